This is an optimization exercise on Yosys and OpenROAD, whose aim is small area, not a production implementation.
In this exercise RTL edits were held to simulation tests only and were not proved equivalent to the original.
Runs are listed by start time; runs that overlapped did not see each other's results, and the first one shown may already differ from the original design.
Not every run is shown, and edits may drop behaviour that the tests do not exercise.
Power and IR drop assume default switching activity. The clock port is modelled as an ideal driver; clocking choices that lean on that would not hold on a real chip.

==> flow/design.v <==
module imem_icache #(
  parameter int ADDR_WIDTH     = 32,
  parameter int INST_WIDTH     = 32,
  parameter int LINES          = 16,
  parameter int WORDS_PER_LINE = 4
) (
  input  logic                  clk,
  input  logic                  rst,
  input  logic [ADDR_WIDTH-1:0] cpu_addr,
  input  logic                  cpu_read,
  output logic [INST_WIDTH-1:0] cpu_rdata,
  output logic                  cpu_stall,
  input  logic                  inv,
  output logic                  mem_req,
  output logic [ADDR_WIDTH-1:0] mem_addr,
  input  logic                  mem_gnt,
  input  logic                  mem_rvalid,
  input  logic [INST_WIDTH-1:0] mem_rdata
);
  localparam int OFF   = $clog2(WORDS_PER_LINE);
  localparam int IDX   = $clog2(LINES);
  localparam int TAG_W = ADDR_WIDTH - 2 - OFF - IDX;
  localparam int NW    = LINES * WORDS_PER_LINE;
  localparam logic [INST_WIDTH-1:0] NOP = INST_WIDTH'(32'h0000_0013);
  logic                       stall_q, req_q;
  logic                       inv_pend_q;
  logic [LINES-1:0]           valid_q;
  logic [ADDR_WIDTH-1:2]      maddr_q;    
  logic [OFF-1:0]             loff_q;
  logic [INST_WIDTH-1:0]      rdata_q;
  logic [LINES-1:0][TAG_W-1:0]   tag_q;
  logic [NW-1:0][INST_WIDTH-1:0] data_q;
  logic [OFF-1:0]   c_off;
  logic [IDX-1:0]   c_idx;
  logic [TAG_W-1:0] c_tag;
  logic [IDX-1:0]   lidx;
  logic [OFF-1:0]   cnt;
  assign c_off = cpu_addr[2 +: OFF];
  assign c_idx = cpu_addr[2+OFF +: IDX];
  assign c_tag = cpu_addr[ADDR_WIDTH-1 -: TAG_W];
  assign lidx  = maddr_q[2+OFF +: IDX];
  assign cnt   = maddr_q[2 +: OFF];
  logic [LINES-1:0] c_line;
  logic [TAG_W-1:0] tag_rd;
  logic             hit_s;
  always_comb begin
    tag_rd = '0;
    for (int l = 0; l < LINES; l++) begin
      c_line[l] = (c_idx == IDX'(l));
      tag_rd = tag_rd | ({TAG_W{c_line[l]}} & tag_q[l]);
    end
  end
  assign hit_s = |(valid_q & c_line) && (tag_rd == c_tag);
  logic lookup, miss, rvalid_w, done;
  assign lookup   = !stall_q && cpu_read;
  assign miss     = lookup && !hit_s;
  assign rvalid_w = stall_q && !req_q && mem_rvalid;
  assign done     = rvalid_w && (&cnt);
  logic [IDX+OFF-1:0]    ra;
  logic [NW-1:0]         rsel;
  logic [INST_WIDTH-1:0] rd_word;
  assign ra = stall_q ? {lidx, loff_q} : {c_idx, c_off};
  always_comb begin
    rd_word = '0;
    for (int i = 0; i < NW; i++) begin
      rsel[i] = (ra == (IDX+OFF)'(i));
      rd_word = rd_word | ({INST_WIDTH{rsel[i]}} & data_q[i]);
    end
  end
  always_ff @(posedge clk) begin
    if (rst) begin
      stall_q <= 1'b0;
      req_q   <= 1'b0;
    end else if (!stall_q) begin
      stall_q <= miss;
      req_q   <= miss;
    end else if (req_q) begin
      req_q   <= !mem_gnt;
    end else if (mem_rvalid) begin
      stall_q <= !(&cnt);
      req_q   <= !(&cnt);
    end
  end
  always_ff @(posedge clk) begin
    inv_pend_q <= stall_q && (inv_pend_q || inv);
  end
  always_ff @(posedge clk) begin
    if (rst || inv) begin
      valid_q <= '0;
    end else if (done && !inv_pend_q) begin
      valid_q[lidx] <= 1'b1;
    end
  end
  always_ff @(posedge clk) begin
    if (rst) begin
      maddr_q <= '0;
    end else if (miss) begin
      maddr_q <= {cpu_addr[ADDR_WIDTH-1:2+OFF], {OFF{1'b0}}};
    end else if (rvalid_w && !(&cnt)) begin
      maddr_q[2 +: OFF] <= cnt + OFF'(1);
    end
  end
  always_ff @(posedge clk) begin
    if (miss) loff_q <= c_off;
  end
  always_ff @(posedge clk) begin
    if (rst) begin
      rdata_q <= NOP;
    end else if (lookup && hit_s) begin
      rdata_q <= rd_word;
    end else if (done) begin
      rdata_q <= (&loff_q) ? mem_rdata : rd_word;
    end
  end
  for (genvar l = 0; l < LINES; l++) begin : g_tag
    always_ff @(posedge clk) begin
      if (miss && c_line[l]) tag_q[l] <= c_tag;
    end
  end
  for (genvar i = 0; i < NW; i++) begin : g_data
    always_ff @(posedge clk) begin
      if (rvalid_w && ({lidx, cnt} == (IDX+OFF)'(i))) data_q[i] <= mem_rdata;
    end
  end
  assign cpu_rdata = rdata_q;
  assign cpu_stall = stall_q;
  assign mem_req   = req_q;
  assign mem_addr  = {maddr_q, 2'b00};
endmodule
==> flow/run.sh <==
#!/bin/bash
# synth_recipe.tcl (not shown) runs the flow's synth.tcl, then flattens the netlist and writes it again
# the make line also repeats each setting of config.mk as NAME=value (left out here)
make -C /OpenROAD-flow-scripts/flow DESIGN_CONFIG=/design/flow/config.mk WORK_HOME=/design/flow/orfs CLKGATE_MAP_FILE= SYNTH_SCRIPT=/design/flow/synth_recipe.tcl finish
==> flow/config.mk <==
export PLATFORM = sky130hd
export DESIGN_NAME = imem_icache
export DESIGN_NICKNAME = imem_icache
export VERILOG_FILES = /design/flow/design.v
export SDC_FILE = /design/flow/constraint.sdc
export NUM_CORES = 4
export LEC_CHECK = 0
export CAP_MARGIN = 20
export CORE_MARGIN = 2
export CORE_UTILIZATION = 40
export SLEW_MARGIN = 20
==> flow/constraint.sdc <==
create_clock -name core_clock -period 8.0 [get_ports {clk}]
set_input_delay 1.6000 -clock core_clock [delete_from_list [all_inputs] [get_ports {clk}]]
set_output_delay 1.6000 -clock core_clock [all_outputs]
set_load 0.01 [all_outputs]
==> impl_metrics.csv, run 1 <==
group,metric,value,unit
sta,final_hold_viol_count,0,
cts,cts_made_buffers,276,
finish,multi_input_area,0.01729,mm^2
place,dp_hpwl,203200,um
place,port_buffers,131,
sta,drv_slew,0,
die,core_area,0.2299,mm^2
sta,fin_ws,2.136,ns
global_route,track_usage,0.3082,
sta,setup_violations,0,
sta,worst_pin_slew,1.369,ns
logic_synthesis,ys_warn_count,1,
worst_setup_path,arrival,6.46,ns
worst_setup_path,critPathKind,"input port to flop",
global_route,grt_max_degree,66,
route,drcViolationCount,0,
route,wirelength,371500,um
sta,finalClockSkew,0.07374,ns
die,row_count,176,
finish,regArea,0.07471,mm^2
pwr,ir_drop,149.1,uV
route,drt_pass1_iterations,9,
route,vias,60300,
place,gp_congestion,0.8993,
sta,fmax,0.1705,GHz
logic_synthesis,synth.distinct_cells,86,
logic_synthesis,synth_seq_area_share,0.8079,
worst_setup_path,crit_required,8.60,ns
die,die_y,484.8,um
finish,nFillCells,19140,
die,fp.dieW,484.8,um
die,start_util,0.4022,
sta,min_period_over_period,0.7331,
pwr,p_total,27.62,mW
global_route,overflow,0,
route,avgRoutedWirePerCell,42.44,um
logic_synthesis,async_flop_share,0,
finish,drive_above_1_share,0.1670,
worst_setup_path,start_kind,"input port",
cts,cts_resized,0,
run_status,status,"complete, no violations",
sta,timing.slew.headroom,0.08494,
place,placed_area,0.09992,mm^2
global_route,grt_pass1_wl,490700,um
finish,final_area,0.1083,mm^2
route,viasPerCell,6.888,
place,dpl_worst_slack,1.166,ns
cts,clk_pin_slew,0.05,ns
route,postRouteAntennaNets,0,
logic_synthesis,ys_ff_latch,2515,
finish,num-nets-final,5609,
route,drt-initial-drc-count,12030,
worst_setup_path,crit_fanout,41,
job,cap_violations,0,
finish,area_delta_synth_final,17.10,%
pwr,power.density,255.0,mW/mm^2
sta,fin_crit,5.864,ns
die,top_level_ports,136,
worst_setup_path,endpoint_kind,"flop",
hold_path,hp-class,"flop to flop",
cts,clk_latency,0.95,ns
die,dieArea,0.2351,mm^2
finish,final_cells,8754,
sta,rsz0062_at_grt,"no",
global_route,grt_pass1_vias,55190,
place,dpl.cell_count,8275,
logic_synthesis,avgSynthCellArea,18.13,um^2
cts,postCtsHoldBufs,0,
logic_synthesis,netlist_area,0.09248,mm^2
cts,cts_tree,"done",
cts,h-tree-depth,5,
global_route,antenna_found_initial,18,
pwr,p_leak,33.78,nW
cts,cts_setup_buffers,0,
logic_synthesis,synthFlopType,"edfxtp_1",
cts,cts-root-buf,"clkbuf_16",
cts,clockBufferDepth,4,
cts,clock-sinks,2515,
logic_synthesis,synth_edf_count,2434,
sta,finalSetupTns,0,ns
logic_synthesis,synth_cells,5102,
==> final timing paths <==
kind,from,end,slack [ns],cells past startpoint
max,cpu_addr[5],tag_q[207],2.14,13
min,valid_q[13],valid_q[13],0.47,2
max reg2reg,stall_q,rdata_q[26],2.67,10
min reg2reg,valid_q[13],valid_q[13],0.47,2
==> routing by layer <==
metal / global-route usage / up-vias / wire length [um]
met2: 0.4496 / 5927 / 158800
met3: 0.1016 / 1291 / 59270
met4: 0.1582 / 4 / 23400
met1: 0.4110 / 30750 / 130000
met5: 0.002858 / - / 93
li1: - / 22330 / -
==> power by group <==
part,leakage [nW],switching [mW],internal (mW)
Clock,4.08,5.11,6.87
Combinational,7.16,0.848,0.289
Sequential,22.5,0.0204,14.5
==> registers in the layout, indices dropped and copies added, names as in the netlist <==
| register | count |
|---|---|
| maddr_q | 30 |
| data_q | 2048 |
| stall_q | 1 |
| valid_q | 16 |
| rdata_q | 32 |
| tag_q | 384 |
| req_q | 1 |
| loff_q | 2 |
| inv_pend_q | 1 |
==> critical path, cell delays in order <==
cell and delay, ns:
buf_2 0.78, buf_4 0.36, and2_1 0.60, a22oi_1 0.21, a221o_1 0.34, nand4_1 0.09
xor2_1 0.40, a2111oi_4 0.08, nand3_1 0.13, o21ba_4 0.74, nand2_1 0.39, nor2_2 0.39
buf_12 0.26
==> layout by cell type (no fill, tap or decap), types with 14 or more instances in the layout <==
cell / count
a21oi_1: 65
a221oi_1: 202
a222oi_1: 23
a22o_1: 201
a22oi_1: 666
a32oi_1: 20
buf_12: 38
buf_2: 28
buf_4: 290
clkbuf_1: 56
clkbuf_16: 281
clkdlybuf4s50_1: 94
clkinv_1: 49
clkinv_2: 51
dfxtp_1: 81
edfxtp_1: 2434
inv_1: 17
mux2_2: 29
mux2i_1: 69
nand2_1: 94
nand3_1: 78
nand4_1: 159
nor2_1: 123
nor2_4: 93
nor2b_1: 16
nor3_1: 39
nor3_2: 42
nor4_1: 47
o21ai_0: 22
o221a_4: 18
o22ai_1: 19
xnor2_1: 14
==> cells in the mapped netlist, types with 54 or more instances <==
cell | instances | area, um^2
nor3_1 | 80 | 400.4
dfxtp_1 | 81 | 1622
nor2_1 | 225 | 844.6
buf_1 | 54 | 202.7
a221oi_1 | 202 | 1769
nand2_1 | 94 | 352.8
nand3_1 | 79 | 395.4
mux2i_1 | 69 | 690.7
a21oi_1 | 67 | 335.3
edfxtp_1 | 2434 | 73090
a22oi_1 | 667 | 5007
nand4_1 | 159 | 994.7
clkbuf_1 | 172 | 645.6
a22o_1 | 201 | 1760
==> per-stage QoR <==
step | hold slack [ns] | util
global route | 0.4952 | 0.4710
floorplan | 0.4313 | -
finish | 0.4676 | 0.4710
global placement | 0.4449 | 0.4337
CTS | 0.4750 | 0.4706
detailed placement | 0.4618 | 0.4346
==> cell type report <==
| cell class | instances | area share |
|---|---|---|
| clock buffers | 345 | 0.06789 |
| well taps | 3026 | 0.03496 |
| multi-input cells | 2265 | 0.1597 |
| inverters | 17 | 0.0005893 |
| clock inverters | 123 | 0.008411 |
| diodes | 8 | 0.0001849 |
| flip-flops and latches | 2515 | 0.6899 |
| repair buffers | 455 | 0.03838 |
==> kinds of logic after synthesis <==
kind of cell,Yosys count,share of synthesized area
xor+xnor,25,0.002368
other cells,1,0.00004055
mux,107,0.01242
buf+inv,323,0.01575
fa+ha+maj,9,0.001218
compound gates,1340,0.1167
simple gates,782,0.04365
flops,2515,0.8079
==> run 2, diff against run 1 <==
--- a/flow/design.v
+++ b/flow/design.v
@@ -23,2 +23,4 @@
   localparam int NW    = LINES * WORDS_PER_LINE;
+  localparam int SW    = IDX + OFF;           
+  localparam int TSTEP = 8;                   
   localparam logic [INST_WIDTH-1:0] NOP = INST_WIDTH'(32'h0000_0013);
@@ -30,4 +32,8 @@
   logic [INST_WIDTH-1:0]      rdata_q;
-  logic [LINES-1:0][TAG_W-1:0]   tag_q;
-  logic [NW-1:0][INST_WIDTH-1:0] data_q;
+  logic [SW-1:0]              ph_q;       
+  logic [LINES-1:0][TAG_W-1:0]   tag_q;   
+  logic [NW-1:0][INST_WIDTH-1:0] data_q;  
+  logic                  pend_q;
+  logic [OFF-1:0]        poff_q;
+  logic [INST_WIDTH-1:0] hold_q;
   logic [OFF-1:0]   c_off;
@@ -42,13 +48,12 @@
   assign cnt   = maddr_q[2 +: OFF];
-  logic [LINES-1:0] c_line;
+  logic [IDX-1:0]   tstage;
   logic [TAG_W-1:0] tag_rd;
   logic             hit_s;
+  assign tstage = c_idx + ph_q[IDX-1:0];
   always_comb begin
     tag_rd = '0;
-    for (int l = 0; l < LINES; l++) begin
-      c_line[l] = (c_idx == IDX'(l));
-      tag_rd = tag_rd | ({TAG_W{c_line[l]}} & tag_q[l]);
-    end
+    for (int l = 0; l < LINES; l++)
+      tag_rd = tag_rd | ({TAG_W{tstage == IDX'(l)}} & tag_q[l]);
   end
-  assign hit_s = |(valid_q & c_line) && (tag_rd == c_tag);
+  assign hit_s = valid_q[c_idx] && (tag_rd == c_tag);
   logic lookup, miss, rvalid_w, done;
@@ -58,12 +63,42 @@
   assign done     = rvalid_w && (&cnt);
-  logic [IDX+OFF-1:0]    ra;
-  logic [NW-1:0]         rsel;
-  logic [INST_WIDTH-1:0] rd_word;
-  assign ra = stall_q ? {lidx, loff_q} : {c_idx, c_off};
+  logic [SW-1:0]         rslot, rstage;
+  logic [INST_WIDTH-1:0] ring_rd, rd_word;
+  assign rslot  = stall_q ? {lidx, loff_q} : {c_idx, c_off};
+  assign rstage = rslot + ph_q;
   always_comb begin
-    rd_word = '0;
+    ring_rd = '0;
+    for (int i = 0; i < NW; i++)
+      ring_rd = ring_rd | ({INST_WIDTH{rstage == SW'(i)}} & data_q[i]);
+  end
+  assign rd_word = (pend_q && rslot == {lidx, poff_q}) ? hold_q : ring_rd;
+  logic [SW-1:0]         wslot, wstage;
+  logic                  wnow, wen;
+  logic [INST_WIDTH-1:0] wdata;
+  assign wslot  = pend_q ? {lidx, poff_q} : {lidx, cnt};
+  assign wstage = wslot + ph_q + SW'(1);
+  assign wnow   = rvalid_w && !wstage[0];
+  assign wen    = wnow || pend_q;
+  assign wdata  = pend_q ? hold_q : mem_rdata;
+  always_ff @(posedge clk) begin
+    hold_q <= mem_rdata;
+    pend_q <= rvalid_w && wstage[0];
+    poff_q <= cnt;
+  end
+  always_ff @(posedge clk) begin
     for (int i = 0; i < NW; i++) begin
-      rsel[i] = (ra == (IDX+OFF)'(i));
-      rd_word = rd_word | ({INST_WIDTH{rsel[i]}} & data_q[i]);
+      if ((i % 2) == 0 && wen && wstage == SW'(i)) data_q[i] <= wdata;
+      else data_q[i] <= data_q[(i + NW - 1) % NW];
     end
+  end
+  logic [IDX-1:0] twstage;
+  assign twstage = lidx + ph_q[IDX-1:0] + IDX'(1);
+  always_ff @(posedge clk) begin
+    for (int l = 0; l < LINES; l++) begin
+      if ((l % TSTEP) == 0 && stall_q && twstage == IDX'(l)) tag_q[l] <= maddr_q[ADDR_WIDTH-1 -: TAG_W];
+      else tag_q[l] <= tag_q[(l + LINES - 1) % LINES];
+    end
+  end
+  always_ff @(posedge clk) begin
+    if (rst) ph_q <= '0;
+    else     ph_q <= ph_q + SW'(1);
   end
@@ -114,12 +149,2 @@
   end
-  for (genvar l = 0; l < LINES; l++) begin : g_tag
-    always_ff @(posedge clk) begin
-      if (miss && c_line[l]) tag_q[l] <= c_tag;
-    end
-  end
-  for (genvar i = 0; i < NW; i++) begin : g_data
-    always_ff @(posedge clk) begin
-      if (rvalid_w && ({lidx, cnt} == (IDX+OFF)'(i))) data_q[i] <= mem_rdata;
-    end
-  end
   assign cpu_rdata = rdata_q;
==> run 2 against run 1 <==
Against the previous run: first-iteration DRC count grew 0.97%; critical path depth is 5 higher; fmax decreased by 17%; sequential power is 4% lower; core utilization increased by 0.55 points; setup slack worse by 1.2 ns; now fails the layout checks on max-capacitance violations, max-slew violations; area after synthesis is 9.6% lower; clock power barely moved; count of clock-buffer cells in the layout grew 12; cell area down 8.7%; via count increased by 24%; wire length is 8.2% higher; largest power group unchanged.
==> impl_metrics.csv, run 2 <==
group,metric,value,unit
run_status,status,"complete, but fails checks",
run_status,failed_checks,"max-capacitance violations, max-slew violations",
route,vias,74520,
logic_synthesis,async_flop_share,0,
worst_setup_path,crit_path_top_delay_cell,"a2111oi_1",
finish,final_area,0.09887,mm^2
route,drt_pass1_iterations,9,
global_route,track_usage,0.3662,
cts,cts-root-buf,"clkbuf_16",
logic_synthesis,netlist_area,0.08357,mm^2
route,viasPerCell,6.495,
worst_setup_path,critPathKind,"input port to flop",
place,placed_area,0.09051,mm^2
worst_setup_path,crit_fanout,39,
pwr,p_leak,36.49,nW
sta,worst_pin_slew,1.479,ns
worst_setup_path,worstPathCellList,"clkdlybuf4s50_1, mux2_2, ha_4, inv_1, fa_2, buf_4, nor2b_2, nand2_1, nor3_2, buf_12, a222oi_1, a31oi_1, a2111oi_0, o21ai_0, a2111oi_1, buf_4, a21o_1, o21ai_0",
pwr,ir_drop,234.6,uV
worst_setup_path,crit_path_max_incr_delay,0.94,ns
finish,drive_above_1_share,0.1296,
logic_synthesis,avgSynthCellArea,10.07,um^2
finish,largest-register,"data_q",
finish,reg_top3,"data_q x2048, tag_q x384",
logic_synthesis,ys_ff_latch,2556,
logic_synthesis,synthTopCellsByArea,"dfxtp_1 61%, o21ai_0 5.3%, nand2_1 5.0%",
logic_synthesis,yosysTopAreaCell,"dfxtp_1",
sta,min_period_over_period,0.8822,
pwr,p_int,21.01,mW
sta,fmax,0.1417,GHz
pwr,clockPowerShare,0.405,
route,wirelength,402100,um
logic_synthesis,synth_edf_count,2,
die,row_count,167,
job,cap_violations,1,
die,start_util,0.4028,
place,dpl_worst_slack,0.5170,ns
route,avgRoutedWirePerCell,35.05,um
finish,final_cell_mix,"2,553 x dfxtp_1, 1,084 x nand2_1, 876 x o21ai_0",
die,core_area,0.2075,mm^2
finish,num-nets-final,8529,
logic_synthesis,synth_seq_area_share,0.6125,
logic_synthesis,synth_most_common_cell,"dfxtp_1",
cts,cts_tree,"done",
pwr,swShare,0.2845,
place,dp_hpwl,249000,um
global_route,overflow,0,
die,top_level_ports,136,
pwr,comb_power_share,0.121,
die,die_y,461.1,um
cts,h-tree-depth,4,
cts,clk_pin_slew,0.06,ns
sta,finalSetupTns,0,ns
cts,cts_setup_buffers,0,
finish,final_common_cell,"dfxtp_1",
global_route,grt_max_degree,75,
worst_setup_path,arrival,7.83,ns
finish,nFillCells,19180,
logic_synthesis,synth_cells,8299,
route,postRouteAntennaNets,0,
sta,drv_slew,1,
cts,clockBufferDepth,3,
pwr,power.density,297.0,mW/mm^2
place,gp_congestion,1.017,
global_route,grt_pass1_wl,545700,um
route,drcViolationCount,0,
sta,finalClockSkew,0.07579,ns
global_route,antenna_found_initial,59,
hold_path,hp-class,"flop to flop",
die,fp.dieW,461.1,um
finish,area_delta_synth_final,18.31,%
pwr,p_sw,8.356,mW
logic_synthesis,synth_common_cells,"2,554 x dfxtp_1, 1,110 x nand2_1, 877 x o21ai_0, 557 x clkbuf_1, 534 x nor2_1",
route,drt-initial-drc-count,12150,
sta,rsz0062_at_grt,"no",
worst_setup_path,endpoint_kind,"flop",
sta,timing.slew.headroom,-0.01121,
cts,clock-sinks,2556,
logic_synthesis,synth.distinct_cells,78,
worst_setup_path,crit_required,8.77,ns
place,port_buffers,131,
logic_synthesis,synth_top_area_share,0.6118,
logic_synthesis,ys_warn_count,1,
cts,cts_made_buffers,241,
sta,setup_violations,0,
pwr,p_seq_frac,0.473,
finish,largest_reg_flops,2048,
cts,cts_resized,0,
sta,final_hold_viol_count,0,
worst_setup_path,start_kind,"input port",
die,dieArea,0.2126,mm^2
cts,postCtsHoldBufs,0,
global_route,grt_pass1_vias,68960,
sta,fin_ws,0.9424,ns
cts,clk_latency,0.93,ns
logic_synthesis,synthFlopType,"dfxtp_1",
sta,fin_crit,7.058,ns
## run 2: power by group through the flow
stage | Combinational [mW] | Clock [mW] | Sequential [mW]
global placement | 3.26 | 0 | 14.1
finish | 3.56 | 11.9 | 13.9
detailed placement | 3.27 | 0 | 14.1
global route | 3.47 | 12.4 | 14.0
floorplan | 1.44 | 0 | 14.0
CTS | 3.28 | 11.9 | 13.9
## run 2: layout make-up
type / count / area [um^2] / area share
diodes: 49 / 122.6 / 0.001240
clock buffers: 357 / 7097 / 0.07178
clock inverters: 88 / 1139 / 0.01152
inverters: 16 / 60.06 / 0.0006074
multi-input cells: 5070 / 30740 / 0.3109
flip-flops and latches: 2556 / 51190 / 0.5178
well taps: 2788 / 3488 / 0.03528
repair buffers: 549 / 5030 / 0.05087
## run 2: cells by family (layout without fill, tap and decap cells)
family	count (synthesis)	count (layout)	share of synthesized area
and+or+nand+nor	2140	2140	0.1081
AOI/OAI and AO/OA	2547	2547	0.1950
adders and majority gates	25	25	0.004012
xor gates and xnor gates	50	50	0.005330
other	1	51	0.00004487
DFF	2556	2556	0.6125
buffers and inverters	674	1010	0.03129
muxes	306	306	0.04372
## run 2: worst paths after layout
kind	depth (start not counted)	to	from	slack [ns]
max	18	rdata_q[4]	cpu_addr[2]	0.94
min	0	data_q[1380]	data_q[1348]	0.31
max reg2reg	17	rdata_q[4]	stall_q	1.30
min reg2reg	0	data_q[1380]	data_q[1348]	0.31
## run 2: per-stage QoR
step	hold WS, ns	power, mW	utilization	instances
finish	0.3077	29.37	0.4765	11470
CTS	0.3084	29.03	0.4759	11420
detailed placement	0.3287	17.42	0.4362	10980
global route	0.3113	29.81	0.4761	11440
global placement	0.3238	17.40	0.4360	10980
floorplan	0.3231	15.42	-	8300
## run 2: layer usage
layer  share of wire  wire (um)  track usage
met1            0.36     146600       0.4621
met2            0.40     160000       0.5146
met3            0.16      63150       0.1459
met4           0.079      31890       0.2363
met5          0.0013        504      0.01033
## run 2: critical path, delay by kind of cell
kind                     cells  cell delay, ns
AND/OR/NAND/NOR              3            1.01
buffers and inverters        5            1.46
multiplexers                 1            0.35
adder cells (fa/ha/maj)      2            0.98
AO/OA/AOI/OAI                7            2.35
==> run 3, diff against run 2 <==
--- a/flow/design.v
+++ b/flow/design.v
@@ -1 +1,62 @@
+module icg_aoi222 (input logic a1, a2, b1, b2, c1, c2, output logic y);
+  assign y = ~((a1 & a2) | (b1 & b2) | (c1 & c2));
+endmodule
+module icg_nand2 (input logic a, b, output logic y);
+  assign y = ~(a & b);
+endmodule
+module icg_nand3 (input logic a, b, c, output logic y);
+  assign y = ~(a & b & c);
+endmodule
+module icg_nand4 (input logic a, b, c, d, output logic y);
+  assign y = ~(a & b & c & d);
+endmodule
+module icg_ao22 (input logic a1, a2, b1, b2, output logic y);
+  assign y = (a1 & a2) | (b1 & b2);
+endmodule
+module icg_oai22 (input logic a1, a2, b1, b2, output logic y);
+  assign y = ~((a1 | a2) & (b1 | b2));
+endmodule
+module icg_nor2 (input logic a, b, output logic y);
+  assign y = ~(a | b);
+endmodule
+module icg_mux64p (input logic [31:0] st, input logic [31:0] dt,
+                   input logic [31:0] nsi, input logic [31:0] di, output logic y);
+  logic [19:0] o;    
+  logic [15:0] oi;   
+  logic [5:0]  n;
+  logic [2:0]  p;
+  for (genvar k = 0; k < 10; k++) begin : g_t
+    icg_aoi222 u (.a1(st[3*k]), .a2(dt[3*k]), .b1(st[3*k+1]), .b2(dt[3*k+1]),
+                  .c1(st[3*k+2]), .c2(dt[3*k+2]), .y(o[k]));
+  end
+  icg_nand2 ut0 (.a(st[30]), .b(dt[30]), .y(o[10]));
+  icg_nand2 ut1 (.a(st[31]), .b(dt[31]), .y(o[19]));
+  for (genvar k = 0; k < 16; k++) begin : g_i
+    icg_oai22 u (.a1(nsi[2*k]), .a2(di[2*k]), .b1(nsi[2*k+1]), .b2(di[2*k+1]), .y(oi[k]));
+  end
+  for (genvar k = 0; k < 8; k++) begin : g_i2
+    icg_nor2 u (.a(oi[2*k]), .b(oi[2*k+1]), .y(o[11+k]));
+  end
+  for (genvar m = 0; m < 4; m++) begin : g_l2
+    icg_nand4 v (.a(o[4*m]), .b(o[4*m+1]), .c(o[4*m+2]), .d(o[4*m+3]), .y(n[m]));
+  end
+  icg_nand2 v4 (.a(o[16]), .b(o[17]), .y(n[4]));
+  icg_nand2 v5 (.a(o[18]), .b(o[19]), .y(n[5]));
+  for (genvar m = 0; m < 3; m++) begin : g_l3
+    icg_nor2 w (.a(n[2*m]), .b(n[2*m+1]), .y(p[m]));
+  end
+  icg_nand3 x (.a(p[0]), .b(p[1]), .c(p[2]), .y(y));
+endmodule
+module icg_mux16n (input logic [15:0] s, input logic [15:0] d, output logic yn);
+  logic [5:0] o;
+  logic [1:0] n;
+  for (genvar k = 0; k < 5; k++) begin : g_l1
+    icg_aoi222 u (.a1(s[3*k]), .a2(d[3*k]), .b1(s[3*k+1]), .b2(d[3*k+1]),
+                  .c1(s[3*k+2]), .c2(d[3*k+2]), .y(o[k]));
+  end
+  icg_nand2 u5 (.a(s[15]), .b(d[15]), .y(o[5]));
+  icg_nand3 v0 (.a(o[0]), .b(o[1]), .c(o[2]), .y(n[0]));
+  icg_nand3 v1 (.a(o[3]), .b(o[4]), .c(o[5]), .y(n[1]));
+  icg_nor2 w (.a(n[0]), .b(n[1]), .y(yn));
+endmodule
 module imem_icache #(
@@ -24,2 +85,5 @@
   localparam int SW    = IDX + OFF;           
+  localparam int DSTEP = 4;                   
+  localparam int DB    = $clog2(DSTEP);
+  localparam int DL    = DSTEP - 1;           
   localparam int TSTEP = 8;                   
@@ -35,5 +99,6 @@
   logic [NW-1:0][INST_WIDTH-1:0] data_q;  
-  logic                  pend_q;
-  logic [OFF-1:0]        poff_q;
-  logic [INST_WIDTH-1:0] hold_q;
+  logic [DL-1:0][INST_WIDTH-1:0] hold_q;
+  logic [DL-1:0]                 pv_q;
+  logic [DL-1:0][OFF-1:0]        poff_q;
+  logic [IDX-1:0]                wline_q;
   logic [OFF-1:0]   c_off;
@@ -49,2 +114,5 @@
   logic [IDX-1:0]   tstage;
+  logic [3:0]       tan, tbn;
+  logic [LINES-1:0] tsel;
+  logic [TAG_W-1:0] tag_rdn;
   logic [TAG_W-1:0] tag_rd;
@@ -53,6 +121,18 @@
   always_comb begin
-    tag_rd = '0;
-    for (int l = 0; l < LINES; l++)
-      tag_rd = tag_rd | ({TAG_W{tstage == IDX'(l)}} & tag_q[l]);
-  end
+    for (int i = 0; i < 4; i++) begin
+      tan[i] = (tstage[1:0] != 2'(i));
+      tbn[i] = (tstage[3:2] != 2'(i));
+    end
+  end
+  for (genvar l = 0; l < LINES; l++) begin : g_tsel
+    icg_nor2 u (.a(tan[l % 4]), .b(tbn[l / 4]), .y(tsel[l]));
+  end
+  for (genvar b = 0; b < TAG_W; b++) begin : g_tmux
+    logic [LINES-1:0] col;
+    for (genvar l = 0; l < LINES; l++) begin : g_col
+      assign col[l] = tag_q[l][b];
+    end
+    icg_mux16n m (.s(tsel), .d(col), .yn(tag_rdn[b]));
+  end
+  assign tag_rd = ~tag_rdn;
   assign hit_s = valid_q[c_idx] && (tag_rd == c_tag);
@@ -64,2 +144,4 @@
   logic [SW-1:0]         rslot, rstage;
+  logic [7:0]            ra, rb, ran, rbn;
+  logic [NW-1:0]         rsel;     
   logic [INST_WIDTH-1:0] ring_rd, rd_word;
@@ -68,25 +150,86 @@
   always_comb begin
-    ring_rd = '0;
-    for (int i = 0; i < NW; i++)
-      ring_rd = ring_rd | ({INST_WIDTH{rstage == SW'(i)}} & data_q[i]);
-  end
-  assign rd_word = (pend_q && rslot == {lidx, poff_q}) ? hold_q : ring_rd;
-  logic [SW-1:0]         wslot, wstage;
-  logic                  wnow, wen;
+    for (int i = 0; i < 8; i++) begin
+      ra[i]  = (rstage[2:0] == 3'(i));
+      rb[i]  = (rstage[5:3] == 3'(i));
+      ran[i] = !ra[i];
+      rbn[i] = !rb[i];
+    end
+  end
+  for (genvar i = 0; i < NW; i++) begin : g_rsel
+    if (((i / DSTEP) % 2) == 0) begin : g_t
+      icg_nor2 u (.a(ran[i % 8]), .b(rbn[i / 8]), .y(rsel[i]));
+    end else begin : g_i
+      icg_nand2 u (.a(ra[i % 8]), .b(rb[i / 8]), .y(rsel[i]));
+    end
+  end
+  for (genvar b = 0; b < INST_WIDTH; b++) begin : g_rmux
+    logic [NW/2-1:0] st, dt, nsi, di;
+    for (genvar i = 0; i < NW; i++) begin : g_col
+      if (((i / DSTEP) % 2) == 0) begin : g_t
+        assign st[(i / (2*DSTEP)) * DSTEP + i % DSTEP] = rsel[i];
+        assign dt[(i / (2*DSTEP)) * DSTEP + i % DSTEP] = data_q[i][b];
+      end else begin : g_i
+        assign nsi[(i / (2*DSTEP)) * DSTEP + i % DSTEP] = rsel[i];
+        assign di[(i / (2*DSTEP)) * DSTEP + i % DSTEP]  = data_q[i][b];
+      end
+    end
+    icg_mux64p m (.st(st), .dt(dt), .nsi(nsi), .di(di), .y(ring_rd[b]));
+  end
+  logic [DL-1:0] pmatch;
+  always_comb begin
+    rd_word = ring_rd;
+    for (int j = 0; j < DL; j++) begin
+      pmatch[j] = pv_q[j] && (rslot == {wline_q, poff_q[j]});
+      if (pmatch[j]) rd_word = hold_q[j];
+    end
+  end
+  logic [DB-1:0]         wo;
+  logic                  wdir;
+  logic [DL-1:0]         wdl;
+  logic                  wen;
+  logic [IDX-1:0]        wline;
   logic [INST_WIDTH-1:0] wdata;
-  assign wslot  = pend_q ? {lidx, poff_q} : {lidx, cnt};
-  assign wstage = wslot + ph_q + SW'(1);
-  assign wnow   = rvalid_w && !wstage[0];
-  assign wen    = wnow || pend_q;
-  assign wdata  = pend_q ? hold_q : mem_rdata;
-  always_ff @(posedge clk) begin
-    hold_q <= mem_rdata;
-    pend_q <= rvalid_w && wstage[0];
-    poff_q <= cnt;
-  end
-  always_ff @(posedge clk) begin
-    for (int i = 0; i < NW; i++) begin
-      if ((i % 2) == 0 && wen && wstage == SW'(i)) data_q[i] <= wdata;
-      else data_q[i] <= data_q[(i + NW - 1) % NW];
-    end
+  logic [SW-1:0]         wstage;
+  assign wo   = ~ph_q[DB-1:0];
+  assign wdir = rvalid_w && (cnt[DB-1:0] == wo);
+  always_comb begin
+    wdata = {INST_WIDTH{wdir}} & mem_rdata;
+    wline = lidx;
+    for (int j = 0; j < DL; j++) begin
+      wdl[j] = pv_q[j] && (poff_q[j][DB-1:0] == wo);
+      wdata  = wdata | ({INST_WIDTH{wdl[j]}} & hold_q[j]);
+    end
+    if (|wdl) wline = wline_q;
+  end
+  assign wen    = wdir || (|wdl);
+  assign wstage = {wline, {OFF{1'b0}}} + SW'(DSTEP) * (SW'(ph_q) / SW'(DSTEP)) + SW'(DSTEP);
+  always_ff @(posedge clk) begin
+    hold_q[0] <= mem_rdata;
+    poff_q[0] <= cnt;
+    pv_q[0]   <= !rst && rvalid_w && !wdir;
+    for (int j = 1; j < DL; j++) begin
+      hold_q[j] <= hold_q[j-1];
+      poff_q[j] <= poff_q[j-1];
+      pv_q[j]   <= !rst && pv_q[j-1] && !wdl[j-1];
+    end
+    if (rvalid_w) wline_q <= lidx;
+  end
+  logic [NW-1:0][INST_WIDTH-1:0] data_d;
+  logic [INST_WIDTH-1:0]         wdata_n;
+  assign wdata_n = ~wdata;
+  for (genvar i = 0; i < NW; i++) begin : g_dring
+    if ((i % DSTEP) == 0) begin : g_wr
+      logic sel, nsel;
+      assign sel  = wen && (wstage[SW-1:DB] == (SW-DB)'(i / DSTEP));
+      assign nsel = !sel;
+      for (genvar b = 0; b < INST_WIDTH; b++) begin : g_b
+        icg_oai22 u (.a1(nsel), .a2(((i / DSTEP) % 2) == 0 ? wdata_n[b] : wdata[b]),
+                     .b1(sel), .b2(data_q[(i + NW - 1) % NW][b]), .y(data_d[i][b]));
+      end
+    end else begin : g_sh
+      assign data_d[i] = data_q[(i + NW - 1) % NW];
+    end
+  end
+  always_ff @(posedge clk) begin
+    data_q <= data_d;
   end
@@ -94,7 +237,17 @@
   assign twstage = lidx + ph_q[IDX-1:0] + IDX'(1);
-  always_ff @(posedge clk) begin
-    for (int l = 0; l < LINES; l++) begin
-      if ((l % TSTEP) == 0 && stall_q && twstage == IDX'(l)) tag_q[l] <= maddr_q[ADDR_WIDTH-1 -: TAG_W];
-      else tag_q[l] <= tag_q[(l + LINES - 1) % LINES];
-    end
+  logic [LINES-1:0][TAG_W-1:0] tag_d;
+  for (genvar l = 0; l < LINES; l++) begin : g_tring
+    if ((l % TSTEP) == 0) begin : g_wr
+      logic sel, nsel;
+      assign sel  = stall_q && (twstage == IDX'(l));
+      assign nsel = !sel;
+      for (genvar b = 0; b < TAG_W; b++) begin : g_b
+        icg_ao22 u (.a1(sel), .a2(maddr_q[ADDR_WIDTH-TAG_W+b]), .b1(nsel), .b2(tag_q[(l + LINES - 1) % LINES][b]), .y(tag_d[l][b]));
+      end
+    end else begin : g_sh
+      assign tag_d[l] = tag_q[(l + LINES - 1) % LINES];
+    end
+  end
+  always_ff @(posedge clk) begin
+    tag_q <= tag_d;
   end
--- a/flow/config.mk
+++ b/flow/config.mk
@@ -7,5 +7,6 @@
 export LEC_CHECK = 0
-export CAP_MARGIN = 20
+export CAP_MARGIN = 30
 export CORE_MARGIN = 2
-export CORE_UTILIZATION = 40
-export SLEW_MARGIN = 20
+export CORE_UTILIZATION = 60
+export SLEW_MARGIN = 30
+export SYNTH_HIERARCHICAL = 1
==> run 3 against run 2 <==
Against the previous run: cell area down 13%; non-clock buffer count is 205 lower; setup slack gained 0.30 ns; combinational power shrank 46%; critical path type unchanged; global-route usage fell by 0.26 points; the run now finishes clean; wire length shrank 42%; via count down 28%; first-iteration DRC count shrank 34%; sequential power about the same; clock power fell by 4%; synthesized cell count is 30% lower.
==> impl_metrics.csv, run 3 <==
group,metric,value,unit
run_status,status,"complete, no violations",
global_route,grt_pass1_vias,51370,
die,core_area,0.1212,mm^2
logic_synthesis,synthTopCellsByArea,"dfxtp_1 72%, o22ai_1 8.8%, a222oi_1 6.0%",
logic_synthesis,synth.distinct_cells,54,
cts,clk_latency,0.86,ns
logic_synthesis,avgSynthCellArea,12.64,um^2
route,drt-initial-drc-count,8004,
finish,n_antenna_cell,0,
die,top_level_ports,136,
route,drcViolationCount,0,
route,postRouteAntennaNets,0,
logic_synthesis,netlist_area,0.07303,mm^2
logic_synthesis,synth_edf_count,6,
finish,largest-register,"data_q",
pwr,p_leak,33.24,nW
pwr,comb_power_share,0.072,
cts,cts_made_buffers,236,
route,drt_pass1_iterations,10,
finish,final_cell_mix,"2,624 x dfxtp_1, 1,022 x o22ai_1, 476 x nor2_1",
worst_setup_path,cp_top_family,"simple AND/OR/NAND/NOR gates",
global_route,grt_pass1_wl,338300,um
route,wirelength,232600,um
die,row_count,128,
pwr,clockPowerShare,0.424,
logic_synthesis,synth_top_area_share,0.7193,
sta,worst_pin_slew,1.039,ns
worst_setup_path,critPathKind,"input port to flop",
global_route,overflow,0,
sta,fin_crit,6.756,ns
finish,final_common_cell,"dfxtp_1",
cts,cts_resized,0,
place,gp_congestion,0.9335,
worst_setup_path,crit_path_max_incr_delay,0.68,ns
sta,timing.slew.headroom,0.3057,
finish,num-nets-final,6383,
logic_synthesis,synth_seq_area_share,0.7218,
cts,h-tree-depth,4,
logic_synthesis,synthFlopType,"dfxtp_1",
die,start_util,0.6024,
die,die_y,352.9,um
global_route,track_usage,0.3636,
logic_synthesis,synth_common_cells,"2,624 x dfxtp_1, 1,024 x o22ai_1, 534 x nor2_1, 440 x a222oi_1, 218 x nand2_1",
cts,cts_setup_buffers,0,
worst_setup_path,arrival,7.46,ns
finish,reg_top3,"data_q x2048, tag_q x384, hold_q x96",
sta,rsz0062_at_grt,"no",
logic_synthesis,async_flop_share,0,
sta,fmax,0.1480,GHz
pwr,ir_drop,323.0,uV
sta,finalClockSkew,0.02417,ns
route,avgRoutedWirePerCell,28.67,um
logic_synthesis,ys_ff_latch,2630,
cts,clk_pin_slew,0.07,ns
worst_setup_path,crit_path_top_delay_cell,"clkdlybuf4s50_1",
global_route,grt_max_degree,44,
place,port_buffers,131,
route,vias,53320,
die,dieArea,0.1245,mm^2
hold_path,hp-class,"flop to flop",
pwr,p_total,26.95,mW
sta,whs,0.3300,ns
cts,cts-root-buf,"clkbuf_16",
cts,postCtsHoldBufs,0,
pwr,power.density,312.2,mW/mm^2
place,dp_hpwl,155600,um
worst_setup_path,crit_fanout,10,
worst_setup_path,crit_required,8.71,ns
die,fp.dieW,352.9,um
logic_synthesis,ys_warn_count,7,
pwr,p_seq_frac,0.504,
worst_setup_path,worstPathCellList,"clkdlybuf4s50_1, mux2_2, ha_1, a21oi_1, o21bai_1, a21oi_1, xnor2_1, nand2_1, inv_1, nand2_2, buf_4, o22ai_1, nor2_1, nand4_1, nor2_1, nand3_1, o21ai_0, o211ai_2, a221oi_2, o32ai_1",
route,viasPerCell,6.571,
pwr,p_sw,6.347,mW
sta,finalSetupTns,0,ns
sta,drv_slew,0,
logic_synthesis,synth_most_common_cell,"dfxtp_1",
sta,setup_violations,0,
cts,clockBufferDepth,3,
pwr,swShare,0.2355,
finish,drive_above_1_share,0.1180,
global_route,antenna_found_initial,9,
worst_setup_path,crit_buf_inv,3,
cts,clock-sinks,2630,
worst_setup_path,start_kind,"input port",
sta,min_period_over_period,0.8445,
sta,final_hold_viol_count,0,
finish,area_delta_synth_final,18.22,%
finish,fin_util,0.7122,
worst_setup_path,endpoint_kind,"flop",
logic_synthesis,yosysTopAreaCell,"dfxtp_1",
job,cap_violations,0,
logic_synthesis,synth_cells,5779,
pwr,p_int,20.61,mW
finish,largest_reg_flops,2048,
cts,cts_tree,"done",
==> run 3: cell types whose count changed after synthesis, moves of 91 or more <==
cell / change
nand2_1: -892
nand3_1: -91
a22oi_1: -413
mux2i_1: -143
a222oi_1: +380
a21oi_1: -499
o22ai_1: +989
a221oi_1: -129
clkbuf_1: -510
inv_1: +116
o21ai_0: -842
==> run 3: layout make-up <==
cell class | count | area [um^2]
clock buffers | 355 | 7123
clock inverters | 83 | 833.3
fillers | 8612 | 34900
inverters | 131 | 491.7
multi-input cells | 2946 | 19950
flip-flops and latches | 2630 | 52710
well taps | 1625 | 2033
repair buffers | 344 | 3201
==> run 3: path summary, 6_finish.rpt <==
path | endpoint | cells after the start | startpoint | slack [ns]
max | rdata_q[5] | 20 | cpu_addr[4] | 1.24
min | data_q[1612] | 0 | data_q[1580] | 0.33
min reg2reg | data_q[1612] | 0 | data_q[1580] | 0.33
max reg2reg | rdata_q[5] | 21 | stall_q | 1.54
==> run 3: per-module statistics from Yosys (local to each module, per instance), excerpt <==
module | times used | cells | cell area (um^2)
icg_ao22 | 48 | 1 | 8.758
icg_nand3 | 80 | 1 | 5.005
imem_icache | 1 | 3451 | 58320
icg_nor2 | 424 | 1 | 3.754
icg_nand2 | 184 | 1 | 3.754
icg_aoi222 | 440 | 1 | 10.01
==> run 3: power by group through the flow <==
stage | clock (mW) | sequential (mW) | combinational, mW
after CTS | 11.5 | 13.6 | 1.85
after global routing | 12.0 | 13.6 | 2.02
after global placement | 0 | 13.9 | 1.83
after detailed placement | 0 | 13.9 | 1.84
after floorplan | 0 | 13.8 | 0.960
final | 11.4 | 13.6 | 1.94
==> run 3: cells by family (layout without fill, tap and decap cells) <==
kind of cell             Yosys count  count (layout)  share of synthesized area
AO/OA/AOI/OAI                   1772            1772                     0.1854
flip-flops                      2630            2630                     0.7218
multiplexers                      45              45                   0.007144
AND/OR/NAND/NOR                 1034            1034                    0.06139
buffers and inverters            204             913                    0.01153
other                              1               2                 0.00005135
adder cells (fa/ha/maj)           24              24                   0.004420
XOR/XNOR                          69              69                   0.008275
==> run 3: metrics by stage <==
| stage | worst slack (ns) | cell area (um^2) | std cells |
|---|---|---|---|
| 6_report | 1.244 | 86340 | 8114 |
| 3_3_place_gp | 0.8101 | 78270 | 7672 |
| 3_5_place_dp | 0.7060 | 78330 | 7674 |
| 2_1_floorplan | 1.490 | 73030 | 5780 |
| 5_1_grt | 1.116 | 86340 | 8114 |
| 4_1_cts | 1.551 | 86280 | 8112 |
==> run 3: per-layer routing <==
metal  global-route usage  routed length (um)
met2               0.5373               98850
met3               0.1068               28580
met5                    0                  51
met4               0.1097                6153
met1               0.5171               98980
==> run 4, diff against run 3 <==
--- a/flow/config.mk
+++ b/flow/config.mk
@@ -10,2 +10,4 @@
 export CORE_UTILIZATION = 60
+export CTS_CLUSTER_DIAMETER = 60
+export CTS_CLUSTER_SIZE = 25
 export SLEW_MARGIN = 30
==> run 4 against run 3 <==
Against the previous run: core utilization is 2.7 points lower; critical path depth decreased by 3; sequential power is essentially flat; largest power group unchanged; global-route usage fell by 0.60 points; cell area fell by 3.7%; critical endpoint is now data_q[1417]; still clean on timing, DRC and antenna.
==> impl_metrics.csv, run 4 <==
group,metric,value,unit
sta,finalSetupTns,0,ns
finish,area_delta_synth_final,13.80,%
route,postRouteAntennaNets,0,
pwr,p_int,17.99,mW
logic_synthesis,synthTopCellsByArea,"dfxtp_1 72%, o22ai_1 8.8%, a222oi_1 6.0%",
global_route,grt_max_degree,44,
logic_synthesis,avgSynthCellArea,12.64,um^2
finish,final_common_cell,"dfxtp_1",
logic_synthesis,ys_ff_latch,2630,
finish,largest_reg_flops,2048,
finish,largest-register,"data_q",
die,die_y,352.9,um
logic_synthesis,synth.area.mux_share,0.007144,
logic_synthesis,synth_common_cells,"2,624 x dfxtp_1, 1,024 x o22ai_1, 534 x nor2_1, 440 x a222oi_1, 218 x nand2_1",
worst_setup_path,reg2reg_to,"data_q[1417]",
cts,cts_made_buffers,143,
logic_synthesis,synth_comb_area_leader,"compound AO/OA/AOI/OAI gates",
route,drt-initial-drc-count,7894,
worst_setup_path,endpoint_kind,"flop",
route,wirelength,229400,um
cts,cts-root-buf,"clkbuf_16",
logic_synthesis,synthFlopType,"dfxtp_1",
worst_setup_path,cp-startpoint,"ph_q[1]",
cts,clock-sinks,2630,
worst_setup_path,r2r_start,"ph_q[1]",
sta,timing.slew.headroom,0.2951,
route,viasPerCell,6.627,
route,drcViolationCount,0,
cts,postCtsHoldBufs,0,
pwr,p_sw,5.818,mW
worst_setup_path,r2r_slack,1.07,ns
place,gp_congestion,0.9335,
route,vias,52440,
finish,final_cells,7913,
logic_synthesis,synth_top_area_share,0.7193,
place,dp_hpwl,155600,um
global_route,track_usage,0.3576,
cts,h-tree-depth,4,
pwr,power.density,286.4,mW/mm^2
die,top_level_ports,136,
sta,setup_violations,0,
global_route,grt_pass1_wl,331900,um
finish,drive_above_1_share,0.09656,
logic_synthesis,synth_most_common_cell,"dfxtp_1",
sta,final_hold_viol_count,0,
die,core_area,0.1212,mm^2
global_route,antenna_found_initial,8,
finish,reg_top3,"data_q x2048, tag_q x384, hold_q x96",
pwr,comb_power_share,0.081,
cts,cts_tree,"done",
logic_synthesis,synth_compound_area_frac,0.1854,
logic_synthesis,synth_edf_count,6,
pwr,ir_drop,254.3,uV
die,fp.dieW,352.9,um
pwr,clockPowerShare,0.349,
worst_setup_path,r2r.worst_path.cells,17,
logic_synthesis,async_flop_share,0,
logic_synthesis,ys_warn_count,7,
worst_setup_path,arrival,7.53,ns
global_route,grt_pass1_vias,49760,
finish,final_cell_mix,"2,624 x dfxtp_1, 1,022 x o22ai_1, 476 x nor2_1",
die,row_count,128,
cts,clk_latency,0.80,ns
place,port_buffers,131,
sta,worst_pin_slew,1.057,ns
logic_synthesis,synth-simple-area-share,0.06139,
cts,cts_resized,0,
global_route,overflow,0,
cts,clockBufferDepth,3,
route,drt_pass1_iterations,10,
sta,drv_slew,0,
logic_synthesis,synth_adder_area_share,0.004420,
logic_synthesis,yosysTopAreaCell,"dfxtp_1",
worst_setup_path,crit_path_end,"data_q[1417]",
logic_synthesis,synth_cells,5779,
die,start_util,0.6024,
sta,fmax,0.1444,GHz
hold_path,whs_path_depth,0,
cts,cts_setup_buffers,0,
place,dpl.cell_count,7674,
sta,rsz0062_at_grt,"no",
sta,finalClockSkew,0.03515,ns
cts,clk_pin_slew,0.09,ns
sta,min_period_over_period,0.8657,
pwr,swShare,0.2444,
logic_synthesis,synth.distinct_cells,54,
pwr,p_leak,31.59,nW
route,avgRoutedWirePerCell,28.99,um
worst_setup_path,crit_required,8.60,ns
logic_synthesis,synth_seq_area_share,0.7218,
sta,fin_crit,6.925,ns
finish,num-nets-final,6289,
run_status,status,"complete, no violations",
worst_setup_path,crit_fanout,33,
pwr,p_seq_frac,0.570,
die,dieArea,0.1245,mm^2
finish,fin_util,0.6855,
worst_setup_path,critPathKind,"flop to flop",
logic_synthesis,netlist_area,0.07303,mm^2
logic_synthesis,synth_xor_area_frac,0.008275,
pwr,p_total,23.80,mW
job,cap_violations,0,
hold_path,hp-class,"flop to flop",
worst_setup_path,start_kind,"flop",
run 4: changes by cell type in the layout (fill, tap and decap cells not counted), moves of 4 or more:
cell	previous run	this run
inv_8	0	7
clkinvlp_4	10	14
clkinv_8	0	7
inv_6	5	9
clkbuf_1	51	7
clkinv_4	2	8
clkbuf_8	60	9
clkbuf_16	244	143
clkinv_2	50	16
run 4: cell families after synthesis:
kind of cell             Yosys count
adder cells (fa/ha/maj)           24
XOR/XNOR                          69
AND/OR/NAND/NOR                 1034
other                              1
AO/OA/AOI/OAI                   1772
buffers and inverters            204
multiplexers                      45
flip-flops                      2630
run 4: worst max-delay path, cell delays in order, from the launching register on:
cell,delay (ns)
dfxtp_1,0.76
xor2_1,0.19
and3_1,0.16
buf_4,0.44
or3_1,0.45
mux2_2,0.41
ha_1,0.29
ha_1,0.14
inv_1,0.04
fa_1,0.38
xor2_1,0.20
xnor2_1,0.16
xnor2_1,0.10
buf_4,0.21
nand3_2,0.11
buf_4,0.50
clkinv_1,0.98
o22ai_1,1.17
run 4: Yosys stat by module, one instance, submodules excluded, a selection:
module       cells inside  flip-flops and latches  cell area, um^2
imem_icache          3451                    2630            58320
icg_aoi222              1                       0            10.01
icg_ao22                1                       0            8.758
icg_nand4               1                       0            6.256
icg_oai22               1                       0            6.256
icg_nand3               1                       0            5.005
icg_nand2               1                       0            3.754
icg_nor2                1                       0            3.754
run 4: metrics by stage:
step / hold slack (ns) / instance area (um^2) / setup slack (ns)
6_report: 0.3346 / 83110 / 1.075
5_1_grt: 0.3449 / 83100 / 0.9811
4_1_cts: 0.3409 / 83060 / 1.536
3_5_place_dp: 0.3345 / 78330 / 0.7060
3_3_place_gp: 0.3310 / 78270 / 0.8101
2_1_floorplan: 0.3298 / 73030 / 1.490
run 4: how the worst min path moves through the flow:
| stage | from | to | slack, ns |
|---|---|---|---|
| after detailed placement | tag_q[306] | tag_q[330] | 0.33 |
| final | data_q[1842] | data_q[1874] | 0.33 |
| after CTS | tag_q[103] | tag_q[127] | 0.34 |
| after floorplan | data_q[1088] | data_q[1120] | 0.33 |
| after global routing | data_q[1942] | data_q[1974] | 0.34 |
| after global placement | data_q[1316] | data_q[1348] | 0.33 |
run 4: layer usage:
metal / track usage / vias to the layer above / routed length, um
li1: - / 23260 / -
met1: 0.5177 / 25930 / 98680
met2: 0.5264 / 2825 / 97330
met3: 0.09845 / 416 / 27530
met4: 0.1003 / 6 / 5816
met5: 0 / - / 40
run 4: final cells by class:
| type | instances | area (um^2) |
|---|---|---|
| tap | 1625 | 2033 |
| clock buffer | 159 | 3729 |
| inverter | 131 | 491.7 |
| antenna | 2 | 5.005 |
| timing repair buffer | 343 | 3186 |
| fill | 8990 | 38130 |
| multi-input combinational | 2946 | 19950 |
| sequential | 2630 | 52710 |
| clock inverter | 77 | 1007 |
run 4: power by group through the flow:
stage	logic [mW]	registers [mW]	clock network, mW
2_1_floorplan	0.960	13.8	0
3_3_place_gp	1.83	13.9	0
3_5_place_dp	1.84	13.9	0
4_1_cts	1.85	13.6	8.35
5_1_grt	2.02	13.6	8.82
6_report	1.93	13.6	8.30
==> run 5, diff against run 4 <==
==> flow/flow/run.sh (new file) <==
#!/bin/bash
# The standard layout (standard.sh, unchanged synthesis and steps) with two
# settings changed through ORFS's own variables:
#  - the input and output ports are buffered with buf_1 cells instead of the
#    default buffer cell;
#  - the clock tree clusters at most 25 sinks within 60 um per leaf buffer and
#    inserts no dummy loads.
# make's full output goes to standard.log; ORFS keeps each step's log under orfs/logs.
set -euo pipefail
export BUFFER_PORTS_ARGS="-buffer_cell sky130_fd_sc_hd__buf_1"
export CTS_ARGS="-sink_clustering_enable -repair_clock_nets -sink_clustering_size 25 -sink_clustering_max_diameter 60 -dont_use_dummy_load"
bash standard.sh > standard.log 2>&1
==> flow/standard.sh (new file) <==
#!/bin/bash
# synth_recipe.tcl (not shown) runs the flow's synth.tcl, then flattens the netlist and writes it again
# the make line also repeats each setting of config.mk as NAME=value (left out here)
make -C /OpenROAD-flow-scripts/flow DESIGN_CONFIG=/design/flow/config.mk WORK_HOME=/design/flow/orfs CLKGATE_MAP_FILE= SYNTH_SCRIPT=/design/flow/synth_recipe.tcl "${@:-finish}"
--- a/flow/config.mk
+++ b/flow/config.mk
@@ -10,4 +10,2 @@
 export CORE_UTILIZATION = 60
-export CTS_CLUSTER_DIAMETER = 60
-export CTS_CLUSTER_SIZE = 25
 export SLEW_MARGIN = 30
removed: flow/run.sh
==> run 5 against run 4 <==
Against the previous run: core utilization fell by 1.7 points; largest power group unchanged; largest cell class unchanged; register-to-register slack improved by 0.64 ns; cell count fell by 1.2%; wire length fell by 0.83%.
==> impl_metrics.csv, run 5 <==
group,metric,value,unit
finish,final_common_cell,"dfxtp_1",
route,vias,52130,
logic_synthesis,synth-simple-area-share,0.06139,
sta,min_period_over_period,0.7942,
logic_synthesis,synth_cells,5779,
die,start_util,0.6024,
route,drcViolationCount,0,
logic_synthesis,avgSynthCellArea,12.64,um^2
finish,final_cell_mix,"2,624 x dfxtp_1, 1,021 x o22ai_1, 476 x nor2_1",
cts,cts_setup_buffers,0,
worst_setup_path,critPathKind,"input port to flop",
cts,h-tree-depth,4,
pwr,power.density,279.6,mW/mm^2
route,drt-initial-drc-count,7810,
global_route,grtUsageMet1,0.5131,
route,avgRoutedWirePerCell,29.09,um
route,drt_pass1_iterations,10,
die,fp.dieW,352.9,um
place,dpl.cell_count,7671,
finish,reg_top3,"data_q x2048, tag_q x384, hold_q x96",
die,core_area,0.1212,mm^2
cts,cts_made_buffers,145,
die,die_y,352.9,um
logic_synthesis,yosysTopAreaCell,"dfxtp_1",
sta,final_hold_viol_count,0,
logic_synthesis,synth_adder_area_share,0.004420,
route,wirelength,227500,um
worst_setup_path,crit_required,8.61,ns
finish,largest-register,"data_q",
logic_synthesis,synth_most_common_cell,"dfxtp_1",
sta,timing.slew.headroom,0.2515,
cts,cts_tree,"done",
cts,clock-sinks,2630,
cts,clk_pin_slew,0.09,ns
logic_synthesis,synthTopCellsByArea,"dfxtp_1 72%, o22ai_1 8.8%, a222oi_1 6.0%",
sta,worst_pin_slew,1.123,ns
die,dieArea,0.1245,mm^2
finish,area_delta_synth_final,11.02,%
worst_setup_path,worstPathCellList,"buf_1, mux2_2, ha_1, a21oi_1, o21bai_1, a21oi_1, xnor2_1, nand2_1, inv_1, nand2_2, buf_4, o22ai_1, nor2_1, nand4_1, nor2_1, nand3_1, o21ai_0, o211ai_2, a221oi_2, o32ai_1",
finish,drive_above_1_share,0.08414,
sta,fin_crit,6.354,ns
finish,final_area,0.08108,mm^2
sta,rsz0062_at_grt,"no",
finish,largest_reg_flops,2048,
logic_synthesis,synth_edf_count,6,
cts,clockBufferDepth,3,
worst_setup_path,start_kind,"input port",
pwr,p_leak,30.73,nW
global_route,gr-max-usage-layer,"met2",
worst_setup_path,endpoint_kind,"flop",
worst_setup_path,crit_fanout,13,
global_route,grt_pass1_wl,329800,um
global_route,gr-usage-met2,0.5300,
sta,finalClockSkew,0.05774,ns
cts,clk_latency,0.78,ns
logic_synthesis,synth_comb_area_leader,"compound AO/OA/AOI/OAI gates",
cts,postCtsHoldBufs,0,
job,cap_violations,0,
finish,num-nets-final,6288,
run_status,status,"complete, no violations",
logic_synthesis,synth_seq_area_share,0.7218,
logic_synthesis,ys_warn_count,7,
global_route,track_usage,0.3549,
worst_setup_path,crit_path_max_incr_delay,0.55,ns
cts,cts-root-buf,"clkbuf_16",
logic_synthesis,synth_xor_area_frac,0.008275,
logic_synthesis,synth_common_cells,"2,624 x dfxtp_1, 1,024 x o22ai_1, 534 x nor2_1, 440 x a222oi_1, 218 x nand2_1",
logic_synthesis,synthFlopType,"dfxtp_1",
global_route,grt_max_degree,44,
hold_path,hp-class,"flop to flop",
logic_synthesis,netlist_area,0.07303,mm^2
sta,finalSetupTns,0,ns
sta,fmax,0.1574,GHz
place,port_buffers,131,
logic_synthesis,ys_ff_latch,2630,
global_route,overflow,0,
worst_setup_path,arrival,6.96,ns
worst_setup_path,crit_path_top_delay_cell,"nand2_1",
logic_synthesis,async_flop_share,0,
place,gp_congestion,0.8916,
global_route,antenna_found_initial,14,
logic_synthesis,synth_compound_area_frac,0.1854,
worst_setup_path,crit_buf_inv,3,
place,dp_hpwl,155200,um
route,viasPerCell,6.667,
die,top_level_ports,136,
finish,final_cells,7820,
route,postRouteAntennaNets,0,
global_route,grt_pass1_vias,49930,
worst_setup_path,cp_top_family,"simple AND/OR/NAND/NOR gates",
logic_synthesis,synth.distinct_cells,54,
global_route,use_met3,0.09245,
cts,cts_resized,0,
sta,setup_violations,0,
place,placed_area,0.07739,mm^2
sta,drv_slew,0,
logic_synthesis,synth.area.mux_share,0.007144,
logic_synthesis,synth_top_area_share,0.7193,
die,row_count,128,
pwr,ir_drop,249.5,uV
==> run 5: cell types whose count changed in the layout (fill, tap and decap cells not counted), moves of 9 or more <==
cell             change
clkinvlp_4          -14
clkinv_2            -16
bufinv_16           -16
clkbuf_8             -9
buf_1              +130
inv_6                -9
clkdlybuf4s50_1    -130
==> run 5: area by class of cell <==
class | instances | area, um^2
Fill cell | 9286 | 40160
Tap cell | 1625 | 2033
Clock buffer | 145 | 3628
Antenna cell | 3 | 7.507
Inverter | 131 | 491.7
Sequential cell | 2630 | 52710
Multi-Input combinational cell | 2946 | 19960
Timing Repair Buffer | 340 | 2245
==> run 5: worst register-to-register path: stages, from the launching register on <==
cell,delay [ns]
dfxtp_1,0.85
mux2i_1,0.27
buf_4,0.19
inv_1,0.08
ha_1,0.28
a21o_1,0.17
a21oi_1,0.31
o21bai_1,0.10
a21oi_1,0.28
xnor2_1,0.19
nand2_1,0.55
inv_1,0.27
nand2_2,0.40
buf_4,0.33
o22ai_1,0.11
nor2_1,0.25
nand4_1,0.40
nor2_1,0.21
nand3_1,0.20
o21ai_0,0.23
o211ai_2,0.14
a221oi_2,0.23
o32ai_1,0.11
==> run 5: power breakdown <==
group          switching, mW  internal (mW)
Sequential             0.183           13.4
Clock                   3.97           3.23
Combinational           1.32          0.585
Total                   5.47           17.2
==> run 5: cell families after synthesis <==
family	after synthesis
DFF	2630
AOI/OAI and AO/OA	1772
and+or+nand+nor	1034
buffers and inverters	204
xor gates and xnor gates	69
muxes	45
adders and majority gates	24
other	1
==> run 5: layer usage <==
metal / wire (um) / share of wire
met5: 158 / 0.00069
met4: 5384 / 0.024
met2: 97770 / 0.43
met3: 26170 / 0.12
met1: 98010 / 0.43
==> run 5: Yosys stat by module, one instance, submodules excluded, a selection <==
module / copies in the design / cell area [um^2]
imem_icache: 1 / 58320
icg_aoi222: 440 / 10.01
icg_ao22: 48 / 8.758
icg_nand4: 128 / 6.256
icg_oai22: 1024 / 6.256
icg_nand3: 80 / 5.005
icg_nand2: 184 / 3.754
icg_nor2: 424 / 3.754
==> run 5: worst paths after layout <==
| path | start | endpoint | slack, ns | cells past startpoint |
|---|---|---|---|---|
| worst max-delay path | cpu_addr[4] | rdata_q[5] | 1.65 | 20 |
| worst max register to register | stall_q | rdata_q[5] | 1.71 | 22 |
| worst min-delay path | tag_q[239] | tag_q[263] | 0.31 | 0 |
| worst min register to register | tag_q[239] | tag_q[263] | 0.31 | 0 |
==> run 5: stage by stage <==
stage	setup slack (ns)	total power [mW]	hold WS, ns	utilization
after floorplan	1.490	14.77	0.3298	-
after global placement	1.161	15.66	0.3301	0.6383
after global routing	1.288	23.31	0.2979	0.6687
after CTS	1.855	22.62	0.2969	0.6682
final	1.646	22.67	0.3060	0.6687
after detailed placement	1.083	15.68	0.3346	0.6383
==> run 6, diff against run 5 <==
--- a/flow/flow/run.sh
+++ b/flow/flow/run.sh
@@ -5,3 +5,3 @@
 #    default buffer cell;
-#  - the clock tree clusters at most 25 sinks within 60 um per leaf buffer and
+#  - the clock tree clusters at most 25 sinks within 100 um per leaf buffer and
 #    inserts no dummy loads.
@@ -10,3 +10,3 @@
 export BUFFER_PORTS_ARGS="-buffer_cell sky130_fd_sc_hd__buf_1"
-export CTS_ARGS="-sink_clustering_enable -repair_clock_nets -sink_clustering_size 25 -sink_clustering_max_diameter 60 -dont_use_dummy_load"
+export CTS_ARGS="-sink_clustering_enable -repair_clock_nets -sink_clustering_size 25 -sink_clustering_max_diameter 100 -dont_use_dummy_load"
 bash standard.sh > standard.log 2>&1
--- a/flow/config.mk
+++ b/flow/config.mk
@@ -9,3 +9,3 @@
 export CORE_MARGIN = 2
-export CORE_UTILIZATION = 60
+export CORE_UTILIZATION = 65
 export SLEW_MARGIN = 30
==> run 6 against run 5 <==
Against the previous run: total power is 3.8% lower; critical path type unchanged; register-to-register slack worse by 0.22 ns; largest cell class unchanged; combinational power is 2% lower; still clean; worst hold slack got worse by 0.017 ns; flip-flop and latch count unchanged.
==> impl_metrics.csv, run 6 <==
group,metric,value,unit
logic_synthesis,netlist_area,0.07303,mm^2
finish,multi_input_area,0.01994,mm^2
sta,finalSetupTns,0,ns
die,start_util,0.6572,
pwr,swShare,0.2423,
hold_path,hp-class,"flop to flop",
logic_synthesis,async_flop_share,0,
cts,clk_pin_slew,0.09,ns
sta,drv_slew,0,
sta,final_hold_viol_count,0,
die,core_area,0.1111,mm^2
worst_setup_path,start_kind,"input port",
finish,final_common_cell,"dfxtp_1",
route,drt_pass1_iterations,9,
cts,cts_setup_buffers,0,
cts,clock-sinks,2630,
worst_setup_path,crit_path_max_incr_delay,0.51,ns
logic_synthesis,synthTopCellsByArea,"dfxtp_1 72%, o22ai_1 8.8%, a222oi_1 6.0%",
die,top_level_ports,136,
die,fp.dieW,339.2,um
global_route,grt_pass1_vias,49560,
sta,timing.slew.headroom,0.2559,
pwr,ir_drop,226.3,uV
sta,worst_pin_slew,1.113,ns
sta,finalClockSkew,0.05740,ns
cts,postCtsHoldBufs,0,
global_route,grt_max_degree,44,
pwr,p_sw,5.287,mW
cts,cts_made_buffers,115,
logic_synthesis,yosysTopAreaCell,"dfxtp_1",
place,gp_congestion,0.9378,
pwr,p_leak,30.25,nW
cts,h-tree-depth,3,
worst_setup_path,worstPathCellList,"buf_1, mux2i_1, buf_4, inv_1, ha_1, a21o_1, a21oi_1, o21bai_1, a21oi_1, xnor2_1, nand2_1, inv_1, nand2_2, buf_4, o22ai_1, nor2_1, nand4_1, nor2_1, nand3_1, o21ai_0, o211ai_2, a221oi_2, o32ai_1",
finish,area_delta_synth_final,9.507,%
sta,fmax,0.1528,GHz
worst_setup_path,endpoint_kind,"flop",
pwr,comb_power_share,0.085,
cts,cts_resized,0,
die,die_y,339.2,um
route,wl_met2,94910,um
global_route,grt_pass1_wl,324100,um
route,vias,52350,
finish,nFillCells,8069,
global_route,track_usage,0.3744,
logic_synthesis,avgSynthCellArea,12.64,um^2
logic_synthesis,synth_common_cells,"2,624 x dfxtp_1, 1,024 x o22ai_1, 534 x nor2_1, 440 x a222oi_1, 218 x nand2_1",
worst_setup_path,critPathKind,"input port to flop",
route,drcViolationCount,0,
worst_setup_path,crit_required,8.59,ns
cts,clk_latency,0.73,ns
place,port_buffers,131,
logic_synthesis,synth_seq_area_share,0.7218,
finish,largest_reg_flops,2048,
logic_synthesis,ys_warn_count,7,
die,row_count,122,
pwr,clockPowerShare,0.292,
logic_synthesis,synth_cells,5779,
cts,cts_tree,"done",
finish,num-nets-final,6238,
worst_setup_path,crit_fanout,17,
logic_synthesis,synth.distinct_cells,54,
pwr,p_int,16.53,mW
global_route,overflow,0,
logic_synthesis,synth_most_common_cell,"dfxtp_1",
route,postRouteAntennaNets,0,
finish,drive_above_1_share,0.07587,
route,met1_length,93470,um
route,wirelength,223500,um
logic_synthesis,synth_top_area_share,0.7193,
route,viasPerCell,6.858,
finish,reg_top3,"data_q x2048, tag_q x384, hold_q x96",
worst_setup_path,crit_path_top_delay_cell,"nand2_1",
global_route,antenna_found_initial,4,
sta,min_period_over_period,0.8182,
finish,fin_util,0.7197,
die,dieArea,0.1151,mm^2
sta,fin_crit,6.546,ns
logic_synthesis,synthFlopType,"dfxtp_1",
pwr,p_total,21.82,mW
run_status,status,"complete, no violations",
route,dr.max_layer_used,"met4",
sta,rsz0062_at_grt,"no",
worst_setup_path,arrival,7.13,ns
cts,clockBufferDepth,3,
pwr,power.density,272.8,mW/mm^2
place,dp_hpwl,152700,um
finish,regArea,0.05271,mm^2
finish,final_cell_mix,"2,624 x dfxtp_1, 1,024 x o22ai_1, 476 x nor2_1",
logic_synthesis,synth_edf_count,6,
sta,setup_violations,0,
job,cap_violations,0,
route,avgRoutedWirePerCell,29.28,um
finish,largest-register,"data_q",
pwr,p_seq_frac,0.622,
route,met3_length,29110,um
route,drt-initial-drc-count,7329,
cts,cts-root-buf,"clkbuf_16",
logic_synthesis,ys_ff_latch,2630,
[run 6: cell counts after synthesis]
Identical to the previous run, type by type.
[run 6: area by class of cell]
class / count / share of cell area
inverter: 131 / 0.006149
antenna: 3 / 0.00009387
multi-input combinational: 2946 / 0.2493
tap: 1488 / 0.02328
clock buffer: 115 / 0.03598
sequential: 2630 / 0.6591
timing repair buffer: 320 / 0.02607
[run 6: path summary, 6_finish.rpt]
check                                 start          to  slack, ns  depth (start not counted)
worst min register to register    tag_q[30]   tag_q[54]       0.29                          0
worst max register to register      stall_q  rdata_q[2]       1.49                         22
worst max-delay path            cpu_addr[3]  rdata_q[2]       1.45                         23
worst min-delay path              tag_q[30]   tag_q[54]       0.29                          0
[run 6: cell families after synthesis]
kind of cell	Yosys count	share of synthesized area
other	1	0.00005135
AOI/OAI and AO/OA	1772	0.1854
DFF	2630	0.7218
adders and majority gates	24	0.004420
xor gates and xnor gates	69	0.008275
and+or+nand+nor	1034	0.06139
muxes	45	0.007144
buffers and inverters	204	0.01153
[run 6: critical path: cells and delay by family]
kind | cells | cell delay, ns
mux | 1 | 0.10
compound gates | 9 | 1.89
xor+xnor | 1 | 0.24
fa+ha+maj | 1 | 0.24
simple gates | 6 | 1.95
buf+inv | 5 | 1.11
[run 6: metrics by stage]
step / hold slack [ns] / setup WS, ns / cells / area [um^2]
global placement: 0.3311 / 1.198 / 7512 / 77020
finish: 0.2890 / 1.454 / 7633 / 79970
detailed placement: 0.3345 / 1.053 / 7515 / 77090
floorplan: 0.3298 / 1.490 / 5780 / 73030
global route: 0.2907 / 1.248 / 7631 / 79970
CTS: 0.2919 / 1.804 / 7630 / 79970
[run 6: power groups by stage]
stage / sequential (mW) / combinational (mW) / clock, mW
5_1_grt: 13.6 / 1.94 / 6.85
4_1_cts: 13.6 / 1.78 / 6.40
2_1_floorplan: 13.8 / 0.960 / 0
3_5_place_dp: 13.9 / 1.77 / 0
6_report: 13.6 / 1.86 / 6.38
3_3_place_gp: 13.9 / 1.75 / 0
[run 6: metal layers]
layer / vias to the layer above / GRT usage
met5: - / 0
met4: 0 / 0.1026
met3: 451 / 0.1090
met2: 3061 / 0.5519
met1: 25780 / 0.5402
li1: 23050 / -
[run 6: modules after synthesis (local to each module, per instance), a selection]
module       copies in the design  flops+latches  cell area [um^2]  cells inside
icg_nand3                      80              0             5.005             1
icg_nand4                     128              0             6.256             1
icg_nand2                     184              0             3.754             1
icg_aoi222                    440              0             10.01             1
icg_ao22                       48              0             8.758             1
icg_nor2                      424              0             3.754             1
icg_oai22                    1024              0             6.256             1
imem_icache                     1           2630             58320          3451
==> run 7, diff against run 6 <==
--- a/flow/design.v
+++ b/flow/design.v
@@ -146,3 +146,3 @@
   logic [NW-1:0]         rsel;     
-  logic [INST_WIDTH-1:0] ring_rd, rd_word;
+  logic [INST_WIDTH-1:0] ring_rd;
   assign rslot  = stall_q ? {lidx, loff_q} : {c_idx, c_off};
@@ -179,7 +179,4 @@
   always_comb begin
-    rd_word = ring_rd;
-    for (int j = 0; j < DL; j++) begin
+    for (int j = 0; j < DL; j++)
       pmatch[j] = pv_q[j] && (rslot == {wline_q, poff_q[j]});
-      if (pmatch[j]) rd_word = hold_q[j];
-    end
   end
@@ -194,10 +191,14 @@
   assign wdir = rvalid_w && (cnt[DB-1:0] == wo);
-  always_comb begin
-    wdata = {INST_WIDTH{wdir}} & mem_rdata;
-    wline = lidx;
-    for (int j = 0; j < DL; j++) begin
-      wdl[j] = pv_q[j] && (poff_q[j][DB-1:0] == wo);
-      wdata  = wdata | ({INST_WIDTH{wdl[j]}} & hold_q[j]);
-    end
-    if (|wdl) wline = wline_q;
+  for (genvar j = 0; j < DL; j++) begin : g_wdl
+    logic [OFF-1:0] po;
+    assign po     = poff_q[j];
+    assign wdl[j] = pv_q[j] && (po[DB-1:0] == wo);
+  end
+  assign wline = (|wdl) ? wline_q : lidx;
+  for (genvar b = 0; b < INST_WIDTH; b++) begin : g_wdata
+    logic x, y;
+    icg_aoi222 u0 (.a1(wdir), .a2(mem_rdata[b]), .b1(wdl[0]), .b2(hold_q[0][b]),
+                   .c1(wdl[1]), .c2(hold_q[1][b]), .y(x));
+    icg_nand2 u1 (.a(wdl[2]), .b(hold_q[2][b]), .y(y));
+    icg_nand2 u2 (.a(x), .b(y), .y(wdata[b]));
   end
@@ -222,7 +223,14 @@
       logic sel, nsel;
+      logic [INST_WIDTH-1:0] src, prev, d;
       assign sel  = wen && (wstage[SW-1:DB] == (SW-DB)'(i / DSTEP));
       assign nsel = !sel;
+      if (((i / DSTEP) % 2) == 0) begin : g_true
+        assign src = wdata_n;
+      end else begin : g_inv
+        assign src = wdata;
+      end
+      assign prev      = data_q[(i + NW - 1) % NW];
+      assign data_d[i] = d;
       for (genvar b = 0; b < INST_WIDTH; b++) begin : g_b
-        icg_oai22 u (.a1(nsel), .a2(((i / DSTEP) % 2) == 0 ? wdata_n[b] : wdata[b]),
-                     .b1(sel), .b2(data_q[(i + NW - 1) % NW][b]), .y(data_d[i][b]));
+        icg_oai22 u (.a1(nsel), .a2(src[b]), .b1(sel), .b2(prev[b]), .y(d[b]));
       end
@@ -293,11 +301,25 @@
   end
-  always_ff @(posedge clk) begin
-    if (rst) begin
-      rdata_q <= NOP;
-    end else if (lookup && hit_s) begin
-      rdata_q <= rd_word;
-    end else if (done) begin
-      rdata_q <= (&loff_q) ? mem_rdata : rd_word;
+  logic                  ld_rd, ld_mem, s_keep, s_ring;
+  logic [DL-1:0]         s_h;
+  logic [INST_WIDTH-1:0] rdata_d;
+  assign ld_rd  = !rst && ((lookup && hit_s) || (done && !(&loff_q)));
+  assign ld_mem = !rst && done && (&loff_q);
+  assign s_keep = !rst && !(lookup && hit_s) && !done;
+  assign s_ring = ld_rd && !(|pmatch);
+  assign s_h    = {DL{ld_rd}} & pmatch;
+  for (genvar b = 0; b < INST_WIDTH; b++) begin : g_rdata
+    logic x, y;
+    icg_aoi222 u0 (.a1(s_ring), .a2(ring_rd[b]), .b1(s_h[0]), .b2(hold_q[0][b]),
+                   .c1(s_h[1]), .c2(hold_q[1][b]), .y(x));
+    icg_aoi222 u1 (.a1(s_h[2]), .a2(hold_q[2][b]), .b1(ld_mem), .b2(mem_rdata[b]),
+                   .c1(s_keep), .c2(rdata_q[b]), .y(y));
+    if (NOP[b]) begin : g_one
+      icg_nand3 u2 (.a(x), .b(y), .c(!rst), .y(rdata_d[b]));
+    end else begin : g_zero
+      icg_nand2 u2 (.a(x), .b(y), .y(rdata_d[b]));
     end
   end
+  always_ff @(posedge clk) begin
+    rdata_q <= rdata_d;
+  end
   assign cpu_rdata = rdata_q;
==> run 7 against run 6 <==
Against the previous run: still clean on timing, DRC and antenna; flip-flop and latch count did not move; sequential power barely moved; register-to-register slack improved by 0.17 ns; first-iteration DRC count rose by 27%; core utilization rose by 0.43 points.
==> impl_metrics.csv, run 7 <==
group,metric,value,unit
run_status,status,"complete, no violations",
sta,finalClockSkew,0.04973,ns
logic_synthesis,async_flop_share,0,
cts,clk_pin_slew,0.10,ns
worst_setup_path,r2r_start,"stall_q",
global_route,track_usage,0.4276,
sta,drv_slew,0,
logic_synthesis,netlist_area,0.07179,mm^2
die,core_area,0.1092,mm^2
logic_synthesis,synth_seq_area_share,0.7343,
pwr,p_leak,29.99,nW
die,top_level_ports,136,
worst_setup_path,crit_path_max_incr_delay,0.91,ns
die,die_y,336.3,um
cts,clk_latency,0.75,ns
sta,fin_crit,6.473,ns
global_route,overflow,0,
global_route,antenna_found_initial,6,
worst_setup_path,r2r_slack,1.66,ns
sta,final_hold_viol_count,0,
finish,final_cells,7496,
worst_setup_path,worstPathCellList,"buf_1, mux2i_1, inv_1, ha_1, a21o_1, a21oi_1, o21bai_1, a21oi_1, xor2_1, nor2_1, nand2_2, buf_4, o22ai_1, nor2_1, nand4_1, nor2_1, nand3_1, a222oi_1, nand2_1",
worst_setup_path,cp-startpoint,"cpu_addr[3]",
die,start_util,0.6577,
logic_synthesis,avgSynthCellArea,12.78,um^2
logic_synthesis,synth_cells,5619,
job,cap_violations,0,
logic_synthesis,synth_common_cells,"2,624 x dfxtp_1, 1,024 x o22ai_1, 536 x a222oi_1, 522 x nor2_1, 325 x nand2_1",
route,postRouteAntennaNets,0,
finish,final_common_cell,"dfxtp_1",
finish,area_delta_synth_final,10.08,%
finish,reg_top3,"data_q x2048, tag_q x384, hold_q x96",
worst_setup_path,crit_required,8.64,ns
cts,postCtsHoldBufs,0,
sta,min_period_over_period,0.8091,
sta,timing.slew.headroom,0.2460,
logic_synthesis,synth_top_area_share,0.7317,
pwr,power.density,271.3,mW/mm^2
route,avgRoutedWirePerCell,33.17,um
die,dieArea,0.1131,mm^2
global_route,grt_max_degree,46,
logic_synthesis,synth_most_common_cell,"dfxtp_1",
worst_setup_path,endpoint_kind,"flop",
worst_setup_path,start_kind,"input port",
route,drt_pass1_iterations,10,
cts,h-tree-depth,3,
route,viasPerCell,7.190,
pwr,p_total,21.44,mW
cts,cts_setup_buffers,0,
route,drcViolationCount,0,
sta,finalSetupTns,0,ns
logic_synthesis,ys_ff_latch,2630,
worst_setup_path,crit_fanout,21,
cts,cts_resized,0,
cts,cts_made_buffers,115,
worst_setup_path,crit_path_top_delay_cell,"nand2_2",
sta,setup_violations,0,
route,wirelength,248700,um
finish,drive_above_1_share,0.07034,
sta,worst_pin_slew,1.127,ns
global_route,grt_pass1_vias,51610,
sta,rsz0062_at_grt,"no",
place,dpl_worst_slack,0.9531,ns
logic_synthesis,synth_edf_count,6,
finish,final_area,0.07902,mm^2
cts,clock-sinks,2630,
worst_setup_path,reg2reg_to,"rdata_q[27]",
finish,largest_reg_flops,2048,
cts,cts_tree,"done",
route,drt-initial-drc-count,9281,
finish,num-nets-final,6110,
pwr,ir_drop,220.0,uV
worst_setup_path,arrival,7.11,ns
place,dpl.cell_count,7374,
logic_synthesis,synthFlopType,"dfxtp_1",
worst_setup_path,crit_path_end,"rdata_q[27]",
die,fp.dieW,336.3,um
logic_synthesis,synthTopCellsByArea,"dfxtp_1 73%, o22ai_1 8.9%, a222oi_1 7.5%",
place,placed_area,0.07610,mm^2
logic_synthesis,ys_warn_count,7,
finish,largest-register,"data_q",
die,row_count,121,
sta,fin_ws,1.527,ns
finish,final_cell_mix,"2,624 x dfxtp_1, 1,024 x o22ai_1, 536 x a222oi_1",
worst_setup_path,critPathKind,"input port to flop",
worst_setup_path,r2r.worst_path.cells,18,
sta,fmax,0.1545,GHz
global_route,grt_pass1_wl,350400,um
hold_path,hp-class,"flop to flop",
logic_synthesis,yosysTopAreaCell,"dfxtp_1",
route,vias,53900,
place,port_buffers,131,
cts,clockBufferDepth,3,
place,dp_hpwl,150600,um
cts,cts-root-buf,"clkbuf_16",
logic_synthesis,synth.distinct_cells,49,
worst_setup_path,path_common_cell,"nor2_1",
hold_path,whs_path_depth,0,
place,gp_congestion,0.9195,
run 7: cell types whose count changed after synthesis, moves of 10 or more:
cell      previous run  this run
a221o_1             32         0
a221oi_2            27         0
a222oi_1           440       536
a22o_1              81        49
buf_2               13         3
clkbuf_1            47        10
inv_1              131        52
nand2_1            218       325
nor2_1             534       522
o211ai_2            27         0
o21a_1              33         2
o21ai_0             35         3
o32ai_1             29         0
run 7: critical path: cells and delay by family:
| kind | cells | cell delay [ns] |
|---|---|---|
| AOI/OAI and AO/OA | 6 | 1.35 |
| adders and majority gates | 1 | 0.31 |
| muxes | 1 | 0.47 |
| buffers and inverters | 3 | 0.70 |
| xor gates and xnor gates | 1 | 0.69 |
| and+or+nand+nor | 7 | 1.94 |
run 7: logic make-up after synthesis:
family          after synthesis  synth area share
compound gates             1651            0.1735
xor+xnor                     68          0.008401
fa+ha+maj                    24          0.004497
buf+inv                      76          0.005072
flops                      2630            0.7343
mux                          42          0.006989
other cells                   1        0.00005224
simple gates               1127           0.06724
run 7: worst min-delay path by stage:
stage / end / start / slack [ns]
final: tag_q[112] / tag_q[88] / 0.31
after global routing: tag_q[112] / tag_q[88] / 0.30
after CTS: tag_q[112] / tag_q[88] / 0.31
after detailed placement: data_q[242] / data_q[210] / 0.33
after global placement: data_q[1355] / data_q[1323] / 0.33
after floorplan: data_q[1120] / data_q[1088] / 0.33
run 7: final cells by class:
| type | instances | area (um^2) |
|---|---|---|
| inverters | 52 | 195.2 |
| multi-input cells | 2914 | 19300 |
| flip-flops and latches | 2630 | 52710 |
| clock buffers | 115 | 2878 |
| well taps | 1476 | 1847 |
| repair buffers | 303 | 2079 |
| fillers | 7828 | 30130 |
| diodes | 6 | 15.01 |
run 7: metrics by stage:
step                      hold WS (ns)  utilization
final                           0.3076       0.7239
after global routing            0.2997       0.7238
after CTS                       0.3095       0.7235
after detailed placement        0.3350       0.6971
after global placement          0.3308       0.6970
after floorplan                 0.3298            -
run 7: routing by layer:
| layer | vias to the layer above | global-route usage | share of wire |
|---|---|---|---|
| met5 | - | 0.005532 | 0.00058 |
| met4 | 10 | 0.2386 | 0.068 |
| met3 | 1006 | 0.1197 | 0.13 |
| met2 | 3945 | 0.6570 | 0.43 |
| met1 | 26290 | 0.5459 | 0.37 |
| li1 | 22650 | - | - |
run 7: Yosys stat by module (local to each module, per instance), excerpt:
module,flip-flops and latches,copies in the design
icg_nand2,0,277
icg_nand3,0,83
icg_aoi222,0,536
icg_oai22,0,1024
imem_icache,2630,1
icg_nor2,0,424
icg_ao22,0,48
icg_nand4,0,128
run 7: report_power, final:
part / total [mW] / switching, mW / internal (mW)
logic: 1.45 / 1.03 / 0.422
registers: 13.6 / 0.180 / 13.4
clock network: 6.41 / 3.85 / 2.56
total: 21.4 / 5.06 / 16.4
==> run 8, diff against run 7 <==
--- a/flow/flow/run.sh
+++ b/flow/flow/run.sh
@@ -5,3 +5,3 @@
 #    default buffer cell;
-#  - the clock tree clusters at most 25 sinks within 100 um per leaf buffer and
+#  - the clock tree clusters at most 28 sinks within 100 um per leaf buffer and
 #    inserts no dummy loads.
@@ -10,3 +10,3 @@
 export BUFFER_PORTS_ARGS="-buffer_cell sky130_fd_sc_hd__buf_1"
-export CTS_ARGS="-sink_clustering_enable -repair_clock_nets -sink_clustering_size 25 -sink_clustering_max_diameter 100 -dont_use_dummy_load"
+export CTS_ARGS="-sink_clustering_enable -repair_clock_nets -sink_clustering_size 28 -sink_clustering_max_diameter 100 -dont_use_dummy_load"
 bash standard.sh > standard.log 2>&1
==> run 8 against run 7 <==
Against the previous run: global-route usage decreased by 0.15 points; total power shrank 1.5%; via count fell by 0.49%; first-iteration DRC count shrank 1.6%; cell area down 0.36%; setup slack gained 0.021 ns; combinational power barely moved; sequential share of layout area increased by 0.24 points; count of clock-buffer cells in the layout shrank 12; cell count shrank 0.20%; wire length is 0.34% lower; synthesized cell count unchanged.
==> impl_metrics.csv, run 8 <==
group,metric,value,unit
worst_setup_path,arrival,7.04,ns
sta,fin_ws,1.548,ns
sta,worst_pin_slew,1.142,ns
worst_setup_path,critPathKind,"input port to flop",
global_route,overflow,0,
cts,clockBufferDepth,3,
cts,cts_setup_buffers,0,
die,start_util,0.6577,
cts,clock-sinks,2630,
place,dpl_worst_slack,0.9531,ns
cts,cts_resized,0,
logic_synthesis,yosysTopAreaCell,"dfxtp_1",
logic_synthesis,netlist_area,0.07179,mm^2
sta,min_period_over_period,0.8066,
cts,clk_latency,0.75,ns
cts,postCtsHoldBufs,0,
die,row_count,121,
logic_synthesis,synth_most_common_cell,"dfxtp_1",
die,die_y,336.3,um
finish,drive_above_1_share,0.06863,
logic_synthesis,async_flop_share,0,
sta,whs,0.3160,ns
logic_synthesis,synth_edf_count,6,
sta,fmax,0.1550,GHz
logic_synthesis,synth_top_area_share,0.7317,
pwr,ir_drop,196.1,uV
sta,final_hold_viol_count,0,
sta,fin_crit,6.452,ns
finish,final_common_cell,"dfxtp_1",
finish,area_delta_synth_final,9.684,%
global_route,antenna_found_initial,6,
die,core_area,0.1092,mm^2
route,avgRoutedWirePerCell,33.13,um
run_status,status,"complete, no violations",
place,gp_congestion,0.9195,
route,wirelength,247800,um
worst_setup_path,crit_required,8.58,ns
hold_path,hp-class,"flop to flop",
route,drt_pass1_iterations,11,
logic_synthesis,avgSynthCellArea,12.78,um^2
global_route,grt_pass1_wl,348900,um
finish,num-nets-final,6099,
sta,timing.slew.headroom,0.2357,
sta,rsz0062_at_grt,"no",
pwr,power.density,268.1,mW/mm^2
sta,finalClockSkew,0.06084,ns
logic_synthesis,synthFlopType,"dfxtp_1",
logic_synthesis,ys_warn_count,7,
die,dieArea,0.1131,mm^2
cts,cts_tree,"done",
route,drt-initial-drc-count,9133,
die,fp.dieW,336.3,um
pwr,p_leak,29.85,nW
global_route,grt_max_degree,46,
route,postRouteAntennaNets,0,
place,port_buffers,131,
logic_synthesis,synth_seq_area_share,0.7343,
route,drcViolationCount,0,
worst_setup_path,start_kind,"input port",
logic_synthesis,synthTopCellsByArea,"dfxtp_1 73%, o22ai_1 8.9%, a222oi_1 7.5%",
worst_setup_path,endpoint_kind,"flop",
logic_synthesis,synth_common_cells,"2,624 x dfxtp_1, 1,024 x o22ai_1, 536 x a222oi_1, 522 x nor2_1, 325 x nand2_1",
sta,finalSetupTns,0,ns
finish,largest_reg_flops,2048,
sta,setup_violations,0,
route,viasPerCell,7.169,
logic_synthesis,ys_ff_latch,2630,
logic_synthesis,synth_cells,5619,
die,top_level_ports,136,
place,dp_hpwl,150600,um
global_route,grt_pass1_vias,51350,
logic_synthesis,synth.distinct_cells,49,
global_route,track_usage,0.4261,
cts,cts_made_buffers,103,
cts,h-tree-depth,3,
job,cap_violations,0,
worst_setup_path,crit_fanout,21,
finish,reg_top3,"data_q x2048, tag_q x384, hold_q x96",
finish,largest-register,"data_q",
cts,cts-root-buf,"clkbuf_16",
route,vias,53630,
sta,drv_slew,0,
finish,final_cell_mix,"2,624 x dfxtp_1, 1,024 x o22ai_1, 536 x a222oi_1",
cts,clk_pin_slew,0.10,ns
-- run 8: cells by family (layout without fill, tap and decap cells) --
logic type / Yosys count / after routing / synth area share
flops: 2630 / 2630 / 0.7343
compound gates: 1651 / 1651 / 0.1735
simple gates: 1127 / 1127 / 0.06724
buf+inv: 76 / 459 / 0.005072
xor+xnor: 68 / 68 / 0.008401
mux: 42 / 42 / 0.006989
fa+ha+maj: 24 / 24 / 0.004497
other cells: 1 / 4 / 0.00005224
-- run 8: cell type report --
class,count,area (um^2)
clock buffer,103,2577
antenna,2,5.005
timing repair buffer,304,2107
sequential,2630,52710
tap,1476,1847
multi-input combinational,2914,19300
inverter,52,195.2
fill,7880,30420
-- run 8: where the power goes --
part           switching [mW]  leakage, nW  internal (mW)
logic                    1.03         6.72          0.423
registers               0.179         21.9           13.4
clock network            3.77         1.27           2.31
total                    4.97         29.9           16.1
-- run 8: metrics by stage --
stage | instance area (um^2) | util | cells | total power, mW
after floorplan | 71790 | - | 5620 | 14.52
after global placement | 76090 | 0.6970 | 7374 | 15.22
after detailed placement | 76100 | 0.6971 | 7374 | 15.24
after CTS | 78670 | 0.7208 | 7477 | 21.02
after global routing | 78740 | 0.7213 | 7480 | 21.61
final | 78740 | 0.7213 | 7481 | 21.11
-- run 8: final timing paths --
path / startpoint / end / slack [ns] / cells after the start
setup / recovery: cpu_addr[3] / rdata_q[11] / 1.55 / 19
hold / removal: data_q[1085] / data_q[1117] / 0.32 / 0
setup reg to reg: stall_q / rdata_q[11] / 1.69 / 18
hold reg to reg: data_q[1085] / data_q[1117] / 0.32 / 0
-- run 8: worst max-delay path, stage by stage --
cell and delay, ns:
buf_1 0.09, mux2i_1 0.45, inv_1 0.18, ha_1 0.31
a21o_1 0.18, a21oi_1 0.29, o21bai_1 0.10, a21oi_1 0.26
xor2_1 0.69, nor2_1 0.33, nand2_2 0.92, buf_4 0.43
o22ai_1 0.12, nor2_1 0.11, nand4_1 0.10, nor2_1 0.11
nand3_1 0.23, a222oi_1 0.40, nand2_1 0.09
-- run 8: per-module statistics from Yosys (local to each module, per instance), a selection --
module | copies in the design | area, um^2 | flops+latches
imem_icache | 1 | 55750 | 2630
icg_nand2 | 277 | 3.754 | 0
icg_nor2 | 424 | 3.754 | 0
icg_aoi222 | 536 | 10.01 | 0
icg_oai22 | 1024 | 6.256 | 0
icg_ao22 | 48 | 8.758 | 0
icg_nand4 | 128 | 6.256 | 0
icg_nand3 | 83 | 5.005 | 0
-- run 8: per-layer routing --
metal,global-route usage,routed length [um]
met5,0.01021,241
met4,0.2365,16440
met3,0.1201,33580
met2,0.6560,107600
met1,0.5423,89990
==> run 9, diff against run 8 <==
--- a/flow/flow/run.sh
+++ b/flow/flow/run.sh
@@ -5,3 +5,3 @@
 #    default buffer cell;
-#  - the clock tree clusters at most 28 sinks within 100 um per leaf buffer and
+#  - the clock tree clusters at most 25 sinks within 100 um per leaf buffer and
 #    inserts no dummy loads.
@@ -10,3 +10,3 @@
 export BUFFER_PORTS_ARGS="-buffer_cell sky130_fd_sc_hd__buf_1"
-export CTS_ARGS="-sink_clustering_enable -repair_clock_nets -sink_clustering_size 28 -sink_clustering_max_diameter 100 -dont_use_dummy_load"
+export CTS_ARGS="-sink_clustering_enable -repair_clock_nets -sink_clustering_size 25 -sink_clustering_max_diameter 100 -dont_use_dummy_load"
 bash standard.sh > standard.log 2>&1
--- a/flow/config.mk
+++ b/flow/config.mk
@@ -9,3 +9,3 @@
 export CORE_MARGIN = 2
-export CORE_UTILIZATION = 65
+export CORE_UTILIZATION = 70
 export SLEW_MARGIN = 30
==> run 9 against run 8 <==
Against the previous run: critical endpoint is now rdata_q[1]; wire length is 0.80% higher; first-iteration DRC count is 6.0% higher; still clean on timing, DRC and antenna; cell area is 0.42% higher; critical path depth is 1 lower; core utilization is 5.6 points higher; clock skew is 0.0084 ns lower; combinational power hardly changed; via count is 1.9% higher; total power is 1.4% higher; non-clock buffer count is 22 higher; sequential share of layout area is 0.28 points lower; highest routed layer unchanged; cell count is 0.94% lower.
==> impl_metrics.csv, run 9 <==
group,metric,value,unit
global_route,antenna_found_initial,14,
hold_path,hold_start,"tag_q[16]",
worst_setup_path,r2r_start,"ph_q[1]",
cts,clockBufferDepth,3,
cts,clk_pin_slew,0.09,ns
die,die_y,324.2,um
pwr,ir_drop,217.3,uV
place,port_buffers,131,
sta,rsz0062_at_grt,"no",
route,drcViolationCount,0,
logic_synthesis,synth_cells,5619,
route,viasPerCell,7.375,
logic_synthesis,synth_seq_area_share,0.7343,
worst_setup_path,crit_path_top_delay_cell,"nor2_2",
die,row_count,117,
global_route,track_usage,0.4640,
worst_setup_path,crit_buf_inv,3,
logic_synthesis,netlist_area,0.07179,mm^2
sta,drv_slew,0,
worst_setup_path,reg2reg_to,"rdata_q[1]",
sta,final_hold_viol_count,0,
sta,fin_crit,6.380,ns
logic_synthesis,synthTopCellsByArea,"dfxtp_1 73%, o22ai_1 8.9%, a222oi_1 7.5%",
sta,min_period_over_period,0.7975,
place,dpl_worst_slack,1.007,ns
hold_path,whs_path_depth,0,
sta,fmax,0.1568,GHz
cts,cts_resized,0,
global_route,grt_pass1_wl,350700,um
finish,final_common_cell,"dfxtp_1",
hold_path,min_to,"tag_q[40]",
global_route,overflow,0,
finish,num-nets-final,6133,
cts,cts_tree,"done",
global_route,grt_max_degree,46,
hold_path,hp-class,"flop to flop",
die,start_util,0.7056,
die,dieArea,0.1051,mm^2
die,core_area,0.1017,mm^2
pwr,power.density,270.6,mW/mm^2
finish,drive_above_1_share,0.07404,
logic_synthesis,ys_warn_count,7,
job,cap_violations,0,
route,postRouteAntennaNets,0,
cts,clk_latency,0.77,ns
logic_synthesis,synth.distinct_cells,49,
sta,worst_pin_slew,1.161,ns
run_status,status,"complete, no violations",
worst_setup_path,arrival,7.06,ns
worst_setup_path,crit_path_max_incr_delay,0.66,ns
logic_synthesis,synth_common_cells,"2,624 x dfxtp_1, 1,024 x o22ai_1, 536 x a222oi_1, 522 x nor2_1, 325 x nand2_1",
worst_setup_path,worstPathCellList,"buf_1, ha_1, fa_1, or2_2, nor2_2, buf_4, a222oi_1, nand3_1, nor2_1, xor2_1, nand4_1, nor3_1, nand4b_1, a21oi_1, and3_2, buf_12, a222oi_1, nand3_1",
route,avgRoutedWirePerCell,33.71,um
place,gp_congestion,0.9321,
worst_setup_path,r2r_slack,2.02,ns
logic_synthesis,synthFlopType,"dfxtp_1",
die,fp.dieW,324.2,um
sta,finalSetupTns,0,ns
sta,finalClockSkew,0.05241,ns
cts,postCtsHoldBufs,0,
worst_setup_path,crit_fanout,32,
logic_synthesis,synth_most_common_cell,"dfxtp_1",
place,dp_hpwl,152600,um
finish,area_delta_synth_final,10.14,%
logic_synthesis,synth_edf_count,6,
sta,setup_violations,0,
worst_setup_path,cp_top_family,"simple AND/OR/NAND/NOR gates",
finish,reg_top3,"data_q x2048, tag_q x384, hold_q x96",
logic_synthesis,avgSynthCellArea,12.78,um^2
place,dpl.cell_count,7287,
worst_setup_path,r2r.worst_path.cells,19,
route,wirelength,249800,um
logic_synthesis,yosysTopAreaCell,"dfxtp_1",
sta,timing.slew.headroom,0.2245,
logic_synthesis,synth_top_area_share,0.7317,
route,vias,54660,
worst_setup_path,start_kind,"input port",
route,drt-initial-drc-count,9678,
cts,h-tree-depth,3,
die,top_level_ports,136,
cts,cts_made_buffers,115,
finish,final_cell_mix,"2,624 x dfxtp_1, 1,024 x o22ai_1, 536 x a222oi_1",
cts,cts_setup_buffers,0,
finish,largest-register,"data_q",
finish,final_cells,7411,
worst_setup_path,critPathKind,"input port to flop",
route,drt_pass1_iterations,10,
cts,cts-root-buf,"clkbuf_16",
finish,largest_reg_flops,2048,
sta,fin_ws,1.620,ns
worst_setup_path,endpoint_kind,"flop",
pwr,p_leak,30.10,nW
logic_synthesis,async_flop_share,0,
cts,clock-sinks,2630,
worst_setup_path,crit_required,8.68,ns
logic_synthesis,ys_ff_latch,2630,
global_route,grt_pass1_vias,52570,
sta,whs,0.2973,ns
## run 9: logic make-up (layout without fill, tap and decap cells)
| group | after synthesis | in the layout | share of synthesized area |
|---|---|---|---|
| muxes | 42 | 42 | 0.006989 |
| xor gates and xnor gates | 68 | 68 | 0.008401 |
| buffers and inverters | 76 | 493 | 0.005072 |
| other | 1 | 8 | 0.00005224 |
| adders and majority gates | 24 | 24 | 0.004497 |
| AOI/OAI and AO/OA | 1651 | 1651 | 0.1735 |
| DFF | 2630 | 2630 | 0.7343 |
| and+or+nand+nor | 1127 | 1127 | 0.06724 |
## run 9: worst reg2reg max path, delay by kind of cell, from the launching register on
| kind | cells | cell delay [ns] |
|---|---|---|
| compound gates | 5 | 1.06 |
| xor+xnor | 2 | 0.47 |
| fa+ha+maj | 1 | 0.36 |
| buf+inv | 2 | 0.72 |
| flops | 1 | 0.78 |
| simple gates | 9 | 2.55 |
## run 9: routing by layer
metal  GRT usage  routed length [um]
met1      0.5688               86490
met2      0.6839              105400
met3      0.1763               37600
met5     0.01620                 460
met4      0.3049               19900
## run 9: modules after synthesis (local to each module, per instance), a selection
module / cells inside / times used
icg_nand3: 1 / 83
icg_oai22: 1 / 1024
icg_nand4: 1 / 128
icg_ao22: 1 / 48
icg_aoi222: 1 / 536
icg_nand2: 1 / 277
imem_icache: 3099 / 1
icg_nor2: 1 / 424
## run 9: cell type report
type / count / area (um^2)
inverter: 52 / 195.2
timing repair buffer: 326 / 2270
fill: 6579 / 22670
antenna: 6 / 15.01
tap: 1368 / 1712
multi-input combinational: 2914 / 19290
clock buffer: 115 / 2878
sequential: 2630 / 52710
## run 9: stage by stage
step | cell area, um^2 | utilization | total power [mW]
6_report | 79070 | 0.7772 | 21.40
5_1_grt | 79050 | 0.7770 | 21.88
4_1_cts | 78950 | 0.7760 | 21.27
3_5_place_dp | 76080 | 0.7477 | 15.20
3_3_place_gp | 75850 | 0.7456 | 15.16
2_1_floorplan | 71790 | - | 14.52
## run 9: worst max path at each step
stage,from,slack (ns),end,cells after the start
after floorplan,mem_rvalid,1.77,data_q[1920],6
after global placement,cpu_addr[4],1.12,rdata_q[1],18
after detailed placement,cpu_addr[4],1.01,rdata_q[1],18
after CTS,cpu_addr[4],1.76,rdata_q[1],18
after global routing,cpu_addr[4],1.51,rdata_q[1],18
final,cpu_addr[4],1.62,rdata_q[1],18
## run 9: power by group
group	switching, mW	total, mW	internal [mW]
sequential	0.181	13.6	13.4
clock	3.83	6.40	2.56
combinational	1.01	1.43	0.423
==> run 10, diff against run 9 <==
--- a/flow/design.v
+++ b/flow/design.v
@@ -145,3 +145,2 @@
   logic [7:0]            ra, rb, ran, rbn;
-  logic [NW-1:0]         rsel;     
   logic [INST_WIDTH-1:0] ring_rd;
@@ -157,7 +156,10 @@
   end
-  for (genvar i = 0; i < NW; i++) begin : g_rsel
-    if (((i / DSTEP) % 2) == 0) begin : g_t
-      icg_nor2 u (.a(ran[i % 8]), .b(rbn[i / 8]), .y(rsel[i]));
-    end else begin : g_i
-      icg_nand2 u (.a(ra[i % 8]), .b(rb[i / 8]), .y(rsel[i]));
+  logic [1:0][NW-1:0] rselh;
+  for (genvar h = 0; h < 2; h++) begin : g_rsel
+    for (genvar i = 0; i < NW; i++) begin : g_s
+      if (((i / DSTEP) % 2) == 0) begin : g_t
+        icg_nor2 u (.a(ran[i % 8]), .b(rbn[i / 8]), .y(rselh[h][i]));
+      end else begin : g_i
+        icg_nand2 u (.a(ra[i % 8]), .b(rb[i / 8]), .y(rselh[h][i]));
+      end
     end
@@ -168,6 +170,6 @@
       if (((i / DSTEP) % 2) == 0) begin : g_t
-        assign st[(i / (2*DSTEP)) * DSTEP + i % DSTEP] = rsel[i];
+        assign st[(i / (2*DSTEP)) * DSTEP + i % DSTEP] = rselh[b / (INST_WIDTH / 2)][i];
         assign dt[(i / (2*DSTEP)) * DSTEP + i % DSTEP] = data_q[i][b];
       end else begin : g_i
-        assign nsi[(i / (2*DSTEP)) * DSTEP + i % DSTEP] = rsel[i];
+        assign nsi[(i / (2*DSTEP)) * DSTEP + i % DSTEP] = rselh[b / (INST_WIDTH / 2)][i];
         assign di[(i / (2*DSTEP)) * DSTEP + i % DSTEP]  = data_q[i][b];
--- a/flow/flow/run.sh
+++ b/flow/flow/run.sh
@@ -5,3 +5,3 @@
 #    default buffer cell;
-#  - the clock tree clusters at most 25 sinks within 100 um per leaf buffer and
+#  - the clock tree clusters at most 28 sinks within 100 um per leaf buffer and
 #    inserts no dummy loads.
@@ -10,3 +10,3 @@
 export BUFFER_PORTS_ARGS="-buffer_cell sky130_fd_sc_hd__buf_1"
-export CTS_ARGS="-sink_clustering_enable -repair_clock_nets -sink_clustering_size 25 -sink_clustering_max_diameter 100 -dont_use_dummy_load"
+export CTS_ARGS="-sink_clustering_enable -repair_clock_nets -sink_clustering_size 28 -sink_clustering_max_diameter 100 -dont_use_dummy_load"
 bash standard.sh > standard.log 2>&1
--- a/flow/config.mk
+++ b/flow/config.mk
@@ -9,3 +9,3 @@
 export CORE_MARGIN = 2
-export CORE_UTILIZATION = 70
+export CORE_UTILIZATION = 65
 export SLEW_MARGIN = 30
==> run 10 against run 9 <==
Against the previous run: synthesized cell count rose by 1.1%; cell count rose by 1.7%; area after synthesis rose by 0.33%; clock skew fell by 0.0080 ns; wire length fell by 16%; critical path depth did not move; register-to-register slack got worse by 0.58 ns; flip-flop and latch count did not move; global-route usage fell by 10 points; die area rose by 8.0%; largest cell class unchanged.
==> impl_metrics.csv, run 10 <==
group,metric,value,unit
logic_synthesis,synth_common_cells,"2,624 x dfxtp_1, 1,024 x o22ai_1, 554 x nor2_1, 536 x a222oi_1, 357 x nand2_1",
die,top_level_ports,136,
cts,cts_made_buffers,103,
worst_setup_path,crit_buf_inv,2,
route,wirelength,210000,um
route,postRouteAntennaNets,0,
sta,fin_crit,6.704,ns
finish,drive_above_1_share,0.05474,
logic_synthesis,avgSynthCellArea,12.67,um^2
global_route,grtUsageMet1,0.5201,
route,avgRoutedWirePerCell,27.85,um
sta,timing.slew.headroom,0.2403,
sta,worst_pin_slew,1.135,ns
worst_setup_path,cp-startpoint,"cpu_addr[3]",
die,dieArea,0.1135,mm^2
global_route,grt_pass1_wl,304900,um
route,vias,50680,
finish,final_cell_mix,"2,624 x dfxtp_1, 1,024 x o22ai_1, 536 x a222oi_1",
cts,cts_setup_buffers,0,
place,gp_congestion,0.8893,
sta,drv_slew,0,
cts,postCtsHoldBufs,0,
logic_synthesis,async_flop_share,0,
route,viasPerCell,6.723,
worst_setup_path,crit_required,8.58,ns
hold_path,hp-class,"flop to flop",
sta,finalClockSkew,0.04438,ns
pwr,power.density,270.3,mW/mm^2
place,placed_area,0.07560,mm^2
logic_synthesis,synthTopCellsByArea,"dfxtp_1 73%, o22ai_1 8.9%, a222oi_1 7.4%",
pwr,p_leak,29.65,nW
worst_setup_path,crit_path_max_incr_delay,0.84,ns
logic_synthesis,ys_ff_latch,2630,
die,row_count,122,
worst_setup_path,critPathKind,"input port to flop",
worst_setup_path,arrival,7.28,ns
finish,final_common_cell,"dfxtp_1",
route,drt_pass1_iterations,10,
worst_setup_path,endpoint_kind,"flop",
hold_path,whs_path_depth,0,
cts,h-tree-depth,3,
worst_setup_path,crit_path_top_delay_cell,"nand2_1",
place,port_buffers,131,
die,die_y,336.9,um
global_route,overflow,0,
cts,cts_resized,0,
finish,num-nets-final,6143,
job,cap_violations,0,
worst_setup_path,start_kind,"input port",
cts,clock-sinks,2630,
global_route,track_usage,0.3590,
cts,cts-root-buf,"clkbuf_16",
sta,whs,0.3263,ns
cts,clk_latency,0.74,ns
sta,fmax,0.1492,GHz
die,fp.dieW,336.9,um
finish,nFillCells,8106,
global_route,use_met3,0.09363,
sta,fin_ws,1.296,ns
logic_synthesis,ys_warn_count,7,
worst_setup_path,r2r_start,"stall_q",
global_route,grt_pass1_vias,47790,
worst_setup_path,worstPathCellList,"buf_1, mux2i_1, inv_1, ha_1, a21o_1, a21oi_1, o21bai_1, a21oi_1, xnor2_1, nor2_1, nand2_1, o22ai_1, nor2_1, nand4_1, nor2_1, nand3_1, a222oi_1, nand2_1",
hold_path,hold_start,"data_q[184]",
worst_setup_path,r2r.worst_path.cells,17,
worst_setup_path,r2r_slack,1.44,ns
global_route,gr-max-usage-layer,"met2",
worst_setup_path,cp_top_family,"simple AND/OR/NAND/NOR gates",
logic_synthesis,synth_seq_area_share,0.7318,
worst_setup_path,crit_fanout,16,
hold_path,min_to,"data_q[216]",
pwr,ir_drop,171.4,uV
logic_synthesis,synth_most_common_cell,"dfxtp_1",
logic_synthesis,synth_cells,5683,
global_route,grt_max_degree,46,
global_route,antenna_found_initial,7,
route,drcViolationCount,0,
pwr,p_total,21.13,mW
run_status,status,"complete, no violations",
logic_synthesis,yosysTopAreaCell,"dfxtp_1",
route,drt-initial-drc-count,7478,
finish,area_delta_synth_final,8.560,%
cts,clk_pin_slew,0.11,ns
finish,reg_top3,"data_q x2048, tag_q x384, hold_q x96",
logic_synthesis,netlist_area,0.07203,mm^2
die,start_util,0.6526,
global_route,gr-usage-met2,0.5341,
sta,finalSetupTns,0,ns
finish,final_cells,7538,
sta,final_hold_viol_count,0,
place,dp_hpwl,144900,um
finish,largest-register,"data_q",
worst_setup_path,reg2reg_to,"rdata_q[30]",
finish,fin_util,0.7085,
die,core_area,0.1104,mm^2
cts,cts_tree,"done",
finish,final_area,0.07819,mm^2
logic_synthesis,synth_edf_count,6,
logic_synthesis,synthFlopType,"dfxtp_1",
logic_synthesis,synth.distinct_cells,49,
sta,min_period_over_period,0.8380,
finish,largest_reg_flops,2048,
logic_synthesis,synth_top_area_share,0.7293,
worst_setup_path,path_common_cell,"nor2_1",
place,dpl.cell_count,7432,
place,dpl_worst_slack,0.9559,ns
sta,rsz0062_at_grt,"no",
sta,setup_violations,0,
cts,clockBufferDepth,3,
run 10: cell count changes after synthesis:
cell     previous run  this run
nand2_1           325       357
nor2_1            522       554
run 10: per-module statistics from Yosys, one instance, submodules excluded, a selection:
module,flops+latches,times used,area (um^2),cells inside
icg_ao22,0,48,8.758,1
icg_aoi222,0,536,10.01,1
icg_nand2,0,309,3.754,1
icg_nand3,0,83,5.005,1
icg_nand4,0,128,6.256,1
icg_nor2,0,456,3.754,1
icg_oai22,0,1024,6.256,1
imem_icache,2630,1,55750,3099
run 10: logic make-up (layout without fill, tap and decap cells):
kind of cell / Yosys count / after routing / synth area share
flops: 2630 / 2630 / 0.7318
compound gates: 1651 / 1651 / 0.1729
simple gates: 1191 / 1191 / 0.07035
buf+inv: 76 / 439 / 0.005055
xor+xnor: 68 / 68 / 0.008373
mux: 42 / 42 / 0.006966
fa+ha+maj: 24 / 24 / 0.004482
other cells: 1 / 5 / 0.00005206
run 10: area by class of cell:
type                       count  area, um^2  share of cell area
sequential                  2630       52710              0.6741
multi-input combinational   2978       19150              0.2449
clock buffer                 103        2577             0.03296
tap                         1488        1862             0.02381
timing repair buffer         284        1692             0.02163
inverter                      52       195.2            0.002496
antenna                        3       7.507          0.00009601
run 10: worst max-delay path by stage:
stage	endpoint	cells past startpoint
2_1_floorplan	data_q[1920]	6
3_3_place_gp	rdata_q[29]	18
3_5_place_dp	rdata_q[29]	18
4_1_cts	rdata_q[29]	18
5_1_grt	rdata_q[23]	18
6_report	rdata_q[30]	18
run 10: routing by layer:
metal,up-vias,routed length (um)
met5,-,61
met4,10,4845
met3,325,25230
met2,2671,89970
met1,24880,89860
li1,22800,-
run 10: where the power goes:
| group | internal [mW] | leakage [nW] | switching, mW |
|---|---|---|---|
| Clock | 2.32 | 1.27 | 3.73 |
| Combinational | 0.407 | 6.52 | 1.10 |
| Sequential | 13.4 | 21.9 | 0.189 |
==> run 11, diff against run 10 <==
--- a/flow/flow/run.sh
+++ b/flow/flow/run.sh
@@ -5,3 +5,3 @@
 #    default buffer cell;
-#  - the clock tree clusters at most 28 sinks within 100 um per leaf buffer and
+#  - the clock tree clusters at most 25 sinks within 100 um per leaf buffer and
 #    inserts no dummy loads.
@@ -10,3 +10,3 @@
 export BUFFER_PORTS_ARGS="-buffer_cell sky130_fd_sc_hd__buf_1"
-export CTS_ARGS="-sink_clustering_enable -repair_clock_nets -sink_clustering_size 28 -sink_clustering_max_diameter 100 -dont_use_dummy_load"
+export CTS_ARGS="-sink_clustering_enable -repair_clock_nets -sink_clustering_size 25 -sink_clustering_max_diameter 100 -dont_use_dummy_load"
 bash standard.sh > standard.log 2>&1
==> run 11 against run 10 <==
Against the previous run: clock power is 4.8% higher; cell count grew 0.16%; critical endpoint is now rdata_q[23]; global-route usage grew 0.15 points; count of clock-buffer cells in the layout increased by 12; first-iteration DRC count increased by 5.4%; die area unchanged; register-to-register slack better by 0.03 ns; sequential power hardly changed; clock skew is 0.0017 ns higher; cell area up 0.38%; still clean.
==> impl_metrics.csv, run 11 <==
group,metric,value,unit
sta,fin_crit,6.690,ns
worst_setup_path,reg2reg_to,"rdata_q[23]",
pwr,p_leak,29.80,nW
finish,largest_reg_flops,2048,
logic_synthesis,synth.distinct_cells,49,
die,row_count,122,
die,die_y,336.9,um
worst_setup_path,crit_required,8.59,ns
logic_synthesis,ys_warn_count,7,
cts,cts-root-buf,"clkbuf_16",
logic_synthesis,synthTopCellsByArea,"dfxtp_1 73%, o22ai_1 8.9%, a222oi_1 7.4%",
sta,timing.slew.headroom,0.2837,
cts,cts_resized,0,
sta,worst_pin_slew,1.070,ns
worst_setup_path,crit_fanout,9,
logic_synthesis,synth_common_cells,"2,624 x dfxtp_1, 1,024 x o22ai_1, 554 x nor2_1, 536 x a222oi_1, 357 x nand2_1",
finish,multi_input_area,0.01915,mm^2
run_status,status,"complete, no violations",
logic_synthesis,synth_edf_count,6,
route,drt-initial-drc-count,7882,
cts,clockBufferDepth,3,
cts,clk_pin_slew,0.09,ns
finish,largest-register,"data_q",
pwr,power.density,272.9,mW/mm^2
logic_synthesis,synthFlopType,"dfxtp_1",
cts,h-tree-depth,3,
finish,final_cells,7550,
cts,cts_tree,"done",
cts,clk_latency,0.74,ns
place,dpl.cell_count,7432,
worst_setup_path,endpoint_kind,"flop",
finish,fin_util,0.7112,
sta,fmax,0.1495,GHz
global_route,grt_pass1_vias,47900,
sta,whs,0.2978,ns
worst_setup_path,r2r_start,"stall_q",
die,dieArea,0.1135,mm^2
cts,postCtsHoldBufs,0,
finish,reg_top3,"data_q x2048, tag_q x384, hold_q x96",
sta,finalSetupTns,0,ns
place,port_buffers,131,
worst_setup_path,arrival,7.28,ns
finish,final_common_cell,"dfxtp_1",
cts,clock-sinks,2630,
place,dp_hpwl,144900,um
finish,regArea,0.05271,mm^2
worst_setup_path,start_kind,"input port",
cts,cts_made_buffers,115,
cts,cts_setup_buffers,0,
hold_path,hp-class,"flop to flop",
global_route,grt_pass1_wl,305800,um
worst_setup_path,cp-startpoint,"cpu_addr[3]",
place,gp_congestion,0.8893,
route,vias,50770,
finish,final_cell_mix,"2,624 x dfxtp_1, 1,024 x o22ai_1, 536 x a222oi_1",
route,postRouteAntennaNets,0,
hold_path,min_to,"tag_q[88]",
global_route,overflow,0,
route,drcViolationCount,0,
logic_synthesis,netlist_area,0.07203,mm^2
die,fp.dieW,336.9,um
finish,num-nets-final,6155,
global_route,grt_max_degree,46,
logic_synthesis,synth_most_common_cell,"dfxtp_1",
global_route,antenna_found_initial,7,
worst_setup_path,r2r.worst_path.cells,17,
finish,drive_above_1_share,0.05661,
finish,nFillCells,8054,
logic_synthesis,async_flop_share,0,
logic_synthesis,synth_top_area_share,0.7293,
sta,final_hold_viol_count,0,
worst_setup_path,r2r_slack,1.47,ns
place,dpl_worst_slack,0.9559,ns
hold_path,hold_start,"tag_q[64]",
sta,rsz0062_at_grt,"no",
pwr,ir_drop,227.3,uV
sta,setup_violations,0,
finish,final_area,0.07849,mm^2
route,drt_pass1_iterations,9,
logic_synthesis,ys_ff_latch,2630,
job,cap_violations,0,
worst_setup_path,critPathKind,"input port to flop",
sta,finalClockSkew,0.04609,ns
sta,min_period_over_period,0.8363,
pwr,p_total,21.42,mW
route,viasPerCell,6.725,
die,core_area,0.1104,mm^2
die,start_util,0.6526,
route,wirelength,210500,um
logic_synthesis,avgSynthCellArea,12.67,um^2
place,placed_area,0.07560,mm^2
route,avgRoutedWirePerCell,27.88,um
die,top_level_ports,136,
global_route,track_usage,0.3605,
sta,drv_slew,0,
sta,fin_ws,1.310,ns
finish,area_delta_synth_final,8.977,%
logic_synthesis,yosysTopAreaCell,"dfxtp_1",
hold_path,whs_path_depth,0,
logic_synthesis,synth_cells,5683,
logic_synthesis,synth_seq_area_share,0.7318,
run 11: cell counts after synthesis:
Identical to the previous run, type by type.
run 11: final cells by class:
| type | count | area share |
|---|---|---|
| Antenna cell | 3 | 0.00009564 |
| Tap cell | 1488 | 0.02372 |
| Multi-Input combinational cell | 2978 | 0.2440 |
| Clock buffer | 115 | 0.03666 |
| Sequential cell | 2630 | 0.6715 |
| Timing Repair Buffer | 284 | 0.02155 |
| Inverter | 52 | 0.002487 |
run 11: logic make-up after synthesis:
kind of cell	synth area share
buffers and inverters	0.005055
other	0.00005206
DFF	0.7318
AOI/OAI and AO/OA	0.1729
and+or+nand+nor	0.07035
muxes	0.006966
xor gates and xnor gates	0.008373
adders and majority gates	0.004482
run 11: metal layers:
layer	GRT usage	up-vias	part of all wire	routed length, um
li1	-	22780	-	-
met1	0.5190	24970	0.42	89360
met2	0.5391	2646	0.43	90540
met3	0.09588	372	0.12	25050
met4	0.09698	10	0.026	5508
met5	0	-	0.00030	63
run 11: worst max-delay path by stage:
stage                     slack [ns]  depth (start not counted)            to
after global placement          1.07                         18   rdata_q[29]
after floorplan                 1.77                          6  data_q[1920]
after CTS                       1.70                         18   rdata_q[29]
final                           1.31                         18   rdata_q[23]
after global routing            1.21                         18   rdata_q[23]
after detailed placement        0.96                         18   rdata_q[29]
run 11: modules after synthesis, one instance, submodules excluded, a selection:
module | cells inside | cell area, um^2
icg_ao22 | 1 | 8.758
icg_oai22 | 1 | 6.256
icg_nand3 | 1 | 5.005
icg_nand2 | 1 | 3.754
icg_aoi222 | 1 | 10.01
imem_icache | 3099 | 55750
icg_nand4 | 1 | 6.256
icg_nor2 | 1 | 3.754
run 11: report_power, final:
group / total (mW) / switching, mW / internal [mW]
sequential: 13.6 / 0.190 / 13.4
clock: 6.34 / 3.77 / 2.56
combinational: 1.50 / 1.10 / 0.407
run 11: critical path, cell delays in order:
cell and delay (ns):
buf_1 0.10, mux2i_1 0.42, inv_1 0.18, ha_1 0.31, a21o_1 0.17, a21oi_1 0.31
o21bai_1 0.10, a21oi_1 0.56, xnor2_1 0.36, nand2_1 0.59, nor2_1 0.39, buf_4 0.29
a222oi_1 0.36, nand4_1 0.33, nor2_1 0.46, nand3_1 0.27, a222oi_1 0.38, nand2_1 0.09

==> what the ideal ports hide <==
In the flow no input, the clock included, has a driving cell. The finished layouts below were timed again as built, in two steps. Step 1, drivers: a clkbuf_16 drives clk and a buf_2 each remaining input, both assumed. Step 2 times the ports against the registers' clock, not the clock port: input delays grow and output delays shrink by t, the midpoint of the rising clock arrivals with the driver on. Slacks: ideal ports / drivers / drivers and shift; pairs: ideal ports / drivers.
run | t (ns) | setup WS [ns] | latest minus earliest clock arrival (ns) | cell pins on the clock port's net
run 1 | 1.009 | 2.136 / 2.196 / 1.187 | 0.091 / 0.092 | 1
run 2 | 0.986 | 0.942 / 1.016 / 0.029 | 0.095 / 0.095 | 1
run 3 | 0.929 | 1.244 / 1.306 / 0.377 | 0.028 / 0.028 | 1
run 4 | 0.869 | 1.075 / 1.075 / 0.409 | 0.036 / 0.036 | 1
run 5 | 0.836 | 1.646 / 1.703 / 0.867 | 0.061 / 0.061 | 1
run 6 | 0.787 | 1.454 / 1.493 / 0.723 | 0.079 / 0.079 | 1
run 7 | 0.809 | 1.527 / 1.584 / 0.775 | 0.056 / 0.056 | 1
run 8 | 0.799 | 1.548 / 1.611 / 0.812 | 0.061 / 0.061 | 1
run 9 | 0.814 | 1.620 / 1.669 / 0.855 | 0.054 / 0.054 | 1
run 10 | 0.793 | 1.296 / 1.353 / 0.560 | 0.048 / 0.049 | 1
run 11 | 0.790 | 1.310 / 1.363 / 0.573 | 0.046 / 0.046 | 1
For run 1, which loses most, drivers alone change the setup slack by +0.060 ns; drivers and shift together by -0.949 ns.
